Context: an optimization exercise on an open-source flow, tuned for small area, a short achievable clock period and few clock cycles. The choices shown serve that exercise and are no tape-out recipe.
RTL that was checked went through simulation tests only; none was proved equivalent to the original.
Runs are listed by start time; runs that overlapped did not see each other's results, and the first one shown may already differ from the original design.
The series may have gaps, and a smaller design here may also do less where the tests do not look.
Function not checked in runs 2 and 3: the RTL went through the layout flow alone.
No activity file was given, so power comes from the tool's default toggle rates.

### flow/config.mk
export PLATFORM = sky130hd
export DESIGN_NAME = job_record_list_insert_search_delete
export DESIGN_NICKNAME = job_record_list_insert_search_delete
export VERILOG_FILES = /design/flow/design.v
export SDC_FILE = /design/flow/constraint.sdc
export NUM_CORES = 4
export LEC_CHECK = 0
export CAP_MARGIN = 20
export CORE_MARGIN = 2
export CORE_UTILIZATION = 40
export SLEW_MARGIN = 20
### flow/constraint.sdc
create_clock -name core_clock -period 6.0 [get_ports {i_clk}]
set_input_delay 1.2000 -clock core_clock [delete_from_list [all_inputs] [get_ports {i_clk}]]
set_output_delay 1.2000 -clock core_clock [all_outputs]
set_load 0.01 [all_outputs]
### flow/design.v
package jrl_pkg;
    localparam int unsigned DEPTH_DEF = 16;
    localparam logic [1:0] CMD_INSERT = 2'd0;
    localparam logic [1:0] CMD_SEARCH = 2'd1;
    localparam logic [1:0] CMD_DELETE = 2'd2;
    localparam logic [1:0] ST_OK       = 2'd0;
    localparam logic [1:0] ST_BADPOS   = 2'd1;
    localparam logic [1:0] ST_FULL     = 2'd2;
    localparam logic [1:0] ST_NOTFOUND = 2'd3;
    typedef struct packed {
        logic [1:0]  cmd;
        logic [4:0]  position;
        logic [7:0]  job_id;
        logic [7:0]  memory_size;
        logic [15:0] arrival_time;
        logic [15:0] run_time;
        logic [15:0] deadline;
        logic [15:0] start_time;
        logic [15:0] memory_address;
        logic [7:0]  process_id;
    } t_req;
    typedef struct packed {
        logic [1:0]  status;
        logic [7:0]  found_job_id;
        logic [7:0]  found_memory_size;
        logic [15:0] found_arrival_time;
        logic [15:0] found_run_time;
        logic [15:0] found_deadline;
        logic [15:0] found_start_time;
        logic [15:0] found_memory_address;
        logic [7:0]  found_process_id;
        logic [4:0]  entries_held;
    } t_rsp;
    typedef struct packed {
        logic [7:0]  job_id;
        logic [7:0]  memory_size;
        logic [15:0] arrival_time;
        logic [15:0] run_time;
        logic [15:0] deadline;
        logic [15:0] start_time;
        logic [15:0] memory_address;
        logic [7:0]  process_id;
    } t_rec;
    typedef enum logic [2:0] {
        S_IDLE,
        S_DECODE,
        S_INS_RD,
        S_INS_WR,
        S_INS_PUT,
        S_SCAN_RD,
        S_SCAN_CMP,
        S_DEL_WR
    } t_state;
endpackage
module jrl_mem #(
    parameter int unsigned DEPTH = jrl_pkg::DEPTH_DEF
) (
    input  logic               i_clk,
    input  logic [DEPTH-1:0]   i_we,
    input  logic [103:0]       i_wdata,
    input  logic [DEPTH-1:0]   i_rsel,
    output logic [103:0]       o_rdata,
    output logic [DEPTH*8-1:0] o_ids
);
    logic [103:0] r_mem [0:DEPTH-1];
    for (genvar j = 0; j < DEPTH; j++) begin : g_slot
        always_ff @(posedge i_clk) begin
            if (i_we[j]) begin
                r_mem[j] <= i_wdata;
            end
        end
        assign o_ids[j*8 +: 8] = r_mem[j][103:96];
    end
    always_comb begin
        o_rdata = '0;
        for (int j = 0; j < DEPTH; j++) begin
            o_rdata = o_rdata | (r_mem[j] & {104{i_rsel[j]}});
        end
    end
endmodule
module job_record_list_insert_search_delete #(
    parameter int unsigned DEPTH = jrl_pkg::DEPTH_DEF
) (
    input  logic          i_clk,
    input  logic          i_rst_n,
    input  logic          start,
    input  logic [110:0]  i_req,
    output logic          busy,
    output logic          o_done,
    output logic [110:0]  o_rsp
);
    localparam int unsigned AW   = (DEPTH > 1) ? $clog2(DEPTH) : 1;
    localparam int unsigned CW   = $clog2(DEPTH + 1);
    localparam int unsigned CMPW = ((CW > 5) ? CW : 5) + 1;
    logic               r1_v;
    jrl_pkg::t_req      r1_req;
    logic [DEPTH-1:0]   r_valid;
    logic [AW-1:0]      r_pos [0:DEPTH-1];
    logic [CW-1:0]      r_count;
    logic               r2_v;
    logic [1:0]         r2_status;
    logic [DEPTH-1:0]   r2_sel;
    logic               r3_v;
    jrl_pkg::t_rsp      r3_rsp;
    logic [DEPTH*8-1:0] ids;
    logic [103:0]       rdata;
    logic [DEPTH-1:0]   we;
    logic [DEPTH-1:0]   match;
    logic [DEPTH-1:0]   earlier;
    logic [DEPTH-1:0]   first;
    logic               found;
    logic [DEPTH-1:0]   free_sel;
    logic [CMPW-1:0]    pos_ext;
    logic [CMPW-1:0]    cnt_ext;
    logic               pos_ok;
    logic               is_full;
    logic [AW-1:0]      ins_pos;
    logic               is_ins;
    logic               is_srch;
    logic               is_del;
    logic               ins_do;
    logic               del_do;
    logic [1:0]         status;
    jrl_mem #(
        .DEPTH (DEPTH)
    ) u_mem (
        .i_clk   (i_clk),
        .i_we    (we),
        .i_wdata (r1_req[103:0]),
        .i_rsel  (r2_sel),
        .o_rdata (rdata),
        .o_ids   (ids)
    );
    assign busy = 1'b0;
    always_ff @(posedge i_clk) begin
        if (!i_rst_n) begin
            r1_v <= 1'b0;
        end else begin
            r1_v <= start;
        end
    end
    always_ff @(posedge i_clk) begin
        r1_req <= i_req;
    end
    assign is_ins  = r1_v && (r1_req.cmd == jrl_pkg::CMD_INSERT);
    assign is_srch = r1_v && (r1_req.cmd == jrl_pkg::CMD_SEARCH);
    assign is_del  = r1_v && (r1_req.cmd == jrl_pkg::CMD_DELETE);
    assign pos_ext = CMPW'(r1_req.position);
    assign cnt_ext = CMPW'(r_count);
    assign pos_ok  = (pos_ext != '0) && (pos_ext <= cnt_ext + CMPW'(1));
    assign is_full = (r_count == CW'(DEPTH));
    assign ins_pos = AW'(pos_ext - CMPW'(1));
    assign ins_do  = is_ins && pos_ok && !is_full;
    always_comb begin
        for (int j = 0; j < DEPTH; j++) begin
            match[j] = r_valid[j] && (ids[j*8 +: 8] == r1_req.job_id);
        end
        for (int j = 0; j < DEPTH; j++) begin
            earlier[j] = 1'b0;
            for (int i = 0; i < DEPTH; i++) begin
                if (i != j) begin
                    earlier[j] = earlier[j] | (match[i] && (r_pos[i] < r_pos[j]));
                end
            end
        end
        first = match & ~earlier;
        found = |match;
    end
    assign del_do = is_del && found;
    always_comb begin
        free_sel = '0;
        for (int j = DEPTH - 1; j >= 0; j--) begin
            if (!r_valid[j]) begin
                free_sel = '0;
                free_sel[j] = 1'b1;
            end
        end
    end
    assign we = ins_do ? free_sel : '0;
    always_comb begin
        status = jrl_pkg::ST_OK;
        case (r1_req.cmd)
            jrl_pkg::CMD_INSERT: begin
                if (!pos_ok) begin
                    status = jrl_pkg::ST_BADPOS;
                end else if (is_full) begin
                    status = jrl_pkg::ST_FULL;
                end
            end
            jrl_pkg::CMD_SEARCH, jrl_pkg::CMD_DELETE: begin
                if (!found) begin
                    status = jrl_pkg::ST_NOTFOUND;
                end
            end
            default: status = jrl_pkg::ST_OK;
        endcase
    end
    always_ff @(posedge i_clk) begin
        if (!i_rst_n) begin
            r_valid <= '0;
            r_count <= '0;
        end else begin
            if (ins_do) begin
                r_valid <= r_valid | free_sel;
                r_count <= r_count + CW'(1);
            end else if (del_do) begin
                r_valid <= r_valid & ~first;
                r_count <= r_count - CW'(1);
            end
        end
    end
    always_ff @(posedge i_clk) begin
        for (int j = 0; j < DEPTH; j++) begin
            if (ins_do) begin
                if (free_sel[j]) begin
                    r_pos[j] <= ins_pos;
                end else if (r_pos[j] >= ins_pos) begin
                    r_pos[j] <= r_pos[j] + AW'(1);
                end
            end else if (del_do) begin
                if (earlier[j]) begin
                    r_pos[j] <= r_pos[j] - AW'(1);
                end
            end
        end
    end
    always_ff @(posedge i_clk) begin
        if (!i_rst_n) begin
            r2_v <= 1'b0;
        end else begin
            r2_v <= r1_v;
        end
    end
    always_ff @(posedge i_clk) begin
        r2_status <= status;
        r2_sel    <= is_srch ? first : '0;
    end
    always_ff @(posedge i_clk) begin
        if (!i_rst_n) begin
            r3_v <= 1'b0;
        end else begin
            r3_v <= r2_v;
        end
    end
    always_ff @(posedge i_clk) begin
        r3_rsp.status <= r2_status;
        {r3_rsp.found_job_id, r3_rsp.found_memory_size, r3_rsp.found_arrival_time,
         r3_rsp.found_run_time, r3_rsp.found_deadline, r3_rsp.found_start_time,
         r3_rsp.found_memory_address, r3_rsp.found_process_id} <= rdata;
        r3_rsp.entries_held <= 5'(r_count);
    end
    assign o_done = r3_v;
    assign o_rsp  = r3_rsp;
endmodule
### flow/run.sh
#!/bin/bash
# synth_recipe.tcl (not shown) runs the flow's synth.tcl, then flattens the netlist and writes it again
# the make line also repeats each setting of config.mk as NAME=value (left out here)
make -C /OpenROAD-flow-scripts/flow DESIGN_CONFIG=/design/flow/config.mk WORK_HOME=/design/flow/orfs CLKGATE_MAP_FILE= SYNTH_SCRIPT=/design/flow/synth_recipe.tcl finish
==> results of run 1 <==
-- critical path: cells and delay by family (launching register included) --
family / cells / cell delay [ps]
flip-flops: 1 / 310
AO/OA/AOI/OAI: 2 / 730
AND/OR/NAND/NOR: 4 / 1960
XOR/XNOR: 1 / 760
buffers and inverters: 2 / 490
-- cells by family after synthesis --
kind of cell,after synthesis,share of synthesized area [%]
AND/OR/NAND/NOR,962,6.02
AO/OA/AOI/OAI,1587,14.2
other,1,0.00441
buffers and inverters,447,2.14
flip-flops,1992,67.3
adder cells (fa/ha/maj),593,8.74
multiplexers,16,0.189
XOR/XNOR,140,1.44
-- layout make-up --
type / instances / area, sq um
Clock inverter: 103 / 1060
Sequential cell: 1992 / 57200
Antenna cell: 8 / 20.0
Inverter: 171 / 652
Clock buffer: 268 / 5420
Timing Repair Buffer: 425 / 4230
Multi-Input combinational cell: 3299 / 26100
Tap cell: 2821 / 3530
Fill cell: 18200 / 113000
-- cell usage after synthesis, drive strengths merged, types with 24 or more instances --
cell    number  share of area [%]
xnor2      131                1.4
edfxtp    1728                 61
clkbuf     200               0.88
a221oi     426                4.4
and3        29               0.22
o211ai      26               0.23
a22o       416                4.3
nand3      126               0.74
ha         592                8.7
nand4      240                1.8
dfxtp      264                6.2
inv        171               0.76
o31ai       24               0.21
nor3        69               0.44
o21ai      148               0.88
nor2b       47               0.35
buf         76               0.50
nand2      225               0.99
a21oi      297                1.8
nor4        34               0.27
nor2        92               0.41
-- worst max path at each step --
stage,startpoint,to,slack (ps),cells past startpoint
3_5_place_dp,r1_req[102]$_DFF_P_,r_pos[7][1]$_DFFE_PP_,1500,9
2_1_floorplan,r1_req[104]$_DFF_P_,r_pos[9][0]$_DFFE_PP_,-1590,13
6_report,r1_req[102]$_DFF_P_,r_pos[4][2]$_DFFE_PP_,1340,9
3_3_place_gp,r_count[0]$_SDFFE_PN0P_,u_mem.r_mem[8][69]$_DFFE_PP_,1470,13
4_1_cts,r1_req[102]$_DFF_P_,r_pos[7][3]$_DFFE_PP_,1520,9
5_1_grt,r1_req[99]$_DFF_P_,r_pos[7][0]$_DFFE_PP_,1320,9
-- state kept, by name (all words and copies together) (netlist names) --
register and count:
r1_req 111, r3_v 1, r_pos 64, r2_sel 16
r3_rsp 111, r1_v 1, u_mem.r_mem 1664, r2_status 2
r_valid 16, r_count 5, r2_v 1
-- report_power, final --
group | total [mW] | internal (mW) | switching, mW
registers | 15.4 | 15.1 | 0.239
logic | 1.11 | 0.416 | 0.698
clock network | 12.3 | 6.94 | 5.36
-- cells in the final DEF, fill, tap and decap left out, types with 14 or more instances in the layout --
cell type and instances:
clkdlybuf4s50_1 225, and3_1 25, nand3_1 126, mux2i_1 16
o211ai_1 26, o21ai_0 146, clkbuf_16 201, nor3_1 58
clkinv_2 35, xnor2_1 130, a32oi_1 23, a31oi_1 17
a21o_1 21, clkbuf_1 53, o22ai_1 23, a221oi_1 426
a21oi_1 296, o31ai_1 24, nand4_1 240, nor2_1 80
dfxtp_4 16, o221ai_1 15, a22o_1 416, nor4_1 32
inv_1 169, dfxtp_1 248, edfxtp_1 1728, buf_4 161
ha_1 592, clkbuf_8 14, nand2b_1 21, nor2b_1 47
nand2_1 225, buf_12 37, or3_1 21, a41oi_1 20
clkinv_1 30
-- per-stage QoR --
| step | setup TNS, ps | hold WS (ps) |
|---|---|---|
| finish | 0 | 330 |
| detailed placement | 0 | 323 |
| floorplan | -530100 | 310 |
| global route | 0 | 347 |
| CTS | 0 | 336 |
| global placement | 0 | 320 |
-- routing by layer --
| layer | up-vias | share of wire (%) | track usage (%) |
|---|---|---|---|
| met5 | - | 0 | 0 |
| met3 | 656 | 9.2 | 5.25 |
| met2 | 3405 | 44 | 42.3 |
| met4 | 0 | 4.4 | 11.4 |
| li1 | 24200 | - | - |
| met1 | 29300 | 42 | 38.8 |
==> flow_summary.yaml, run 1 <==
worst_setup_path:
  r2r-start: "r1_req[102]$_DFF_P_"
  crit_required_ps: 6470
  path_max_fanout: 16
  crit_slowest_cell: "nor3_2"
  cp_cell_sequence: "buf_4 > xnor2_1 > nand2_1 > nor3_2 > nor2_1 > nand4_1 > o21ai_2 > buf_4 > o31ai_1"
  rr_worst_depth: 9
  path_common_cell: "buf_4"
  rrSetupSlack_ps: 1340
  critical_path_class: "reg2reg"
  cp.arrival_ps: 5120
  crit_path_end_kind: "flip-flop"
  startpoint_type: "flip-flop"
  r2r-end: "r_pos[4][2]$_DFFE_PP_"
  max_stage_delay_ps: 980
synth:
  syn_nets: 6445
  syn_inst: 5738
  synth-main-ff-cell: "edfxtp_1"
  synth-seq-area-share_pct: 67.3
  ys_warn_count: 4
  ys_ff_latch: 1992
  yosysUniqueCellTypes: 84
  async_flop_share_pct: 0
  avgSynthCellArea_sq_um: 14.8
  syn_area_sq_mm: 0.0850
  synth_edf_count: 1728
place:
  gp_congestion: 1.03
  place_area_sq_mm: 0.0918
  post-dp-hpwl_mm: 183
  port_buffers: 225
  dp.cells: 8707
  place_ws_ps: 1500
hold_path:
  holdPathEnd: "r3_rsp[109]$_DFF_P_"
  min_path_type: "reg2reg"
  holdPathStages: 0
  min_from: "r2_status[0]$_DFF_P_"
cts:
  cts-root-buf: "clkbuf_16"
  cts_buffer_depth: 3
  cts_buffers: 195
  path_clk_slew_ps: 60
  clock-sinks: 1992
  ctsResizeCount: 0
  post_cts_buffers: 0
  h-tree-depth: 4
  insertion_delay_ps: 860
  cts_hold_buf: 0
  cts_tree: "built"
timing:
  skew_ps: 49.0
  min_period_ps: 4660
  fmax_mhz: 215
  hold_violations: 0
  maxSlewViolCount: 0
  timing.final.crit_share_pct: 77.6
  setup-violations-final: 0
  rsz0062_at_grt: "no"
  max_slew.worst_pin.slew_ps: 1310
  fin_ws_ps: 1340
  relSlewSlack_pct: 12.9
routing:
  drt-total-wl_mm: 307
  ant_nets: 0
  drc: 0
  vias: 57600
  first_iter_violations: 7620
  viasPerCell: 6.34
  drt-wirelength-per-cell_um: 33.8
  drt-pass1-iter-count: 8
power_and_ir_drop:
  p_total_mw: 28.8
  cellPowerDensity_mw_per_mm2: 293
  leakagePower_nw: 33.5
  ir_drop_v: 0.000249
run:
  cap_violations: 0
floorplan:
  rows: 169
  die_y_um: 465
  fp.coreArea_sq_mm: 0.212
  die_area_sq_mm: 0.216
  dieWidth_um: 465
  start_util_pct: 40.1
  ios: 227
finish:
  nets: 6791
  syn_to_final_growth_pct: 15.7
  finish.utilization_pct: 46.4
  instances_no_fill: 9087
  layout-drive-gt1-share_pct: 8.88
  fin_area_sq_mm: 0.0983
global_routing:
  grt_pass1_vias: 55200
  grt_max_degree: 105
  grt_pass1_wl_mm: 428
  overflow: 0
  grt_usage_pct: 27.7
  antenna_found_initial: 7
outcome:
  status: "complete, no violations"
Testbench counts, summed over its fixed seeds: cycles 4,824.
==> run 2, diff against run 1 <==
==> flow/design.v (replaced) <==
package jrl_pkg;
    localparam int unsigned DEPTH_DEF = 16;
    localparam logic [1:0] CMD_INSERT = 2'd0;
    localparam logic [1:0] CMD_SEARCH = 2'd1;
    localparam logic [1:0] CMD_DELETE = 2'd2;
    localparam logic [1:0] ST_OK       = 2'd0;
    localparam logic [1:0] ST_BADPOS   = 2'd1;
    localparam logic [1:0] ST_FULL     = 2'd2;
    localparam logic [1:0] ST_NOTFOUND = 2'd3;
    typedef struct packed {
        logic [1:0]  cmd;
        logic [4:0]  position;
        logic [7:0]  job_id;
        logic [7:0]  memory_size;
        logic [15:0] arrival_time;
        logic [15:0] run_time;
        logic [15:0] deadline;
        logic [15:0] start_time;
        logic [15:0] memory_address;
        logic [7:0]  process_id;
    } t_req;
    typedef struct packed {
        logic [1:0]  status;
        logic [7:0]  found_job_id;
        logic [7:0]  found_memory_size;
        logic [15:0] found_arrival_time;
        logic [15:0] found_run_time;
        logic [15:0] found_deadline;
        logic [15:0] found_start_time;
        logic [15:0] found_memory_address;
        logic [7:0]  found_process_id;
        logic [4:0]  entries_held;
    } t_rsp;
    typedef struct packed {
        logic [7:0]  job_id;
        logic [7:0]  memory_size;
        logic [15:0] arrival_time;
        logic [15:0] run_time;
        logic [15:0] deadline;
        logic [15:0] start_time;
        logic [15:0] memory_address;
        logic [7:0]  process_id;
    } t_rec;
    typedef enum logic [2:0] {
        S_IDLE,
        S_DECODE,
        S_INS_RD,
        S_INS_WR,
        S_INS_PUT,
        S_SCAN_RD,
        S_SCAN_CMP,
        S_DEL_WR
    } t_state;
endpackage
module jrl_mem #(
    parameter int unsigned DEPTH = jrl_pkg::DEPTH_DEF,
    parameter int unsigned DW    = 96
) (
    input  logic             i_clk,
    input  logic [DEPTH-1:0] i_we,
    input  logic [DW-1:0]    i_wdata,
    input  logic [DEPTH-1:0] i_rsel,
    output logic [DW-1:0]    o_rdata
);
    logic [DW-1:0] r_mem [0:DEPTH-1];
    for (genvar j = 0; j < DEPTH; j++) begin : g_slot
        always_ff @(posedge i_clk) begin
            if (i_we[j]) begin
                r_mem[j] <= i_wdata;
            end
        end
    end
    always_comb begin
        o_rdata = '0;
        for (int j = 0; j < DEPTH; j++) begin
            o_rdata = o_rdata | (r_mem[j] & {DW{i_rsel[j]}});
        end
    end
endmodule
module job_record_list_insert_search_delete #(
    parameter int unsigned DEPTH = jrl_pkg::DEPTH_DEF
) (
    input  logic          i_clk,
    input  logic          i_rst_n,
    input  logic          start,
    input  logic [110:0]  i_req,
    output logic          busy,
    output logic          o_done,
    output logic [110:0]  o_rsp
);
    localparam int unsigned AW   = (DEPTH > 1) ? $clog2(DEPTH) : 1;
    localparam int unsigned CW   = $clog2(DEPTH + 1);
    localparam int unsigned CMPW = ((CW > 5) ? CW : 5) + 1;
    localparam int unsigned DW   = 96;
    logic               r1_v;
    logic [1:0]         r1_cmd;
    logic [4:0]         r1_position;
    logic [7:0]         r1_job_id;
    logic [DW-1:0]      r1_data;
    logic [DEPTH-1:0]   r1_match;    
    logic               r1_badpos;   
    logic               r1_full;     
    logic               r1_ins;      
    logic [DEPTH-1:0]   r1_we;       
    logic [7:0]         r_id  [0:DEPTH-1];
    logic [AW-1:0]      r_map [0:DEPTH-1];
    logic [CW-1:0]      r_count;
    logic               r2_v;
    logic [1:0]         r2_status;
    logic               r2_hit;
    logic [AW-1:0]      r2_slot;
    logic [7:0]         r2_job_id;
    logic               r3_v;
    jrl_pkg::t_rsp      r3_rsp;
    logic [DW-1:0]      rdata;
    logic [DEPTH-1:0]   rsel;
    logic               is_srch;
    logic               is_del;
    logic               ins_do;
    logic               del_do;
    logic [DEPTH-1:0]   ins_from;
    logic [DEPTH-1:0]   ins_at;
    logic [DEPTH-1:0]   map_up;
    logic [DEPTH-1:0]   at_or_after;
    logic [DEPTH-1:0]   first;
    logic               found;
    logic [AW-1:0]      found_slot;
    logic [DEPTH-1:0]   found_oh;
    logic [AW-1:0]      free_slot;
    logic [AW-1:0]      next_slot;
    logic [1:0]         status;
    logic [DEPTH-1:0]   eq_now;
    logic               eq_new;
    logic [DEPTH-1:0]   match_next;
    logic [DEPTH-1:0]   free_next;
    logic [CMPW-1:0]    pos_in;
    logic [CMPW-1:0]    cnt_ext;
    logic               le0;
    logic               le1;
    logic               le2;
    logic               pos_ok_next;
    logic               full_next;
    logic               ins_next;
    jrl_mem #(
        .DEPTH (DEPTH),
        .DW    (DW)
    ) u_mem (
        .i_clk   (i_clk),
        .i_we    (r1_we),
        .i_wdata (r1_data),
        .i_rsel  (rsel),
        .o_rdata (rdata)
    );
    assign busy = 1'b0;
    always_comb begin
        for (int k = 0; k < DEPTH; k++) begin
            eq_now[k] = (r_id[k] == i_req[103:96]);
        end
        eq_new = (r1_job_id == i_req[103:96]);
        for (int k = 0; k < DEPTH; k++) begin
            if (ins_do) begin
                if (ins_at[k]) begin
                    match_next[k] = eq_new;
                end else if (ins_from[k] && k > 0) begin
                    match_next[k] = eq_now[(k > 0) ? k - 1 : 0];
                end else begin
                    match_next[k] = eq_now[k];
                end
                match_next[k] = match_next[k] && (CW'(k) <= r_count);
            end else if (del_do) begin
                if (at_or_after[k] && k < DEPTH - 1) begin
                    match_next[k] = eq_now[(k < DEPTH - 1) ? k + 1 : k];
                end else begin
                    match_next[k] = eq_now[k];
                end
                match_next[k] = match_next[k] && (CW'(k + 1) < r_count);
            end else begin
                match_next[k] = eq_now[k] && (CW'(k) < r_count);
            end
        end
    end
    assign pos_in  = CMPW'(i_req[108:104]);
    assign cnt_ext = CMPW'(r_count);
    assign le0     = (pos_in <= cnt_ext);
    assign le1     = (pos_in <= cnt_ext + CMPW'(1));
    assign le2     = (pos_in <= cnt_ext + CMPW'(2));
    always_comb begin
        if (ins_do) begin
            pos_ok_next = le2;
            full_next   = (r_count == CW'(DEPTH - 1));
        end else if (del_do) begin
            pos_ok_next = le0;
            full_next   = 1'b0;
        end else begin
            pos_ok_next = le1;
            full_next   = (r_count == CW'(DEPTH));
        end
        pos_ok_next = pos_ok_next && (pos_in != '0);
    end
    assign ins_next = start && (i_req[110:109] == jrl_pkg::CMD_INSERT) && pos_ok_next && !full_next;
    always_comb begin
        for (int j = 0; j < DEPTH; j++) begin
            if (ins_do) begin
                free_next[j] = (next_slot == AW'(j)) && (r_count < CW'(DEPTH - 1));
            end else if (del_do && r_count == CW'(DEPTH)) begin
                free_next[j] = found_oh[j];
            end else begin
                free_next[j] = (free_slot == AW'(j)) && (r_count < CW'(DEPTH));
            end
        end
    end
    always_ff @(posedge i_clk) begin
        if (!i_rst_n) begin
            r1_v   <= 1'b0;
            r1_ins <= 1'b0;
            r1_we  <= '0;
        end else begin
            r1_v   <= start;
            r1_ins <= ins_next;
            r1_we  <= ins_next ? free_next : '0;
        end
    end
    always_ff @(posedge i_clk) begin
        r1_cmd      <= i_req[110:109];
        r1_position <= i_req[108:104];
        r1_job_id   <= i_req[103:96];
        r1_data     <= i_req[DW-1:0];
        r1_match    <= match_next;
        r1_badpos   <= !pos_ok_next;
        r1_full     <= full_next;
    end
    assign is_srch = r1_v && (r1_cmd == jrl_pkg::CMD_SEARCH);
    assign is_del  = r1_v && (r1_cmd == jrl_pkg::CMD_DELETE);
    assign ins_do  = r1_ins;
    always_comb begin
        for (int k = 0; k < DEPTH; k++) begin
            ins_from[k] = (r1_position <= 5'(k + 1));
            ins_at[k]   = (r1_position == 5'(k + 1));
            map_up[k]   = ins_from[k] && (CW'(k) <= r_count);
        end
        at_or_after[0] = r1_match[0];
        for (int k = 1; k < DEPTH; k++) begin
            at_or_after[k] = at_or_after[k - 1] | r1_match[k];
        end
        first[0] = r1_match[0];
        for (int k = 1; k < DEPTH; k++) begin
            first[k] = r1_match[k] & ~at_or_after[k - 1];
        end
        found = at_or_after[DEPTH - 1];
        found_slot = '0;
        for (int k = 0; k < DEPTH; k++) begin
            found_slot = found_slot | (r_map[k] & {AW{first[k]}});
        end
        for (int j = 0; j < DEPTH; j++) begin
            found_oh[j] = (found_slot == AW'(j));
        end
        free_slot = r_map[0];
        next_slot = r_map[0];
        for (int k = 0; k < DEPTH; k++) begin
            if (r_count == CW'(k)) begin
                free_slot = r_map[k];
                next_slot = r_map[(k + 1 < DEPTH) ? k + 1 : k];
            end
        end
    end
    assign del_do = is_del && found;
    always_comb begin
        status = jrl_pkg::ST_OK;
        case (r1_cmd)
            jrl_pkg::CMD_INSERT: begin
                if (r1_badpos) begin
                    status = jrl_pkg::ST_BADPOS;
                end else if (r1_full) begin
                    status = jrl_pkg::ST_FULL;
                end
            end
            jrl_pkg::CMD_SEARCH, jrl_pkg::CMD_DELETE: begin
                if (!found) begin
                    status = jrl_pkg::ST_NOTFOUND;
                end
            end
            default: status = jrl_pkg::ST_OK;
        endcase
    end
    always_ff @(posedge i_clk) begin
        if (!i_rst_n) begin
            r_count <= '0;
        end else if (ins_do) begin
            r_count <= r_count + CW'(1);
        end else if (del_do) begin
            r_count <= r_count - CW'(1);
        end
    end
    always_ff @(posedge i_clk) begin
        for (int k = 0; k < DEPTH; k++) begin
            if (ins_do) begin
                if (ins_at[k]) begin
                    r_id[k] <= r1_job_id;
                end else if (ins_from[k] && k > 0) begin
                    r_id[k] <= r_id[(k > 0) ? k - 1 : 0];
                end
            end else if (del_do) begin
                if (at_or_after[k] && k < DEPTH - 1) begin
                    r_id[k] <= r_id[(k < DEPTH - 1) ? k + 1 : k];
                end
            end
        end
    end
    always_ff @(posedge i_clk) begin
        for (int k = 0; k < DEPTH; k++) begin
            if (!i_rst_n) begin
                r_map[k] <= AW'(k);
            end else if (ins_do) begin
                if (ins_at[k]) begin
                    r_map[k] <= free_slot;
                end else if (map_up[k] && k > 0) begin
                    r_map[k] <= r_map[(k > 0) ? k - 1 : 0];
                end
            end else if (del_do) begin
                if (k == DEPTH - 1) begin
                    r_map[k] <= found_slot;
                end else if (at_or_after[k]) begin
                    r_map[k] <= r_map[(k < DEPTH - 1) ? k + 1 : k];
                end
            end
        end
    end
    always_ff @(posedge i_clk) begin
        if (!i_rst_n) begin
            r2_v <= 1'b0;
        end else begin
            r2_v <= r1_v;
        end
    end
    always_ff @(posedge i_clk) begin
        r2_status <= status;
        r2_hit    <= is_srch && found;
        r2_slot   <= found_slot;
        r2_job_id <= r1_job_id;
    end
    always_comb begin
        for (int j = 0; j < DEPTH; j++) begin
            rsel[j] = r2_hit && (r2_slot == AW'(j));
        end
    end
    always_ff @(posedge i_clk) begin
        if (!i_rst_n) begin
            r3_v <= 1'b0;
        end else begin
            r3_v <= r2_v;
        end
    end
    always_ff @(posedge i_clk) begin
        r3_rsp.status <= r2_status;
        r3_rsp.found_job_id <= r2_hit ? r2_job_id : 8'd0;
        {r3_rsp.found_memory_size, r3_rsp.found_arrival_time, r3_rsp.found_run_time,
         r3_rsp.found_deadline, r3_rsp.found_start_time, r3_rsp.found_memory_address,
         r3_rsp.found_process_id} <= rdata;
        r3_rsp.entries_held <= 5'(r_count);
    end
    assign o_done = r3_v;
    assign o_rsp  = r3_rsp;
endmodule
--- a/flow/config.mk
+++ b/flow/config.mk
@@ -8,4 +8,5 @@
 export CAP_MARGIN = 20
 export CORE_MARGIN = 2
-export CORE_UTILIZATION = 40
+export CORE_UTILIZATION = 60
+export SETUP_SLACK_MARGIN = 3.2
 export SLEW_MARGIN = 20
==> run 2 against run 1 <==
  * Synthesized area shrank 9.9%
  * Sequential share of layout area grew 5.4 points
  * Setup slack gained 1600 ps
  * Via count shrank 15%
  * Register-to-register slack gained 1600 ps
  * Wire length shrank 26%
  * Utilization grew 24 points
  * Critical path type unchanged
==> flow_summary.yaml, run 2 <==
finish:
  layout_commonest_cell: "edfxtp_1"
  fin_area_sq_mm: 0.0895
  mostFrequentLayoutCells: "edfxtp_1, a221oi_1, a22o_1, nand2_1, dfxtp_1"
  nets: 5458
  fill_cells: 8429
  syn_to_final_growth_pct: 16.9
  largest_reg_flops: 1536
  top_register: "u_mem.r_mem"
  reg_top3: "u_mem.r_mem: 1536 flops, r_id: 128 flops, r3_rsp: 111 flops"
  layout-drive-gt1-share_pct: 15.0
  multiInputGateArea_sq_mm: 0.0196
  instances_no_fill: 7152
  seq_area_sq_mm: 0.0570
power_and_ir_drop:
  p_total_mw: 28.1
  cellPowerDensity_mw_per_mm2: 314
  ir_drop_v: 0.000309
  leakagePower_nw: 30.0
synth:
  yosysUniqueCellTypes: 97
  synth_top_area_share_pct: 65.3
  synth-seq-area-share_pct: 74.3
  synth-main-ff-cell: "edfxtp_1"
  syn_inst: 5033
  avgSynthCellArea_sq_um: 15.2
  netlist_top_cells_count: "edfxtp_1, a221oi_1, a22o_1, dfxtp_1, nand2_1"
  syn_nets: 5174
  synth_edf_count: 1664
  ys_ff_latch: 2008
  ys_warn_count: 5
  synth.most_common_cell: "edfxtp_1"
  syn_area_sq_mm: 0.0766
  async_flop_share_pct: 0
  synth_top_cell_by_area: "edfxtp_1"
  yosys-top-cells-area: "edfxtp_1, dfxtp_1, a221oi_1"
hold_path:
  min_from: "r2_status[1]$_DFF_P_"
  holdPathEnd: "r3_rsp[110]$_DFF_P_"
  holdPathStages: 0
  min_path_type: "reg2reg"
place:
  gp_congestion: 0.949
  place_area_sq_mm: 0.0807
  place_ws_ps: 1730
  post-dp-hpwl_mm: 116
  port_buffers: 225
  dp.cells: 6662
run:
  cap_violations: 0
floorplan:
  fp.coreArea_sq_mm: 0.127
  rows: 131
  dieWidth_um: 361
  ios: 227
  die_area_sq_mm: 0.130
  die_y_um: 361
  start_util_pct: 60.3
worst_setup_path:
  path_max_fanout: 5
  crit_required_ps: 6690
  rrSetupSlack_ps: 2950
  critical_path_class: "reg2reg"
  startpoint_type: "flip-flop"
  cp.arrival_ps: 3750
  r2r-start: "r_count[1]$_SDFFE_PN0P_"
  r2r-end: "r1_we[6]$_SDFF_PN0_"
  crit_path_end_kind: "flip-flop"
  rr_worst_depth: 15
timing:
  hold_violations: 0
  rsz0062_at_grt: "yes"
  setup-violations-final: 0
  fmax_mhz: 328
  maxSlewViolCount: 0
  relSlewSlack_pct: 23.7
  skew_ps: 54.8
  max_slew.worst_pin.slew_ps: 1150
  fin_ws_ps: 2950
  timing.final.crit_share_pct: 50.9
  setup_tns_ps: 0
  min_period_ps: 3050
routing:
  drc: 0
  drt-wirelength-per-cell_um: 31.7
  drt-pass1-iter-count: 9
  drt-total-wl_mm: 227
  vias: 49200
  first_iter_violations: 6952
  viasPerCell: 6.88
  ant_nets: 0
global_routing:
  grt_max_degree: 242
  antenna_found_initial: 11
  grt_usage_pct: 34.3
  grt_pass1_vias: 47400
  overflow: 0
  grt_pass1_wl_mm: 327
cts:
  path_clk_slew_ps: 60
  clock-sinks: 2008
  insertion_delay_ps: 830
  h-tree-depth: 4
  cts_buffer_depth: 3
  cts_tree: "built"
  cts_buffers: 195
  cts-root-buf: "clkbuf_16"
  cts_hold_buf: 0
outcome:
  status: "complete, no violations"
-- run 2: changes by cell type after synthesis, sizes merged, moves of 80 or more --
cell / before / now
inv: 171 / 38
xor2: 9 / 94
xnor2: 131 / 51
nand4: 240 / 115
nand2: 225 / 316
dfxtp: 264 / 344
clkbuf: 200 / 296
ha: 592 / 27
nor2: 92 / 230
a21oi: 297 / 201
-- run 2: power by group --
group | internal, mW | switching (mW) | total, mW | leakage (nW)
Sequential | 15.1 | 0.184 | 15.3 | 17.8
Clock | 7.05 | 5.17 | 12.2 | 3.12
Combinational | 0.235 | 0.334 | 0.569 | 9.05
Total | 22.4 | 5.69 | 28.1 | 30.0
-- run 2: routing by layer --
| layer | GRT usage, % | up-vias | routed length [um] |
|---|---|---|---|
| li1 | - | 20900 | - |
| met5 | 0 | - | 23 |
| met2 | 55.4 | 2867 | 108000 |
| met3 | 5.71 | 508 | 20900 |
| met4 | 12.5 | 4 | 8660 |
| met1 | 47.6 | 25000 | 89000 |
-- run 2: worst max-delay path: stages (launching register included) --
cell and delay (ps):
dfxtp_4 390, buf_12 140, ha_4 170, buf_6 130
nor4bb_1 120, buf_4 150, buf_6 120, a21oi_2 120
a21oi_2 80, a2111oi_4 470, o22ai_4 140, buf_4 170
buf_6 120, buf_16 140, and4_4 190, a211o_1 300
-- run 2: stage by stage --
| stage | hold slack (ps) | utilization [%] |
|---|---|---|
| 2_1_floorplan | 310 | - |
| 3_5_place_dp | 317 | 63.6 |
| 6_report | 333 | 70.4 |
| 5_1_grt | 344 | 70.4 |
| 4_1_cts | 335 | 69.9 |
| 3_3_place_gp | 315 | 63.5 |
-- run 2: layout make-up --
| type | instances | share of cell area [%] |
|---|---|---|
| antenna | 3 | 0.00839 |
| clock buffer | 288 | 6.14 |
| clock inverter | 79 | 1.04 |
| inverter | 39 | 0.178 |
| multi-input combinational | 2633 | 21.9 |
| sequential | 2008 | 63.7 |
| tap | 1662 | 2.32 |
| timing repair buffer | 440 | 4.75 |
-- run 2: what timing repair did --
action                                  4_1_cts  5_1_grt
setup buffers                                82       30
gates resized for setup                     362      110
endpoints found under the hold margin         0        0
pin swaps                                    78       49
gates cloned                                  7        1
endpoints found under the setup margin      413      162
-- run 2: cell families after synthesis --
group / share of synthesized area [%]
adders and majority gates: 0.441
other: 0.00490
and+or+nand+nor: 6.10
AOI/OAI and AO/OA: 14.3
DFF: 74.3
buffers and inverters: 2.04
muxes: 1.15
xor gates and xnor gates: 1.66
-- run 2: worst max path at each step --
stage                                       start                    to  depth (start not counted)
after floorplan                        i_req[105]   r1_we[2]$_SDFF_PN0_                         10
after global placement                  i_req[99]  r1_match[11]$_DFF_P_                          8
after detailed placement                i_req[99]  r1_match[11]$_DFF_P_                          8
after CTS                 r_count[1]$_SDFFE_PN0P_   r1_we[2]$_SDFF_PN0_                         10
after global routing      r_count[1]$_SDFFE_PN0P_  r1_we[11]$_SDFF_PN0_                         15
final                     r_count[1]$_SDFFE_PN0P_   r1_we[6]$_SDFF_PN0_                         15
==> run 3, diff against run 2 <==
--- a/flow/design.v
+++ b/flow/design.v
@@ -106,4 +106,5 @@
     logic [AW-1:0]      r_map [0:DEPTH-1];
     logic [CW-1:0]      r_count;
+    logic [DEPTH-1:0]   r_live;      
     logic               r2_v;
     logic [1:0]         r2_status;
@@ -130,4 +131,6 @@
     logic [AW-1:0]      next_slot;
     logic [1:0]         status;
+    logic [DEPTH:0]     live_ext;    
+    logic [DEPTH-1:0]   at_count;    
     logic [DEPTH-1:0]   eq_now;
     logic               eq_new;
@@ -167,5 +170,5 @@
                     match_next[k] = eq_now[k];
                 end
-                match_next[k] = match_next[k] && (CW'(k) <= r_count);
+                match_next[k] = match_next[k] && live_ext[k];
             end else if (del_do) begin
                 if (at_or_after[k] && k < DEPTH - 1) begin
@@ -174,7 +177,7 @@
                     match_next[k] = eq_now[k];
                 end
-                match_next[k] = match_next[k] && (CW'(k + 1) < r_count);
+                match_next[k] = match_next[k] && live_ext[k + 2 <= DEPTH ? k + 2 : DEPTH];
             end else begin
-                match_next[k] = eq_now[k] && (CW'(k) < r_count);
+                match_next[k] = eq_now[k] && r_live[k];
             end
         end
@@ -188,5 +191,5 @@
         if (ins_do) begin
             pos_ok_next = le2;
-            full_next   = (r_count == CW'(DEPTH - 1));
+            full_next   = r_live[DEPTH - 2];
         end else if (del_do) begin
             pos_ok_next = le0;
@@ -194,5 +197,5 @@
         end else begin
             pos_ok_next = le1;
-            full_next   = (r_count == CW'(DEPTH));
+            full_next   = r_live[DEPTH - 1];
         end
         pos_ok_next = pos_ok_next && (pos_in != '0);
@@ -202,9 +205,9 @@
         for (int j = 0; j < DEPTH; j++) begin
             if (ins_do) begin
-                free_next[j] = (next_slot == AW'(j)) && (r_count < CW'(DEPTH - 1));
-            end else if (del_do && r_count == CW'(DEPTH)) begin
+                free_next[j] = (next_slot == AW'(j)) && !r_live[DEPTH - 2];
+            end else if (del_do && r_live[DEPTH - 1]) begin
                 free_next[j] = found_oh[j];
             end else begin
-                free_next[j] = (free_slot == AW'(j)) && (r_count < CW'(DEPTH));
+                free_next[j] = (free_slot == AW'(j)) && !r_live[DEPTH - 1];
             end
         end
@@ -230,4 +233,6 @@
         r1_full     <= full_next;
     end
+    assign live_ext = {r_live, 1'b1};
+    assign at_count = live_ext[DEPTH-1:0] & ~r_live;
     assign is_srch = r1_v && (r1_cmd == jrl_pkg::CMD_SEARCH);
     assign is_del  = r1_v && (r1_cmd == jrl_pkg::CMD_DELETE);
@@ -237,5 +242,5 @@
             ins_from[k] = (r1_position <= 5'(k + 1));
             ins_at[k]   = (r1_position == 5'(k + 1));
-            map_up[k]   = ins_from[k] && (CW'(k) <= r_count);
+            map_up[k]   = ins_from[k] && live_ext[k];
         end
         at_or_after[0] = r1_match[0];
@@ -255,10 +260,10 @@
             found_oh[j] = (found_slot == AW'(j));
         end
-        free_slot = r_map[0];
-        next_slot = r_map[0];
+        free_slot = '0;
+        next_slot = '0;
         for (int k = 0; k < DEPTH; k++) begin
-            if (r_count == CW'(k)) begin
-                free_slot = r_map[k];
-                next_slot = r_map[(k + 1 < DEPTH) ? k + 1 : k];
+            free_slot = free_slot | (r_map[k] & {AW{at_count[k]}});
+            if (k + 1 < DEPTH) begin
+                next_slot = next_slot | (r_map[(k + 1 < DEPTH) ? k + 1 : k] & {AW{at_count[k]}});
             end
         end
@@ -286,8 +291,11 @@
         if (!i_rst_n) begin
             r_count <= '0;
+            r_live  <= '0;
         end else if (ins_do) begin
             r_count <= r_count + CW'(1);
+            r_live  <= {r_live[DEPTH-2:0], 1'b1};
         end else if (del_do) begin
             r_count <= r_count - CW'(1);
+            r_live  <= {1'b0, r_live[DEPTH-1:1]};
         end
     end
==> run 3 against run 2 <==
  * Die area is 0.49% lower
  * Non-clock buffer count down 77
  * First-iteration DRC count shrank 5.0%
  * Power is 1.6% higher
  * Maximum frequency rose by 7.9%
  * Design area decreased by 2.1%
  * Still clean on timing, DRC and antenna
  * Combinational power grew 18%
  * Clock-buffer cell count fell by 2
  * Clock skew shrank 10 ps
  * Sequential power barely moved
  * Synthesized area decreased by 0.50%
==> flow_summary.yaml, run 3 <==
timing:
  min_period_ps: 2830
  skew_ps: 44.8
  timing.final.crit_share_pct: 47.2
  max_slew.worst_pin.slew_ps: 1110
  relSlewSlack_pct: 26.1
  setup-violations-final: 0
  setup_tns_ps: 0
  maxSlewViolCount: 0
  rsz0062_at_grt: "yes"
  fmax_mhz: 353
  hold_violations: 0
power_and_ir_drop:
  p_switching_mw: 5.91
  p_comb_share_pct: 2.3
  leakagePower_nw: 29.6
  p_total_mw: 28.5
  pwr-share-clk_pct: 43.4
  ir_drop_v: 0.000321
  seqPwrFrac_pct: 54.2
  swShare_pct: 20.7
  p_int_mw: 22.6
  cellPowerDensity_mw_per_mm2: 326
floorplan:
  ios: 227
  rows: 130
  die_area_sq_mm: 0.130
  fp.coreArea_sq_mm: 0.126
  start_util_pct: 60.6
  die_y_um: 360
  dieWidth_um: 360
cts:
  clock-sinks: 2024
  insertion_delay_ps: 820
  cts_buffers: 197
  path_clk_slew_ps: 60
  cts_tree: "built"
  h-tree-depth: 4
  cts_hold_buf: 0
  cts-root-buf: "clkbuf_16"
  cts_buffer_depth: 3
finish:
  instances_no_fill: 6957
  layout-drive-gt1-share_pct: 11.8
  fill_cells: 8410
  layout_commonest_cell: "edfxtp_1"
  largest_reg_flops: 1536
  nets: 5268
  top_register: "u_mem.r_mem"
  reg_top3: "u_mem.r_mem: 1536 flops, r_id: 128 flops, r3_rsp: 111 flops"
  syn_to_final_growth_pct: 15.1
  mostFrequentLayoutCells: "edfxtp_1, a22o_1, a221oi_1, dfxtp_1, nand2_1"
place:
  port_buffers: 225
  post-dp-hpwl_mm: 113
  dp.cells: 6552
  gp_congestion: 0.929
synth:
  yosys-top-cells-area: "edfxtp_1, dfxtp_1, a22o_1"
  synth-seq-area-share_pct: 75.1
  ys_ff_latch: 2024
  async_flop_share_pct: 0
  yosysUniqueCellTypes: 85
  synth_top_area_share_pct: 65.6
  synth_edf_count: 1664
  ys_warn_count: 5
  syn_area_sq_mm: 0.0762
  syn_inst: 4901
  netlist_top_cells_count: "edfxtp_1, a22o_1, a221oi_1, dfxtp_1, clkbuf_1"
  syn_nets: 5039
  synth.most_common_cell: "edfxtp_1"
  synth-main-ff-cell: "edfxtp_1"
  synth_top_cell_by_area: "edfxtp_1"
  avgSynthCellArea_sq_um: 15.5
outcome:
  status: "complete, no violations"
global_routing:
  grt_pass1_wl_mm: 314
  overflow: 0
  grt_usage_pct: 32.9
  grt_max_degree: 114
  grt_pass1_vias: 45500
  antenna_found_initial: 11
worst_setup_path:
  startpoint_type: "flip-flop"
  crit_slowest_cell: "dfxtp_1"
  path_max_fanout: 9
  crit_path_end_kind: "flip-flop"
  crit_required_ps: 6710
  cp.arrival_ps: 3540
  cp_cell_sequence: "nor4_1 > a32o_1 > o31ai_1 > and4_4 > clkinv_2 > nor4_4 > or4b_1 > a21oi_1"
  max_stage_delay_ps: 550
  crit_family: "simple AND/OR/NAND/NOR gates"
  critical_path_class: "reg2reg"
  path_buf_inv: 1
hold_path:
  min_path_type: "reg2reg"
routing:
  ant_nets: 0
  viasPerCell: 6.86
  drc: 0
  first_iter_violations: 6601
  drt-wirelength-per-cell_um: 31.1
  drt-pass1-iter-count: 6
  drt-total-wl_mm: 216
  vias: 47700
run:
  cap_violations: 0
==> run 3: cell types whose count changed after synthesis, moves of 18 or more <==
cell      previous run  this run
nand2_1            315       245
mux2i_1             62       128
a31oi_1             92        47
xnor2_1             51        23
xor2_1              94       122
o21ai_0            124       100
nand3_1             56        33
o211ai_1            33        10
a211oi_1            21        43
o221ai_1            22         1
buf_2               26         6
a22oi_1             15        33
==> run 3: kinds of logic after synthesis <==
| group | synth area share [%] |
|---|---|
| simple gates | 5.58 |
| mux | 1.83 |
| flops | 75.1 |
| buf+inv | 1.83 |
| xor+xnor | 1.67 |
| compound gates | 13.6 |
| fa+ha+maj | 0.404 |
| other cells | 0.00492 |
==> run 3: per-layer routing <==
layer  wire, um  global-route usage, %
met1      90600                   49.6
met2      98200                   49.7
met3      22100                   5.79
met4       5370                   9.26
met5         50                      0
==> run 3: metrics by stage <==
step | setup slack (ps) | area (sq um) | hold WS [ps] | util [%]
2_1_floorplan | 3170 | 76300 | 310 | -
3_3_place_gp | 2020 | 80400 | 325 | 64.0
3_5_place_dp | 1930 | 80400 | 327 | 64.0
4_1_cts | 3070 | 87500 | 340 | 69.6
5_1_grt | 3090 | 87600 | 356 | 69.7
6_report | 3170 | 87700 | 341 | 69.7
==> run 3: layout make-up <==
cell class              instances  area, sq um  share of cell area [%]
diodes                          1         2.50                 0.00285
clock buffers                 286         5750                    6.56
clock inverters                89          855                   0.975
inverters                      30          120                   0.137
multi-input cells            2514        18100                    20.7
flip-flops and latches       2024        57300                    65.4
well taps                    1650         2060                    2.36
repair buffers                363         3410                    3.89
==> run 3: what timing repair did <==
| item | in CTS | in global routing |
|---|---|---|
| pin swaps | 13 | 6 |
| setup buffers | 22 | 1 |
| gates resized for setup | 211 | 48 |
| cloned | 5 | 1 |
| endpoints found under the setup margin | 396 | 108 |
==> run 3: power by group through the flow <==
stage / Clock, mW / Combinational [mW] / Sequential (mW)
final: 12.4 / 0.670 / 15.5
after global routing: 13.0 / 0.710 / 15.5
after CTS: 12.5 / 0.652 / 15.5
after detailed placement: 0 / 0.625 / 15.8
after global placement: 0 / 0.621 / 15.8
after floorplan: 0 / 0.360 / 15.7
==> run 3: final timing paths <==
kind / start / endpoint / slack (ps) / cells after the start
hold / removal: r2_status[0]$_DFF_P_ / r3_rsp[109]$_DFF_P_ / 340 / 0
setup / recovery: r1_match[10]$_DFF_P_ / r1_we[0]$_SDFF_PN0_ / 3170 / 8
setup reg to reg: r1_match[10]$_DFF_P_ / r1_we[0]$_SDFF_PN0_ / 3170 / 8
hold reg to reg: r2_status[0]$_DFF_P_ / r3_rsp[109]$_DFF_P_ / 340 / 0
==> run 4, diff against run 3 <==
--- a/flow/design.v
+++ b/flow/design.v
@@ -95,8 +95,8 @@
     logic               r1_v;
     logic [1:0]         r1_cmd;
-    logic [4:0]         r1_position;
+    logic [DEPTH-1:0]   r1_from;     
     logic [7:0]         r1_job_id;
     logic [DW-1:0]      r1_data;
-    logic [DEPTH-1:0]   r1_match;    
+    logic [DEPTH-1:0]   r1_aoa;      
     logic               r1_badpos;   
     logic               r1_full;     
@@ -136,4 +136,5 @@
     logic               eq_new;
     logic [DEPTH-1:0]   match_next;
+    logic [DEPTH-1:0]   aoa_next;
     logic [DEPTH-1:0]   free_next;
     logic [CMPW-1:0]    pos_in;
@@ -182,4 +183,8 @@
             end
         end
+        aoa_next = match_next;
+        for (int l = 1; l < DEPTH; l = l * 2) begin
+            aoa_next = aoa_next | (aoa_next << l);
+        end
     end
     assign pos_in  = CMPW'(i_req[108:104]);
@@ -226,8 +231,10 @@
     always_ff @(posedge i_clk) begin
         r1_cmd      <= i_req[110:109];
-        r1_position <= i_req[108:104];
+        for (int k = 0; k < DEPTH; k++) begin
+            r1_from[k] <= (i_req[108:104] <= 5'(k + 1));
+        end
         r1_job_id   <= i_req[103:96];
         r1_data     <= i_req[DW-1:0];
-        r1_match    <= match_next;
+        r1_aoa      <= aoa_next;
         r1_badpos   <= !pos_ok_next;
         r1_full     <= full_next;
@@ -240,15 +247,12 @@
     always_comb begin
         for (int k = 0; k < DEPTH; k++) begin
-            ins_from[k] = (r1_position <= 5'(k + 1));
-            ins_at[k]   = (r1_position == 5'(k + 1));
+            ins_from[k] = r1_from[k];
+            ins_at[k]   = r1_from[k] && !((k > 0) ? r1_from[(k > 0) ? k - 1 : 0] : 1'b0);
             map_up[k]   = ins_from[k] && live_ext[k];
         end
-        at_or_after[0] = r1_match[0];
-        for (int k = 1; k < DEPTH; k++) begin
-            at_or_after[k] = at_or_after[k - 1] | r1_match[k];
-        end
-        first[0] = r1_match[0];
+        at_or_after = r1_aoa;
+        first[0] = r1_aoa[0];
         for (int k = 1; k < DEPTH; k++) begin
-            first[k] = r1_match[k] & ~at_or_after[k - 1];
+            first[k] = r1_aoa[k] & ~r1_aoa[k - 1];
         end
         found = at_or_after[DEPTH - 1];
--- a/flow/config.mk
+++ b/flow/config.mk
@@ -9,4 +9,6 @@
 export CORE_MARGIN = 2
 export CORE_UTILIZATION = 60
-export SETUP_SLACK_MARGIN = 3.2
+export CTS_CLUSTER_DIAMETER = 100
+export CTS_CLUSTER_SIZE = 30
+export SETUP_SLACK_MARGIN = 3.5
 export SLEW_MARGIN = 20
==> run 4 against run 3 <==
  * Die area grew 0.38%
  * Worst hold slack lost 0.77 ps
  * Synthesized cell count shrank 1.2%
  * Sequential share of layout area grew 2.5 points
  * Sequential power is essentially flat
  * Critical path depth grew 3
  * Setup slack gained 340 ps
  * Clock skew shrank 16 ps
  * Global-route usage grew 0.93 points
  * Highest routed layer unchanged
  * Largest cell class unchanged
  * Critical endpoint is now r1_aoa[9]$_DFF_P_
  * Synthesized area grew 0.38%
  * Still clean
  * Critical path type is now in2reg
==> flow_summary.yaml, run 4 <==
outcome:
  status: "complete, no violations"
timing:
  fmax_mhz: 401
  max_slew.worst_pin.slew_ps: 1100
  setup-violations-final: 0
  hold_violations: 0
  maxSlewViolCount: 0
  min_period_ps: 2490
  setup_tns_ps: 0
  skew_ps: 29.1
  rsz0062_at_grt: "yes"
  timing.final.crit_share_pct: 41.6
  relSlewSlack_pct: 26.6
worst_setup_path:
  crit_required_ps: 6660
  critical_path_class: "in2reg"
  crit_path_end_kind: "flip-flop"
  path_max_fanout: 8
  cp.arrival_ps: 3150
  startpoint_type: "input port"
synth:
  synth.most_common_cell: "edfxtp_1"
  synth-seq-area-share_pct: 75.1
  syn_area_sq_mm: 0.0765
  synth_edf_count: 1664
  synthSimpleGateAreaFrac_pct: 5.15
  ys_ff_latch: 2035
  synth-compound-area-share_pct: 12.8
  synth_comb_area_leader: "compound AO/OA/AOI/OAI gates"
  synth_fa_ha_area_share_pct: 0.402
  synth_top_cell_by_area: "edfxtp_1"
  synth_top_area_share_pct: 65.3
  async_flop_share_pct: 0
  yosysUniqueCellTypes: 82
  avgSynthCellArea_sq_um: 15.8
  synth_xor_area_share_pct: 1.73
  yosys-top-cells-area: "edfxtp_1, dfxtp_1, a221oi_1"
  netlist_top_cells_count: "edfxtp_1, a221oi_1, a22o_1, dfxtp_1, nand2_1"
  ys_warn_count: 5
  syn_inst: 4840
  synth-main-ff-cell: "edfxtp_1"
  synthMuxAreaShare_pct: 2.80
  syn_nets: 4978
cts:
  cts_buffers: 80
  insertion_delay_ps: 710
  cts_hold_buf: 0
  path_clk_slew_ps: 120
  cts-root-buf: "clkbuf_16"
  h-tree-depth: 3
  clock-sinks: 2035
  cts_tree: "built"
  cts_buffer_depth: 3
place:
  gp_congestion: 0.974
  port_buffers: 225
  post-dp-hpwl_mm: 116
power_and_ir_drop:
  ir_drop_v: 0.000361
  p_int_mw: 18.3
  pwr-share-clk_pct: 30.1
  leakagePower_nw: 27.9
  cellPowerDensity_mw_per_mm2: 273
  seqPwrFrac_pct: 66.9
  p_switching_mw: 4.83
  p_comb_share_pct: 2.9
  swShare_pct: 20.9
global_routing:
  grt_usage_pct: 33.8
  grt_pass1_vias: 44300
  grt_max_degree: 98
  overflow: 0
  antenna_found_initial: 6
  grt_pass1_wl_mm: 319
run:
  cap_violations: 0
routing:
  ant_nets: 0
  vias: 46900
  drt-wirelength-per-cell_um: 33.3
  drt-total-wl_mm: 224
  drc: 0
  first_iter_violations: 6793
  drt-pass1-iter-count: 8
  viasPerCell: 6.95
floorplan:
  die_y_um: 361
  ios: 227
  fp.coreArea_sq_mm: 0.126
  start_util_pct: 60.7
  rows: 130
  die_area_sq_mm: 0.130
  dieWidth_um: 361
hold_path:
  min_path_type: "reg2reg"
finish:
  mostFrequentLayoutCells: "edfxtp_1, a221oi_1, a22o_1, dfxtp_1, nand2_1"
  finish.utilization_pct: 67.3
  syn_to_final_growth_pct: 11.0
  nets: 5166
  reg_top3: "u_mem.r_mem: 1536 flops, r_id: 128 flops, r3_rsp: 111 flops"
  top_register: "u_mem.r_mem"
  layout-drive-gt1-share_pct: 14.6
  largest_reg_flops: 1536
  layout_commonest_cell: "edfxtp_1"
-- run 4: cell types whose count changed after synthesis, moves of 29 or more --
cell,previous run,this run
xor2_1,122,43
xnor2_1,23,95
clkbuf_1,297,226
a21oi_1,202,157
mux2i_1,128,170
buf_2,6,44
nand4_1,109,139
mux2_2,10,39
-- run 4: cells by family after synthesis --
family                     Yosys count
AOI/OAI and AO/OA                 1262
xor gates and xnor gates           145
and+or+nand+nor                    799
adders and majority gates           24
other                                1
buffers and inverters              365
muxes                              209
DFF                               2035
-- run 4: final cells by class --
| class | instances | area, sq um |
|---|---|---|
| fill | 8615 | 41200 |
| clock inverter | 12 | 213 |
| multi-input combinational | 2442 | 18400 |
| sequential | 2035 | 57700 |
| tap | 1650 | 2060 |
| timing repair buffer | 431 | 4100 |
| inverter | 38 | 161 |
| antenna | 2 | 5.00 |
| clock buffer | 134 | 2270 |
-- run 4: worst paths after layout --
kind	start	endpoint	slack [ps]	cells past startpoint
worst min register to register	r2_status[1]$_DFF_P_	r3_rsp[110]$_DFF_P_	340	0
worst min-delay path	r2_status[1]$_DFF_P_	r3_rsp[110]$_DFF_P_	340	0
worst max register to register	r_live[8]$_SDFFE_PN0P_	r1_we[9]$_SDFF_PN0_	3520	9
worst max-delay path	i_req[98]	r1_aoa[9]$_DFF_P_	3510	11
-- run 4: power by group through the flow --
stage | Clock, mW | Sequential (mW) | Combinational [mW]
2_1_floorplan | 0 | 15.7 | 0.345
3_3_place_gp | 0 | 15.8 | 0.551
3_5_place_dp | 0 | 15.8 | 0.553
4_1_cts | 7.04 | 15.5 | 0.627
5_1_grt | 7.48 | 15.5 | 0.715
6_report | 6.98 | 15.5 | 0.675
-- run 4: through the flow --
step | setup slack, ps | power, mW | hold WS [ps] | std cells | instance area (sq um)
5_1_grt | 3400 | 23.7 | 346 | 6742 | 84900
4_1_cts | 3470 | 23.2 | 340 | 6727 | 84300
2_1_floorplan | 2970 | 16.1 | 310 | 4840 | 76600
3_3_place_gp | 1570 | 16.4 | 312 | 6487 | 80600
6_report | 3510 | 23.2 | 340 | 6744 | 84900
3_5_place_dp | 1540 | 16.4 | 313 | 6489 | 80700
-- run 4: routing by layer --
layer  vias to the layer above  global-route usage, %  share of wire (%)
met5                         -                      0              0.022
met4                         8                   7.02                2.3
met3                       308                   6.50                 11
met2                      2809                   51.9                 45
met1                     24000                   51.0                 41
li1                      19700                      -                  -
-- run 4: timing repair --
item                                    CTS  global route
gates resized for setup                 677           198
pin swaps                                49            32
setup buffers                            80            14
endpoints found under the setup margin  335           179
gates cloned                             12             1
-- run 4: worst max-delay path: stages --
cell and delay [ps]:
buf_6 120, buf_12 140, xor2_2 150, nor4_2 310, nand2_2 160, buf_6 150, mux2_2 250, o311a_1 320
nand4_1 150, nor3_4 90, nand4bb_1 100
Testbench counts for the RTL of run 4, summed over its fixed seeds: cycles 4,824.
==> run 5, diff against run 4 <==
--- a/flow/config.mk
+++ b/flow/config.mk
@@ -10,5 +10,5 @@
 export CORE_UTILIZATION = 60
 export CTS_CLUSTER_DIAMETER = 100
-export CTS_CLUSTER_SIZE = 30
+export CTS_CLUSTER_SIZE = 22
 export SETUP_SLACK_MARGIN = 3.5
 export SLEW_MARGIN = 20
==> run 5 against run 4 <==
  * Setup slack lost 49 ps
  * Die area unchanged
  * Wire length barely moved
  * Design area rose by 0.68%
  * Power grew 3.3%
  * Combinational power is 2% lower
  * Critical path depth is 1 higher
  * Via count up 0.14%
  * Register-to-register slack worse by 40 ps
  * Sequential power about the same
  * Largest cell class unchanged
  * Largest power group unchanged
  * Highest routed layer unchanged
==> flow_summary.yaml, run 5 <==
power_and_ir_drop:
  ir_drop_v: 0.000327
  p_int_mw: 19.0
  pwr-share-clk_pct: 32.4
  cellPowerDensity_mw_per_mm2: 280
  p_total_mw: 23.9
  leakagePower_nw: 28.2
  p_switching_mw: 4.97
  swShare_pct: 20.8
  seqPwrFrac_pct: 64.8
  p_comb_share_pct: 2.8
timing:
  min_period_ps: 2540
  hold_violations: 0
  hold_ws_ps: 333
  setup_tns_ps: 0
  maxSlewViolCount: 0
  skew_ps: 35.7
  timing.final.crit_share_pct: 42.4
  rsz0062_at_grt: "yes"
  setup-violations-final: 0
  fmax_mhz: 393
  max_slew.worst_pin.slew_ps: 1100
  relSlewSlack_pct: 26.9
synth:
  synth_comb_area_leader: "compound AO/OA/AOI/OAI gates"
  synth_fa_ha_area_share_pct: 0.402
  avgSynthCellArea_sq_um: 15.8
  synth-compound-area-share_pct: 12.8
  async_flop_share_pct: 0
  ys_ff_latch: 2035
  synthSimpleGateAreaFrac_pct: 5.15
  synth-seq-area-share_pct: 75.1
  syn_area_sq_mm: 0.0765
  syn_inst: 4840
  synth_xor_area_share_pct: 1.73
  yosys-top-cells-area: "edfxtp_1, dfxtp_1, a221oi_1"
  syn_nets: 4978
  ys_warn_count: 5
  yosysUniqueCellTypes: 82
  synth_top_area_share_pct: 65.3
  synth-main-ff-cell: "edfxtp_1"
  synth_top_cell_by_area: "edfxtp_1"
  synthMuxAreaShare_pct: 2.80
  synth.most_common_cell: "edfxtp_1"
  synth_edf_count: 1664
  netlist_top_cells_count: "edfxtp_1, a221oi_1, a22o_1, dfxtp_1, nand2_1"
floorplan:
  dieWidth_um: 361
  die_area_sq_mm: 0.130
  rows: 130
  start_util_pct: 60.7
  die_y_um: 361
  ios: 227
  fp.coreArea_sq_mm: 0.126
worst_setup_path:
  crit_path_end_kind: "flip-flop"
  max_stage_delay_ps: 370
  path_common_cell: "buf_12"
  cp_cell_sequence: "buf_12 > buf_16 > xor2_1 > nor4_2 > nand2_1 > buf_6 > a2111o_1 > a2bb2oi_2 > nand4bb_4 > nor3_4 > buf_12 > nand4_1"
  path_max_fanout: 8
  path_buf_inv: 4
  critical_path_class: "in2reg"
  startpoint_type: "input port"
  crit_family: "simple AND/OR/NAND/NOR gates"
  crit_required_ps: 6690
  crit_slowest_cell: "a2111o_1"
  cp.arrival_ps: 3230
hold_path:
  min_path_type: "reg2reg"
cts:
  cts_buffer_depth: 3
  clock-sinks: 2035
  h-tree-depth: 3
  insertion_delay_ps: 760
  cts-root-buf: "clkbuf_16"
  cts_tree: "built"
  cts_buffers: 103
  cts_hold_buf: 0
  path_clk_slew_ps: 100
finish:
  fill_cells: 8531
  syn_to_final_growth_pct: 11.8
  layout-drive-gt1-share_pct: 14.2
  largest_reg_flops: 1536
  top_register: "u_mem.r_mem"
  reg_top3: "u_mem.r_mem: 1536 flops, r_id: 128 flops, r3_rsp: 111 flops"
  layout_commonest_cell: "edfxtp_1"
  nets: 5193
  mostFrequentLayoutCells: "edfxtp_1, a221oi_1, a22o_1, dfxtp_1, nand2_1"
  fin_area_sq_mm: 0.0855
routing:
  drt-wirelength-per-cell_um: 33.0
  ant_nets: 0
  drt-pass1-iter-count: 7
  vias: 46900
  first_iter_violations: 6835
  viasPerCell: 6.91
  drt-total-wl_mm: 224
  drc: 0
global_routing:
  antenna_found_initial: 7
  grt_usage_pct: 33.9
  grt_pass1_vias: 44400
  overflow: 0
  grt_pass1_wl_mm: 319
  grt_max_degree: 98
place:
  post-dp-hpwl_mm: 116
  place_area_sq_mm: 0.0807
  gp_congestion: 0.974
  port_buffers: 225
run:
  cap_violations: 0
outcome:
  status: "complete, no violations"
==> run 5: power by group through the flow <==
| stage | Sequential (mW) | Combinational, mW | Clock, mW |
|---|---|---|---|
| floorplan | 15.7 | 0.345 | 0 |
| global route | 15.5 | 0.705 | 8.30 |
| finish | 15.5 | 0.664 | 7.76 |
| detailed placement | 15.8 | 0.553 | 0 |
| CTS | 15.5 | 0.627 | 7.83 |
| global placement | 15.8 | 0.551 | 0 |
==> run 5: cell type report <==
type | count | area (sq um) | share of cell area, %
clock inverters | 11 | 154 | 0.180
clock buffers | 182 | 2920 | 3.41
multi-input cells | 2442 | 18400 | 21.5
inverters | 38 | 156 | 0.183
diodes | 1 | 2.50 | 0.00293
flip-flops and latches | 2035 | 57600 | 67.4
repair buffers | 435 | 4200 | 4.91
well taps | 1650 | 2060 | 2.42
==> run 5: worst paths after layout <==
path	startpoint	endpoint	slack, ps	depth (start not counted)
setup / recovery	i_req[103]	r1_aoa[15]$_DFF_P_	3460	12
hold / removal	r2_status[1]$_DFF_P_	r3_rsp[110]$_DFF_P_	330	0
setup reg to reg	r1_aoa[0]$_DFF_P_	r1_we[4]$_SDFF_PN0_	3480	8
hold reg to reg	r2_status[1]$_DFF_P_	r3_rsp[110]$_DFF_P_	330	0
==> run 5: layer usage <==
metal | vias up | wire length, um | track usage [%] | part of all wire, %
met5 | - | 52 | 0 | 0.023
met4 | 8 | 4950 | 7.14 | 2.2
met3 | 311 | 25400 | 6.80 | 11
met2 | 2770 | 102000 | 52.1 | 45
met1 | 24000 | 91900 | 50.7 | 41
li1 | 19800 | - | - | -
==> run 5: per-stage QoR <==
| step | util, % | instances | setup WS, ps |
|---|---|---|---|
| 4_1_cts | 67.3 | 6779 | 3410 |
| 5_1_grt | 67.8 | 6793 | 3350 |
| 3_3_place_gp | 64.0 | 6487 | 1570 |
| 2_1_floorplan | - | 4840 | 2970 |
| 3_5_place_dp | 64.0 | 6489 | 1540 |
| 6_report | 67.8 | 6794 | 3460 |
==> run 5: logic make-up (layout without fill, tap and decap cells) <==
family / after synthesis / after routing
flops: 2035 / 2035
compound gates: 1262 / 1262
simple gates: 799 / 801
buf+inv: 365 / 666
mux: 209 / 209
xor+xnor: 145 / 145
fa+ha+maj: 24 / 24
other cells: 1 / 2
==> run 5: repair_timing <==
action | 4_1_cts | 5_1_grt
setup buffers | 86 | 14
gates cloned | 11 | 0
hold endpoints to repair | 0 | 0
pin swaps | 52 | 28
resized for setup | 729 | 154
endpoints found under the setup margin | 335 | 193
==> run 6, diff against run 5 <==
==> flow/flow/run.sh (new file) <==
#!/bin/bash
# The standard layout (standard.sh, synthesis included, unchanged),
# except that the port buffers it inserts are buf_2 cells rather than the
# delay cells buffer_ports picks by default. Every port still gets its buffer.
# make's output goes to standard.log; each ORFS step keeps its own log under
# orfs/logs/.
set -euo pipefail
export BUFFER_PORTS_ARGS="-buffer_cell sky130_fd_sc_hd__buf_2"
bash standard.sh > standard.log 2>&1
==> flow/standard.sh (new file) <==
#!/bin/bash
# synth_recipe.tcl (not shown) runs the flow's synth.tcl, then flattens the netlist and writes it again
# the make line also repeats each setting of config.mk as NAME=value (left out here)
make -C /OpenROAD-flow-scripts/flow DESIGN_CONFIG=/design/flow/config.mk WORK_HOME=/design/flow/orfs CLKGATE_MAP_FILE= SYNTH_SCRIPT=/design/flow/synth_recipe.tcl "${@:-finish}"
removed: flow/run.sh
==> run 6 against run 5 <==
  * First-iteration DRC count increased by 0.95%
  * Wire length is 1.4% higher
  * Sequential share of layout area grew 1.0 points
  * Synthesized area did not move
  * Clock skew rose by 12 ps
  * Largest cell class unchanged
  * Register-to-register slack lost 30 ps
  * Sequential cell count unchanged
  * Setup slack got worse by 10 ps
==> flow_summary.yaml, run 6 <==
outcome:
  status: "complete, no violations"
routing:
  viasPerCell: 6.91
  wl_met1_mm: 95.1
  first_iter_violations: 6900
  top_layer: "met5"
  ant_nets: 0
  drt-pass1-iter-count: 7
  drt-total-wl_mm: 227
  route.met3.wl_mm: 25.8
  drc: 0
  wl_met2_mm: 101
  drt-wirelength-per-cell_um: 33.7
  vias: 46600
synth:
  yosysUniqueCellTypes: 82
  synth-main-ff-cell: "edfxtp_1"
  avgSynthCellArea_sq_um: 15.8
  syn_inst: 4840
  ys_ff_latch: 2035
  syn_nets: 4978
  ys_warn_count: 5
  netlist_top_cells_count: "edfxtp_1, a221oi_1, a22o_1, dfxtp_1, nand2_1"
  synth_edf_count: 1664
  yosys-top-cells-area: "edfxtp_1, dfxtp_1, a221oi_1"
  synth_top_cell_by_area: "edfxtp_1"
  synth-seq-area-share_pct: 75.1
  syn_area_sq_mm: 0.0765
  synth_top_area_share_pct: 65.3
  synth.most_common_cell: "edfxtp_1"
  async_flop_share_pct: 0
place:
  post-dp-hpwl_mm: 114
  port_buffers: 225
  gp_congestion: 0.983
  dp.cells: 6470
cts:
  cts_hold_buf: 0
  path_clk_slew_ps: 90
  cts-root-buf: "clkbuf_16"
  h-tree-depth: 3
  clock-sinks: 2035
  cts_buffer_depth: 3
  insertion_delay_ps: 770
  cts_tree: "built"
  cts_buffers: 103
timing:
  setup_tns_ps: 0
  hold_ws_ps: 341
  min_period_ps: 2550
  skew_ps: 47.8
  rsz0062_at_grt: "yes"
  max_slew.worst_pin.slew_ps: 1180
  fmax_mhz: 392
  maxSlewViolCount: 0
  relSlewSlack_pct: 21.5
  setup-violations-final: 0
  timing.final.crit_share_pct: 42.5
  hold_violations: 0
floorplan:
  start_util_pct: 60.7
  rows: 130
  ios: 227
  die_y_um: 361
  fp.coreArea_sq_mm: 0.126
  die_area_sq_mm: 0.130
  dieWidth_um: 361
power_and_ir_drop:
  cellPowerDensity_mw_per_mm2: 283
  ir_drop_v: 0.000280
  leakagePower_nw: 27.8
  p_int_mw: 18.9
  p_switching_mw: 4.96
  seqPwrFrac_pct: 65.0
  pwr-share-clk_pct: 32.5
  p_comb_share_pct: 2.5
  swShare_pct: 20.8
global_routing:
  grt_max_degree: 97
  grt_pass1_wl_mm: 320
  grt_pass1_vias: 43700
  overflow: 0
  antenna_found_initial: 8
  grt_usage_pct: 34.3
finish:
  syn_to_final_growth_pct: 10.1
  mostFrequentLayoutCells: "edfxtp_1, a221oi_1, a22o_1, dfxtp_1, nand2_1"
  nets: 5136
  instances_no_fill: 6738
  layout_commonest_cell: "edfxtp_1"
  largest_reg_flops: 1536
  reg_top3: "u_mem.r_mem: 1536 flops, r_id: 128 flops, r3_rsp: 111 flops"
  top_register: "u_mem.r_mem"
  layout-drive-gt1-share_pct: 14.4
hold_path:
  min_path_type: "reg2reg"
worst_setup_path:
  crit_path_end_kind: "flip-flop"
  cp.arrival_ps: 3220
  critical_path_class: "reg2reg"
  path_max_fanout: 5
  startpoint_type: "flip-flop"
  crit_required_ps: 6670
run:
  cap_violations: 0
## run 6: cell counts after synthesis
No cell type changed its count.
## run 6: per-stage QoR
step	util [%]	instance area (sq um)	worst slack, ps	total power, mW
2_1_floorplan	-	76600	2970	16.1
3_3_place_gp	62.9	79300	2140	16.3
3_5_place_dp	62.9	79300	2070	16.3
4_1_cts	66.3	83600	3470	23.9
5_1_grt	66.8	84200	3340	24.4
6_report	66.8	84200	3450	23.8
## run 6: worst paths after layout
kind / start / endpoint / slack, ps / depth (start not counted)
hold reg to reg: r2_status[1]$_DFF_P_ / r3_rsp[110]$_DFF_P_ / 340 / 0
setup / recovery: r_count[1]$_SDFFE_PN0P_ / r1_we[4]$_SDFF_PN0_ / 3450 / 13
hold / removal: r2_status[1]$_DFF_P_ / r3_rsp[110]$_DFF_P_ / 340 / 0
setup reg to reg: r_count[1]$_SDFFE_PN0P_ / r1_we[4]$_SDFF_PN0_ / 3450 / 13
## run 6: area by class of cell
| cell class | count | area (sq um) |
|---|---|---|
| flip-flops and latches | 2035 | 57600 |
| fillers | 8781 | 41900 |
| multi-input cells | 2445 | 18200 |
| repair buffers | 375 | 3110 |
| clock buffers | 181 | 2880 |
| well taps | 1650 | 2060 |
| clock inverters | 12 | 200 |
| inverters | 38 | 148 |
| diodes | 2 | 5.00 |
## run 6: logic make-up (layout without fill, tap and decap cells)
family	count (synthesis)	after routing	synth area share, %
AO/OA/AOI/OAI	1262	1262	12.8
XOR/XNOR	145	145	1.73
adder cells (fa/ha/maj)	24	24	0.402
buffers and inverters	365	606	2.03
flip-flops	2035	2035	75.1
multiplexers	209	209	2.80
other	1	3	0.00490
AND/OR/NAND/NOR	799	804	5.15
## run 6: critical path: stages (launching register included)
cell	delay, ps
dfxtp_4	390
ha_4	260
inv_2	40
ha_4	200
nor2b_1	120
o21a_1	160
o21a_1	190
o21ai_2	150
a21oi_2	100
a2111oi_4	330
nand4_1	150
buf_6	160
buf_8	140
nor2_1	80
## run 6: power by group through the flow
stage | Sequential [mW] | Clock [mW] | Combinational [mW]
finish | 15.5 | 7.74 | 0.594
global route | 15.5 | 8.29 | 0.629
CTS | 15.5 | 7.81 | 0.564
detailed placement | 15.8 | 0 | 0.511
global placement | 15.8 | 0 | 0.507
floorplan | 15.7 | 0 | 0.345
## run 6: timing repair
action | in CTS | in global routing
endpoints found under the hold margin | 0 | 0
cloned | 15 | 1
setup buffers | 43 | 14
gates resized for setup | 181 | 105
endpoints found under the setup margin | 291 | 223
pin swaps | 22 | 28
## run 6: routing by layer
layer  GRT usage [%]  vias to the layer above
li1                -                    19700
met1            52.4                    23800
met2            51.2                     2708
met3            7.12                      304
met4            7.77                        8
met5               0                        -
==> run 7, diff against run 6 <==
--- a/flow/design.v
+++ b/flow/design.v
@@ -102,4 +102,6 @@
     logic               r1_full;     
     logic               r1_ins;      
+    logic               r1_srch;     
+    logic               r1_del;      
     logic [DEPTH-1:0]   r1_we;       
     logic [7:0]         r_id  [0:DEPTH-1];
@@ -107,4 +109,6 @@
     logic [CW-1:0]      r_count;
     logic [DEPTH-1:0]   r_live;      
+    logic [DEPTH-1:0]   r_fr0;       
+    logic [DEPTH-1:0]   r_fr1;       
     logic               r2_v;
     logic [1:0]         r2_status;
@@ -129,5 +133,5 @@
     logic [DEPTH-1:0]   found_oh;
     logic [AW-1:0]      free_slot;
-    logic [AW-1:0]      next_slot;
+    logic [AW-1:0]      slot2;
     logic [1:0]         status;
     logic [DEPTH:0]     live_ext;    
@@ -135,7 +139,14 @@
     logic [DEPTH-1:0]   eq_now;
     logic               eq_new;
-    logic [DEPTH-1:0]   match_next;
+    logic [DEPTH-1:0]   hit_now;
+    logic [DEPTH-1:0]   pre_all;
+    logic [DEPTH-1:0]   pre_tail;
+    logic               head_hit;
+    logic [DEPTH-1:0]   aoa_ins;
+    logic [DEPTH-1:0]   aoa_del;
     logic [DEPTH-1:0]   aoa_next;
     logic [DEPTH-1:0]   free_next;
+    logic [DEPTH-1:0]   fr0_next;
+    logic [DEPTH-1:0]   fr1_next;
     logic [CMPW-1:0]    pos_in;
     logic [CMPW-1:0]    cnt_ext;
@@ -161,29 +172,31 @@
             eq_now[k] = (r_id[k] == i_req[103:96]);
         end
-        eq_new = (r1_job_id == i_req[103:96]);
+        eq_new   = (r1_job_id == i_req[103:96]);
+        hit_now  = eq_now & r_live;
+        pre_all  = hit_now;
+        pre_tail = hit_now & {r1_aoa[DEPTH-2:0], 1'b0};
+        for (int l = 1; l < DEPTH; l = l * 2) begin
+            pre_all  = pre_all  | (pre_all  << l);
+            pre_tail = pre_tail | (pre_tail << l);
+        end
+        head_hit = |(hit_now & ~r1_aoa);
         for (int k = 0; k < DEPTH; k++) begin
-            if (ins_do) begin
-                if (ins_at[k]) begin
-                    match_next[k] = eq_new;
-                end else if (ins_from[k] && k > 0) begin
-                    match_next[k] = eq_now[(k > 0) ? k - 1 : 0];
-                end else begin
-                    match_next[k] = eq_now[k];
-                end
-                match_next[k] = match_next[k] && live_ext[k];
-            end else if (del_do) begin
-                if (at_or_after[k] && k < DEPTH - 1) begin
-                    match_next[k] = eq_now[(k < DEPTH - 1) ? k + 1 : k];
-                end else begin
-                    match_next[k] = eq_now[k];
-                end
-                match_next[k] = match_next[k] && live_ext[k + 2 <= DEPTH ? k + 2 : DEPTH];
+            if (!ins_from[k]) begin
+                aoa_ins[k] = pre_all[k];
             end else begin
-                match_next[k] = eq_now[k] && r_live[k];
+                aoa_ins[k] = eq_new | ((k > 0) ? pre_all[(k > 0) ? k - 1 : 0] : 1'b0);
+            end
+            if (r1_aoa[k]) begin
+                aoa_del[k] = head_hit | pre_tail[(k + 1 < DEPTH) ? k + 1 : k];
+            end else begin
+                aoa_del[k] = pre_all[k];
             end
         end
-        aoa_next = match_next;
-        for (int l = 1; l < DEPTH; l = l * 2) begin
-            aoa_next = aoa_next | (aoa_next << l);
+        if (ins_do) begin
+            aoa_next = aoa_ins;
+        end else if (del_do) begin
+            aoa_next = aoa_del;
+        end else begin
+            aoa_next = pre_all;
         end
     end
@@ -208,12 +221,10 @@
     assign ins_next = start && (i_req[110:109] == jrl_pkg::CMD_INSERT) && pos_ok_next && !full_next;
     always_comb begin
-        for (int j = 0; j < DEPTH; j++) begin
-            if (ins_do) begin
-                free_next[j] = (next_slot == AW'(j)) && !r_live[DEPTH - 2];
-            end else if (del_do && r_live[DEPTH - 1]) begin
-                free_next[j] = found_oh[j];
-            end else begin
-                free_next[j] = (free_slot == AW'(j)) && !r_live[DEPTH - 1];
-            end
+        if (ins_do) begin
+            free_next = r_fr1;
+        end else if (del_do && r_live[DEPTH - 1]) begin
+            free_next = found_oh;
+        end else begin
+            free_next = r_fr0;
         end
     end
@@ -221,10 +232,14 @@
         if (!i_rst_n) begin
             r1_v   <= 1'b0;
-            r1_ins <= 1'b0;
-            r1_we  <= '0;
+            r1_ins  <= 1'b0;
+            r1_srch <= 1'b0;
+            r1_del  <= 1'b0;
+            r1_we   <= '0;
         end else begin
             r1_v   <= start;
-            r1_ins <= ins_next;
-            r1_we  <= ins_next ? free_next : '0;
+            r1_ins  <= ins_next;
+            r1_srch <= start && (i_req[110:109] == jrl_pkg::CMD_SEARCH);
+            r1_del  <= start && (i_req[110:109] == jrl_pkg::CMD_DELETE);
+            r1_we   <= ins_next ? free_next : '0;
         end
     end
@@ -242,6 +257,6 @@
     assign live_ext = {r_live, 1'b1};
     assign at_count = live_ext[DEPTH-1:0] & ~r_live;
-    assign is_srch = r1_v && (r1_cmd == jrl_pkg::CMD_SEARCH);
-    assign is_del  = r1_v && (r1_cmd == jrl_pkg::CMD_DELETE);
+    assign is_srch = r1_srch;
+    assign is_del  = r1_del;
     assign ins_do  = r1_ins;
     always_comb begin
@@ -265,9 +280,26 @@
         end
         free_slot = '0;
-        next_slot = '0;
-        for (int k = 0; k < DEPTH; k++) begin
-            free_slot = free_slot | (r_map[k] & {AW{at_count[k]}});
-            if (k + 1 < DEPTH) begin
-                next_slot = next_slot | (r_map[(k + 1 < DEPTH) ? k + 1 : k] & {AW{at_count[k]}});
+        slot2     = '0;
+        for (int j = 0; j < DEPTH; j++) begin
+            free_slot = free_slot | (AW'(j) & {AW{r_fr0[j]}});
+        end
+        for (int k = 0; k + 2 < DEPTH; k++) begin
+            slot2 = slot2 | (r_map[k + 2] & {AW{at_count[k]}});
+        end
+    end
+    always_comb begin
+        fr0_next = r_fr0;
+        fr1_next = r_fr1;
+        if (ins_do) begin
+            fr0_next = r_fr1;
+            for (int j = 0; j < DEPTH; j++) begin
+                fr1_next[j] = (slot2 == AW'(j)) && !r_live[DEPTH - 3];
+            end
+        end else if (del_do) begin
+            if (r_live[DEPTH - 1]) begin
+                fr0_next = found_oh;
+                fr1_next = '0;
+            end else if (r_live[DEPTH - 2]) begin
+                fr1_next = found_oh;
             end
         end
@@ -293,4 +325,13 @@
     end
     always_ff @(posedge i_clk) begin
+        if (!i_rst_n) begin
+            r_fr0 <= DEPTH'(1);
+            r_fr1 <= DEPTH'(2);
+        end else begin
+            r_fr0 <= fr0_next;
+            r_fr1 <= fr1_next;
+        end
+    end
+    always_ff @(posedge i_clk) begin
         if (!i_rst_n) begin
             r_count <= '0;
==> flow/run.sh (new file) <==
#!/bin/bash
# synth_recipe.tcl (not shown) runs the flow's synth.tcl, then flattens the netlist and writes it again
# the make line also repeats each setting of config.mk as NAME=value (left out here)
make -C /OpenROAD-flow-scripts/flow DESIGN_CONFIG=/design/flow/config.mk WORK_HOME=/design/flow/orfs CLKGATE_MAP_FILE= SYNTH_SCRIPT=/design/flow/synth_recipe.tcl finish
--- a/flow/config.mk
+++ b/flow/config.mk
@@ -8,7 +8,7 @@
 export CAP_MARGIN = 20
 export CORE_MARGIN = 2
-export CORE_UTILIZATION = 60
+export CORE_UTILIZATION = 72
 export CTS_CLUSTER_DIAMETER = 100
-export CTS_CLUSTER_SIZE = 22
+export CTS_CLUSTER_SIZE = 26
 export SETUP_SLACK_MARGIN = 3.5
 export SLEW_MARGIN = 20
removed: flow/flow/run.sh
removed: flow/standard.sh
==> run 7 against run 6 <==
  * Critical endpoint is now r3_rsp[96]$_DFF_P_
  * Synthesized cell count rose by 4.3%
  * Sequential share of layout area about the same
  * Design area rose by 1.2%
  * Still clean
  * Utilization up 13 points
==> flow_summary.yaml, run 7 <==
outcome:
  status: "complete, no violations"
timing:
  max_slew.worst_pin.slew_ps: 1170
  fin_ws_ps: 3460
  rsz0062_at_grt: "yes"
  relSlewSlack_pct: 22.0
  hold_violations: 0
  fmax_mhz: 394
  timing.final.crit_share_pct: 42.3
  setup_tns_ps: 0
  min_period_ps: 2540
  maxSlewViolCount: 0
  setup-violations-final: 0
  skew_ps: 38.3
cts:
  insertion_delay_ps: 740
  cts_buffer_depth: 3
  cts_hold_buf: 0
  h-tree-depth: 3
  path_clk_slew_ps: 100
  cts_tree: "built"
  cts-root-buf: "clkbuf_16"
  clock-sinks: 2069
  cts_buffers: 91
worst_setup_path:
  crit_path_end_kind: "flip-flop"
  path_max_fanout: 26
  critical_path_class: "reg2reg"
  cp.arrival_ps: 3190
  crit_required_ps: 6650
  startpoint_type: "flip-flop"
finish:
  mostFrequentLayoutCells: "edfxtp_1, a221oi_1, a22o_1, nand2_1, dfxtp_1"
  layout_commonest_cell: "edfxtp_1"
  syn_to_final_growth_pct: 10.1
  instances_no_fill: 6700
  top_register: "u_mem.r_mem"
  reg_top3: "u_mem.r_mem: 1536 flops, r_id: 128 flops, r3_rsp: 111 flops"
  finish.utilization_pct: 79.8
  layout-drive-gt1-share_pct: 12.9
  nets: 5355
  largest_reg_flops: 1536
hold_path:
  min_path_type: "reg2reg"
synth:
  syn_nets: 5186
  yosys-top-cells-area: "edfxtp_1, dfxtp_1, a221oi_1"
  synth.most_common_cell: "edfxtp_1"
  ys_ff_latch: 2069
  synth_top_cell_by_area: "edfxtp_1"
  async_flop_share_pct: 0
  ys_warn_count: 5
  syn_inst: 5050
  yosysUniqueCellTypes: 83
  netlist_top_cells_count: "edfxtp_1, dfxtp_1, a221oi_1, a22o_1, nand2_1"
  avgSynthCellArea_sq_um: 15.3
  synth-seq-area-share_pct: 75.1
  syn_area_sq_mm: 0.0773
  synth_top_area_share_pct: 64.6
  synth-main-ff-cell: "edfxtp_1"
  synth_edf_count: 1664
global_routing:
  antenna_found_initial: 7
  overflow: 0
  grt_pass1_vias: 47300
  grt_pass1_wl_mm: 317
  grt_usage_pct: 39.4
  grt_max_degree: 122
place:
  place_ws_ps: 1490
  gp_congestion: 0.986
  post-dp-hpwl_mm: 119
  dp.cells: 6438
  port_buffers: 225
power_and_ir_drop:
  leakagePower_nw: 27.8
  p_total_mw: 23.6
  ir_drop_v: 0.000434
  cellPowerDensity_mw_per_mm2: 277
floorplan:
  fp.coreArea_sq_mm: 0.107
  start_util_pct: 72.4
  dieWidth_um: 332
  die_y_um: 332
  rows: 120
  die_area_sq_mm: 0.110
  ios: 227
routing:
  vias: 49400
  ant_nets: 0
  drt-pass1-iter-count: 8
  drt-total-wl_mm: 221
  drc: 0
  viasPerCell: 7.37
  drt-wirelength-per-cell_um: 33.0
  first_iter_violations: 7735
run:
  cap_violations: 0
[run 7: cell count changes after synthesis, sizes merged, moves of 25 or more]
cell    before  now
a211oi      38   69
a21oi      157  123
a22oi       53   28
a31oi       19   99
clkbuf     227  252
dfxtp      371  405
mux2i      170   49
nand2      234  347
nor2       229  305
nor3        12   73
o21ai      113   47
xnor2       95  128
xor2        50   16
[run 7: power breakdown]
part,internal [mW],total [mW],switching (mW)
Sequential,15.5,15.7,0.184
Combinational,0.237,0.572,0.335
Clock,3.04,7.30,4.26
[run 7: worst paths after layout]
kind | end | from | cells past startpoint | slack [ps]
worst min-delay path | r3_rsp[110]$_DFF_P_ | r2_status[1]$_DFF_P_ | 0 | 340
worst max-delay path | r3_rsp[96]$_DFF_P_ | r2_slot[2]$_DFF_P_ | 7 | 3460
worst max register to register | r3_rsp[96]$_DFF_P_ | r2_slot[2]$_DFF_P_ | 7 | 3460
worst min register to register | r3_rsp[110]$_DFF_P_ | r2_status[1]$_DFF_P_ | 0 | 340
[run 7: cell families after synthesis]
| kind of cell | share of synthesized area, % |
|---|---|
| AND/OR/NAND/NOR | 6.59 |
| XOR/XNOR | 1.63 |
| adder cells (fa/ha/maj) | 0.366 |
| buffers and inverters | 2.15 |
| AO/OA/AOI/OAI | 13.3 |
| multiplexers | 0.896 |
| flip-flops | 75.1 |
| other | 0.00485 |
[run 7: critical path, stage by stage (launching register included)]
cell      delay (ps)
dfxtp_1          660
nand2_2          500
nor2_4           210
buf_4            180
buf_4            420
a22o_1           240
a221oi_1          50
nand4_1          180
[run 7: area by class of cell]
| cell class | count | area (sq um) |
|---|---|---|
| clock buffers | 158 | 2600 |
| multi-input cells | 2599 | 18500 |
| inverters | 41 | 166 |
| repair buffers | 417 | 3700 |
| diodes | 3 | 7.51 |
| flip-flops and latches | 2069 | 58300 |
| fillers | 5642 | 21600 |
| clock inverters | 10 | 175 |
| well taps | 1403 | 1760 |
[run 7: per-layer routing]
metal  up-vias  GRT usage, %  wire, um
met2      3990          63.1    105000
met5         -             0        33
met4         6          18.4     10900
li1      20400             -         -
met1     24300          53.3     77400
met3       655          7.22     27300
[run 7: timing repair]
action,4_1_cts,5_1_grt
hold endpoints to repair,0,0
cloned,8,4
pin swaps,31,16
resized for setup,605,134
setup buffers,50,29
setup endpoints to repair,375,194
[run 7: metrics by stage]
stage,hold slack [ps],cell area (sq um)
after floorplan,310,77700
after global placement,312,81200
after detailed placement,314,81200
after CTS,339,84600
after global routing,351,85100
final,341,85100
Testbench counts for the RTL of run 7, summed over its fixed seeds: cycles 4,824.
==> run 8, diff against run 7 <==
==> flow/flow/run.sh (new file) <==
#!/bin/bash
# The standard layout (standard.sh, synthesis included, unchanged),
# except that the port buffers it inserts are buf_2 cells rather than the
# delay cells buffer_ports picks by default. Every port still gets its buffer.
# make's output goes to standard.log; each ORFS step keeps its own log under
# orfs/logs/.
set -euo pipefail
export BUFFER_PORTS_ARGS="-buffer_cell sky130_fd_sc_hd__buf_2"
bash standard.sh > standard.log 2>&1
==> flow/standard.sh (new file) <==
#!/bin/bash
# synth_recipe.tcl (not shown) runs the flow's synth.tcl, then flattens the netlist and writes it again
# the make line also repeats each setting of config.mk as NAME=value (left out here)
make -C /OpenROAD-flow-scripts/flow DESIGN_CONFIG=/design/flow/config.mk WORK_HOME=/design/flow/orfs CLKGATE_MAP_FILE= SYNTH_SCRIPT=/design/flow/synth_recipe.tcl "${@:-finish}"
removed: flow/run.sh
==> run 8 against run 7 <==
  * Cell count down 0.85%
  * Die area unchanged
  * Wire length up 0.11%
  * Utilization down 1.1 points
  * Clock skew up 8.3 ps
  * Sequential share of layout area up 0.94 points
  * First-iteration DRC count up 0.49%
  * Power down 0.42%
  * Synthesized cell count unchanged
  * Clock-buffer cell count down 4
  * Largest power group unchanged
==> flow_summary.yaml, run 8 <==
global_routing:
  grt_pass1_vias: 46500
  grt_pass1_wl_mm: 314
  grt_max_degree: 240
  antenna_found_initial: 10
  overflow: 0
  grt_usage_pct: 39.1
routing:
  ant_nets: 0
  drc: 0
  drt-wirelength-per-cell_um: 33.3
  first_iter_violations: 7773
  drt-total-wl_mm: 221
  drt-pass1-iter-count: 6
  vias: 49000
  viasPerCell: 7.37
synth:
  synth-seq-area-share_pct: 75.1
  yosys-top-cells-area: "edfxtp_1, dfxtp_1, a221oi_1"
  synth_edf_count: 1664
  synth_top_area_share_pct: 64.6
  ys_warn_count: 5
  syn_inst: 5050
  ys_ff_latch: 2069
  yosysUniqueCellTypes: 83
  synth_top_cell_by_area: "edfxtp_1"
  syn_area_sq_mm: 0.0773
  avgSynthCellArea_sq_um: 15.3
  synth.most_common_cell: "edfxtp_1"
  netlist_top_cells_count: "edfxtp_1, dfxtp_1, a221oi_1, a22o_1, nand2_1"
  synth-main-ff-cell: "edfxtp_1"
  async_flop_share_pct: 0
  syn_nets: 5186
cts:
  cts_tree: "built"
  cts-root-buf: "clkbuf_16"
  path_clk_slew_ps: 110
  cts_buffer_depth: 3
  insertion_delay_ps: 770
  clock-sinks: 2069
  cts_buffers: 91
  cts_hold_buf: 0
  h-tree-depth: 3
power_and_ir_drop:
  cellPowerDensity_mw_per_mm2: 279
  p_comb_share_pct: 2.2
  ir_drop_v: 0.000340
  p_int_mw: 18.7
  leakagePower_nw: 27.4
  p_switching_mw: 4.80
  seqPwrFrac_pct: 66.8
  swShare_pct: 20.5
  pwr-share-clk_pct: 31.0
worst_setup_path:
  critical_path_class: "reg2reg"
  path_buf_inv: 1
  cp_cell_sequence: "or3b_2 > nor2_4 > buf_8 > a22o_1 > a221oi_1 > nand4_1"
  crit_family: "simple AND/OR/NAND/NOR gates"
  r2r-end: "r3_rsp[64]$_DFF_P_"
  rrSetupSlack_ps: 3410
  path_max_fanout: 48
  startpoint_type: "flip-flop"
  cp.arrival_ps: 3270
  crit_required_ps: 6680
  rr_worst_depth: 6
  path_depth: 6
  crit_slowest_cell: "or3b_2"
  r2r-start: "r2_hit$_DFF_P_"
  max_stage_delay_ps: 670
  crit_path_end_kind: "flip-flop"
timing:
  maxSlewViolCount: 0
  hold_violations: 0
  relSlewSlack_pct: 23.3
  min_period_ps: 2590
  max_slew.worst_pin.slew_ps: 1150
  timing.final.crit_share_pct: 43.2
  rsz0062_at_grt: "yes"
  setup_tns_ps: 0
  hold_ws_ps: 339
  fmax_mhz: 386
  setup-violations-final: 0
  skew_ps: 46.6
finish:
  reg_top3: "u_mem.r_mem: 1536 flops, r_id: 128 flops, r3_rsp: 111 flops"
  nets: 5299
  top_register: "u_mem.r_mem"
  seq_area_sq_mm: 0.0583
  largest_reg_flops: 1536
  layout-drive-gt1-share_pct: 13.1
  mostFrequentLayoutCells: "edfxtp_1, a221oi_1, a22o_1, nand2_1, dfxtp_1"
  syn_to_final_growth_pct: 8.56
  fill_cells: 5796
  layout_commonest_cell: "edfxtp_1"
  multiInputGateArea_sq_mm: 0.0183
floorplan:
  dieWidth_um: 332
  die_area_sq_mm: 0.110
  ios: 227
  die_y_um: 332
  start_util_pct: 72.4
  rows: 120
  fp.coreArea_sq_mm: 0.107
place:
  post-dp-hpwl_mm: 115
  gp_congestion: 0.968
  port_buffers: 225
hold_path:
  holdPathStages: 0
  min_path_type: "reg2reg"
  min_from: "r2_status[0]$_DFF_P_"
  holdPathEnd: "r3_rsp[109]$_DFF_P_"
outcome:
  status: "complete, no violations"
run:
  cap_violations: 0
## run 8: cell types whose count changed in the layout (fill, tap and decap cells not counted), moves of 4 or more
cell,delta
buf_2,+123
buf_4,-52
buf_6,+4
clkbuf_2,-11
clkdlybuf4s15_2,-18
clkdlybuf4s50_1,-99
dfxtp_1,+36
dfxtp_2,-41
dfxtp_4,+5
nor2b_1,-5
nor2b_2,+5
nor4_1,+5
nor4_2,-4
## run 8: worst max-delay path by stage
stage / from / end / slack (ps)
final: r2_hit$_DFF_P_ / r3_rsp[64]$_DFF_P_ / 3410
after detailed placement: i_req[101] / r1_aoa[11]$_DFF_P_ / 2230
after CTS: r3_rsp[9]$_DFF_P_ / o_rsp[9] / 3500
after floorplan: i_req[105] / r1_we[7]$_SDFF_PN0_ / 3240
after global placement: i_req[101] / r1_aoa[3]$_DFF_P_ / 2350
after global routing: r2_slot[2]$_DFF_P_ / r3_rsp[82]$_DFF_P_ / 3430
## run 8: power groups by stage
stage          logic [mW]  clock network [mW]  registers (mW)
5_1_grt             0.543                7.70            15.7
3_3_place_gp        0.446                   0            16.0
3_5_place_dp        0.456                   0            16.0
4_1_cts             0.479                7.25            15.7
2_1_floorplan       0.320                   0            15.9
6_report            0.512                7.27            15.7
## run 8: repair_timing
item,CTS,global route
cloned,5,6
setup buffers,20,27
endpoints found under the hold margin,0,0
pin swaps,11,13
resized for setup,105,100
setup endpoints to repair,235,169
## run 8: routing by layer
layer  global-route usage, %  wire length, um  vias up
li1                        -                -    20300
met1                    54.1            78600    24300
met2                    62.7           105000     3774
met3                    6.23            26500      570
met4                    17.5            10600       10
met5                       0               56        -
## run 8: final cells by class
type | instances | area share, %
tap | 1403 | 2.09
timing repair buffer | 364 | 3.25
inverter | 41 | 0.206
antenna | 3 | 0.00894
sequential | 2069 | 69.4
clock buffer | 154 | 3.02
clock inverter | 13 | 0.230
multi-input combinational | 2596 | 21.8
## run 8: logic make-up (layout without fill, tap and decap cells)
kind of cell | count (synthesis) | in the layout | synth area share, %
flops | 2069 | 2069 | 75.1
compound gates | 1289 | 1289 | 13.3
simple gates | 1070 | 1073 | 6.59
buf+inv | 388 | 572 | 2.15
xor+xnor | 144 | 144 | 1.63
mux | 67 | 67 | 0.896
fa+ha+maj | 22 | 22 | 0.366
other cells | 1 | 4 | 0.00485
## run 8: stage by stage
step           instances  cell area, sq um  utilization [%]  total power, mW  setup slack [ps]
2_1_floorplan       5050             77700                -             16.3              3240
3_3_place_gp        6415             79900             74.9             16.4              2350
3_5_place_dp        6415             79900             74.9             16.5              2230
4_1_cts             6607             83200             78.0             23.4              3500
5_1_grt             6641             83900             78.6             23.9              3430
6_report            6643             83900             78.6             23.5              3410
==> run 9, diff against run 8 <==
--- a/flow/design.v
+++ b/flow/design.v
@@ -91,5 +91,4 @@
     localparam int unsigned AW   = (DEPTH > 1) ? $clog2(DEPTH) : 1;
     localparam int unsigned CW   = $clog2(DEPTH + 1);
-    localparam int unsigned CMPW = ((CW > 5) ? CW : 5) + 1;
     localparam int unsigned DW   = 96;
     logic               r1_v;
@@ -114,5 +113,5 @@
     logic [1:0]         r2_status;
     logic               r2_hit;
-    logic [AW-1:0]      r2_slot;
+    logic [DEPTH-1:0]   r2_sel;      
     logic [7:0]         r2_job_id;
     logic               r3_v;
@@ -149,9 +148,6 @@
     logic [DEPTH-1:0]   fr0_next;
     logic [DEPTH-1:0]   fr1_next;
-    logic [CMPW-1:0]    pos_in;
-    logic [CMPW-1:0]    cnt_ext;
-    logic               le0;
-    logic               le1;
-    logic               le2;
+    logic [33:0]        cnt_ge;      
+    logic [31:0]        pos_ok_vec;  
     logic               pos_ok_next;
     logic               full_next;
@@ -201,21 +197,18 @@
         end
     end
-    assign pos_in  = CMPW'(i_req[108:104]);
-    assign cnt_ext = CMPW'(r_count);
-    assign le0     = (pos_in <= cnt_ext);
-    assign le1     = (pos_in <= cnt_ext + CMPW'(1));
-    assign le2     = (pos_in <= cnt_ext + CMPW'(2));
+    assign cnt_ge = {16'b0, r_live, 2'b11};
     always_comb begin
         if (ins_do) begin
-            pos_ok_next = le2;
-            full_next   = r_live[DEPTH - 2];
+            pos_ok_vec = {cnt_ge[30:0], 1'b0};
+            full_next  = r_live[DEPTH - 2];
         end else if (del_do) begin
-            pos_ok_next = le0;
-            full_next   = 1'b0;
+            pos_ok_vec = cnt_ge[32:1];
+            full_next  = 1'b0;
         end else begin
-            pos_ok_next = le1;
-            full_next   = r_live[DEPTH - 1];
+            pos_ok_vec = cnt_ge[31:0];
+            full_next  = r_live[DEPTH - 1];
         end
-        pos_ok_next = pos_ok_next && (pos_in != '0);
+        pos_ok_vec[0] = 1'b0;
+        pos_ok_next   = pos_ok_vec[i_req[108:104]];
     end
     assign ins_next = start && (i_req[110:109] == jrl_pkg::CMD_INSERT) && pos_ok_next && !full_next;
@@ -389,12 +382,8 @@
         r2_status <= status;
         r2_hit    <= is_srch && found;
-        r2_slot   <= found_slot;
+        r2_sel    <= (is_srch && found) ? found_oh : '0;
         r2_job_id <= r1_job_id;
     end
-    always_comb begin
-        for (int j = 0; j < DEPTH; j++) begin
-            rsel[j] = r2_hit && (r2_slot == AW'(j));
-        end
-    end
+    assign rsel = r2_sel;
     always_ff @(posedge i_clk) begin
         if (!i_rst_n) begin
==> flow/run.sh (new file) <==
#!/bin/bash
# synth_recipe.tcl (not shown) runs the flow's synth.tcl, then flattens the netlist and writes it again
# the make line also repeats each setting of config.mk as NAME=value (left out here)
make -C /OpenROAD-flow-scripts/flow DESIGN_CONFIG=/design/flow/config.mk WORK_HOME=/design/flow/orfs CLKGATE_MAP_FILE= SYNTH_SCRIPT=/design/flow/synth_recipe.tcl finish
removed: flow/flow/run.sh
removed: flow/standard.sh
==> run 9 against run 8 <==
  * Synthesized cell count down 2.1%
  * Global-route usage is 1.5 points lower
  * Clock skew shrank 15 ps
  * Power down 0.47%
  * Via count down 1.4%
  * Clock power is 2% lower
  * Largest power group unchanged
  * Design area grew 0.69%
  * Highest routed layer unchanged
  * Non-clock buffer count rose by 17
==> flow_summary.yaml, run 9 <==
floorplan:
  ios: 227
  dieWidth_um: 332
  fp.coreArea_sq_mm: 0.107
  die_y_um: 332
  rows: 120
  start_util_pct: 72.4
  die_area_sq_mm: 0.110
synth:
  ys_ff_latch: 2081
  synth.most_common_cell: "edfxtp_1"
  syn_area_sq_mm: 0.0773
  syn_inst: 4944
  ys_warn_count: 5
  synth_top_area_share_pct: 64.7
  synth_edf_count: 1664
  syn_nets: 5064
  synth_top_cell_by_area: "edfxtp_1"
  async_flop_share_pct: 0
  yosysUniqueCellTypes: 86
  synth-main-ff-cell: "edfxtp_1"
  synth-seq-area-share_pct: 75.5
  yosys-top-cells-area: "edfxtp_1, dfxtp_1, a221oi_1"
  avgSynthCellArea_sq_um: 15.6
  netlist_top_cells_count: "edfxtp_1, dfxtp_1, a221oi_1, a22o_1, nor2_1"
worst_setup_path:
  path_max_fanout: 54
  r2r-start: "r2_sel[12]$_SDFF_PN0_"
  startpoint_type: "flip-flop"
  rr_worst_depth: 4
  crit_path_end_kind: "flip-flop"
  max_stage_delay_ps: 940
  critical_path_class: "reg2reg"
  crit_required_ps: 6630
  crit_family: "buffers and inverters"
  r2r-end: "r3_rsp[10]$_DFF_P_"
  path_buf_inv: 1
  cp_cell_sequence: "buf_4 > a22o_1 > a221oi_1 > nand4_1"
  crit_slowest_cell: "buf_4"
  cp.arrival_ps: 3240
  rrSetupSlack_ps: 3380
global_routing:
  grt_usage_pct: 37.6
  overflow: 0
  grt_pass1_wl_mm: 304
  antenna_found_initial: 7
  grt_max_degree: 134
  grt_pass1_vias: 45400
finish:
  mostFrequentLayoutCells: "edfxtp_1, a221oi_1, a22o_1, nor2_1, dfxtp_1"
  largest_reg_flops: 1536
  reg_top3: "u_mem.r_mem: 1536 flops, r_id: 128 flops, r3_rsp: 111 flops"
  fill_cells: 5878
  layout-drive-gt1-share_pct: 12.4
  syn_to_final_growth_pct: 9.39
  nets: 5178
  layout_commonest_cell: "edfxtp_1"
  top_register: "u_mem.r_mem"
power_and_ir_drop:
  cellPowerDensity_mw_per_mm2: 276
  ir_drop_v: 0.000329
  leakagePower_nw: 27.7
timing:
  fmax_mhz: 382
  hold_violations: 0
  min_period_ps: 2620
  max_slew.worst_pin.slew_ps: 1160
  setup_tns_ps: 0
  relSlewSlack_pct: 22.9
  maxSlewViolCount: 0
  hold_ws_ps: 336
  skew_ps: 31.8
  rsz0062_at_grt: "yes"
  timing.final.crit_share_pct: 43.6
  setup-violations-final: 0
hold_path:
  holdPathStages: 0
  holdPathEnd: "r3_rsp[110]$_DFF_P_"
  min_from: "r2_status[1]$_DFF_P_"
  min_path_type: "reg2reg"
cts:
  clock-sinks: 2081
  cts_buffer_depth: 3
  cts_tree: "built"
  cts_buffers: 90
  cts-root-buf: "clkbuf_16"
  insertion_delay_ps: 730
  h-tree-depth: 3
  path_clk_slew_ps: 100
  cts_hold_buf: 0
routing:
  first_iter_violations: 7852
  viasPerCell: 7.38
  ant_nets: 0
  drc: 0
  drt-pass1-iter-count: 6
  vias: 48300
  drt-wirelength-per-cell_um: 32.5
  drt-total-wl_mm: 212
place:
  gp_congestion: 0.971
  post-dp-hpwl_mm: 111
  port_buffers: 225
outcome:
  status: "complete, no violations"
run:
  cap_violations: 0
## run 9: changes by cell type after synthesis, moves of 13 or more
cell      before  now
nor3_1        68   51
o21ai_1        7   20
nand2_1      347  182
buf_1         36   50
mux2i_1       49  128
xnor2_1      128   48
nor2_1       300  320
nand3_1       48   15
a211oi_1      69   94
xor2_1        16   92
a222oi_1      16    0
ha_1          21    5
a21oi_1      122  206
a31oi_1       99    9
## run 9: routing by layer
layer | vias up | global-route usage, % | wire, um
li1 | 20000 | - | -
met1 | 23900 | 55.6 | 78100
met2 | 3886 | 57.8 | 98200
met3 | 486 | 6.99 | 28600
met4 | 8 | 12.2 | 7350
met5 | - | 0 | 53
## run 9: what timing repair did
action | 4_1_cts | 5_1_grt
setup endpoints to repair | 372 | 164
pin swaps | 14 | 34
gates cloned | 1 | 4
setup buffers | 32 | 35
resized for setup | 568 | 186
## run 9: worst max path at each step
| stage | startpoint | end | slack [ps] | cells after the start |
|---|---|---|---|---|
| finish | r2_sel[12]$_SDFF_PN0_ | r3_rsp[10]$_DFF_P_ | 3380 | 4 |
| global route | r1_ins$_SDFF_PN0_ | r1_we[0]$_SDFF_PN0_ | 3410 | 9 |
| CTS | i_req[96] | r1_aoa[8]$_DFF_P_ | 3460 | 10 |
| detailed placement | i_req[102] | r1_aoa[4]$_DFF_P_ | 1430 | 10 |
| global placement | i_req[102] | r1_aoa[7]$_DFF_P_ | 1510 | 10 |
| floorplan | i_req[96] | r1_aoa[8]$_DFF_P_ | 2940 | 11 |
## run 9: through the flow
| step | util [%] | setup slack (ps) | area [sq um] | instances | total power, mW |
|---|---|---|---|---|---|
| after floorplan | - | 2940 | 77400 | 4944 | 16.3 |
| after global placement | 75.5 | 1510 | 80600 | 6295 | 16.5 |
| after detailed placement | 75.5 | 1430 | 80600 | 6295 | 16.5 |
| after CTS | 78.4 | 3460 | 83700 | 6497 | 23.3 |
| after global routing | 79.2 | 3410 | 84500 | 6539 | 23.9 |
| final | 79.2 | 3380 | 84500 | 6539 | 23.4 |
## run 9: cells by family after synthesis
group,synth area share (%)
simple gates,5.45
compound gates,13.3
xor+xnor,1.59
mux,1.95
flops,75.5
other cells,0.00485
fa+ha+maj,0.107
buf+inv,2.16
## run 9: cell type report
type | instances | area [sq um] | share of cell area, %
sequential | 2081 | 58600 | 69.3
multi-input combinational | 2473 | 17900 | 21.2
timing repair buffer | 381 | 3410 | 4.04
clock buffer | 162 | 2570 | 3.05
tap | 1403 | 1760 | 2.08
inverter | 31 | 140 | 0.166
clock inverter | 7 | 91.3 | 0.108
antenna | 1 | 2.50 | 0.00296
## run 9: power breakdown
group,switching (mW),internal [mW]
Combinational,0.259,0.208
Sequential,0.175,15.6
Clock,4.18,2.97
Testbench counts for the RTL of run 9, summed over its fixed seeds: cycles 4,824.
==> run 10, diff against run 9 <==
==> flow/flow/run.sh (new file) <==
#!/bin/bash
# The standard layout (standard.sh, synthesis included, unchanged),
# except that the port buffers it inserts are buf_2 cells rather than the
# delay cells buffer_ports picks by default. Every port still gets its buffer.
# make's output goes to standard.log; each ORFS step keeps its own log under
# orfs/logs/.
set -euo pipefail
export BUFFER_PORTS_ARGS="-buffer_cell sky130_fd_sc_hd__buf_2"
bash standard.sh > standard.log 2>&1
==> flow/standard.sh (new file) <==
#!/bin/bash
# synth_recipe.tcl (not shown) runs the flow's synth.tcl, then flattens the netlist and writes it again
# the make line also repeats each setting of config.mk as NAME=value (left out here)
make -C /OpenROAD-flow-scripts/flow DESIGN_CONFIG=/design/flow/config.mk WORK_HOME=/design/flow/orfs CLKGATE_MAP_FILE= SYNTH_SCRIPT=/design/flow/synth_recipe.tcl "${@:-finish}"
removed: flow/run.sh
==> run 10 against run 9 <==
  * Still clean on timing, DRC and antenna
  * Sequential cell count did not move
  * Combinational power fell by 4%
  * Clock power rose by 0.6%
  * Synthesized area did not move
  * Die area did not move
  * Clock skew rose by 5.5 ps
  * Register-to-register slack improved by 50 ps
  * Worst hold slack got worse by 1.7 ps
  * Critical path depth rose by 3
  * Clock-buffer cell count fell by 1
  * Largest cell class unchanged
==> flow_summary.yaml, run 10 <==
synth:
  netlist_top_cells_count: "edfxtp_1, dfxtp_1, a221oi_1, a22o_1, nor2_1"
  ys_ff_latch: 2081
  ys_warn_count: 5
  synth_top_area_share_pct: 64.7
  synth-seq-area-share_pct: 75.5
  synth_fa_ha_area_share_pct: 0.107
  syn_inst: 4944
  synthMuxAreaShare_pct: 1.95
  avgSynthCellArea_sq_um: 15.6
  synth_edf_count: 1664
  synth_comb_area_leader: "compound AO/OA/AOI/OAI gates"
  syn_nets: 5064
  synth.most_common_cell: "edfxtp_1"
  yosys-top-cells-area: "edfxtp_1, dfxtp_1, a221oi_1"
  synthSimpleGateAreaFrac_pct: 5.45
  synth-compound-area-share_pct: 13.3
  syn_area_sq_mm: 0.0773
  async_flop_share_pct: 0
  synth_top_cell_by_area: "edfxtp_1"
  yosysUniqueCellTypes: 86
  synth_xor_area_share_pct: 1.59
  synth-main-ff-cell: "edfxtp_1"
worst_setup_path:
  max_stage_delay_ps: 920
  path_buf_inv: 0
  crit_path_end_kind: "flip-flop"
  rr_worst_depth: 7
  cp_cell_sequence: "or4_1 > nor2_2 > a211oi_1 > a21oi_1 > nand2_1 > o21ai_0 > nand2_1"
  path_max_fanout: 16
  crit_required_ps: 6590
  startpoint_type: "flip-flop"
  path_depth: 7
  crit_slowest_cell: "nor2_2"
  path_common_cell: "nand2_1"
  critical_path_class: "reg2reg"
  cp.arrival_ps: 3150
  crit_family: "simple AND/OR/NAND/NOR gates"
finish:
  seq_area_sq_mm: 0.0585
  layout_commonest_cell: "edfxtp_1"
  reg_top3: "u_mem.r_mem: 1536 flops, r_id: 128 flops, r3_rsp: 111 flops"
  multiInputGateArea_sq_mm: 0.0179
  layout-drive-gt1-share_pct: 13.5
  nets: 5182
  syn_to_final_growth_pct: 8.41
  top_register: "u_mem.r_mem"
  mostFrequentLayoutCells: "edfxtp_1, a221oi_1, a22o_1, dfxtp_1, nor2_1"
  fill_cells: 5998
  largest_reg_flops: 1536
power_and_ir_drop:
  pwr-share-clk_pct: 30.8
  p_int_mw: 18.7
  seqPwrFrac_pct: 67.3
  leakagePower_nw: 27.7
  p_switching_mw: 4.69
  ir_drop_v: 0.000341
  swShare_pct: 20.0
  p_comb_share_pct: 1.9
  cellPowerDensity_mw_per_mm2: 279
timing:
  setup_tns_ps: 0
  hold_violations: 0
  fmax_mhz: 390
  max_slew.worst_pin.slew_ps: 1170
  skew_ps: 37.3
  relSlewSlack_pct: 21.7
  timing.final.crit_share_pct: 42.7
  rsz0062_at_grt: "yes"
  fin_ws_ps: 3440
  maxSlewViolCount: 0
  min_period_ps: 2560
  setup-violations-final: 0
global_routing:
  antenna_found_initial: 8
  grt_max_degree: 114
  grt_usage_pct: 37.0
  overflow: 0
  grt_pass1_vias: 45200
  grt_pass1_wl_mm: 300
cts:
  cts_buffers: 90
  clock-sinks: 2081
  cts_buffer_depth: 3
  h-tree-depth: 3
  insertion_delay_ps: 740
  path_clk_slew_ps: 100
  cts-root-buf: "clkbuf_16"
  cts_tree: "built"
place:
  post-dp-hpwl_mm: 111
  place_ws_ps: 2250
  port_buffers: 225
  gp_congestion: 0.968
floorplan:
  dieWidth_um: 332
  start_util_pct: 72.4
  die_area_sq_mm: 0.110
  rows: 120
  fp.coreArea_sq_mm: 0.107
  ios: 227
  die_y_um: 332
routing:
  ant_nets: 0
  viasPerCell: 7.34
  drt-wirelength-per-cell_um: 32.2
  vias: 48000
  first_iter_violations: 7558
  drt-pass1-iter-count: 10
  drt-total-wl_mm: 211
  drc: 0
hold_path:
  min_path_type: "reg2reg"
  holdPathStages: 0
run:
  cap_violations: 0
outcome:
  status: "complete, no violations"
## run 10: cell counts after synthesis
No cell type changed its count.
## run 10: power by group through the flow
stage               clock network, mW  logic, mW  registers, mW
floorplan                           0      0.265           16.0
global placement                    0      0.375           16.0
detailed placement                  0      0.383           16.1
CTS                              7.21      0.400           15.7
global route                     7.65      0.475           15.7
finish                           7.19      0.450           15.7
## run 10: final cells by class
cell class | count | share of cell area [%]
flip-flops and latches | 2081 | 69.9
multi-input cells | 2473 | 21.3
repair buffers | 385 | 3.31
clock buffers | 161 | 3.03
well taps | 1403 | 2.10
clock inverters | 8 | 0.163
inverters | 31 | 0.163
diodes | 3 | 0.00896
## run 10: logic make-up (layout without fill, tap and decap cells)
logic type | count (synthesis) | after routing
AO/OA/AOI/OAI | 1311 | 1311
AND/OR/NAND/NOR | 867 | 868
other | 1 | 4
flip-flops | 2081 | 2081
multiplexers | 147 | 147
adder cells (fa/ha/maj) | 6 | 6
buffers and inverters | 391 | 585
XOR/XNOR | 140 | 140
## run 10: per-layer routing
| metal | share of wire, % | GRT usage (%) |
|---|---|---|
| met2 | 47 | 57.9 |
| met4 | 2.9 | 10.9 |
| met5 | 0.023 | 0 |
| met3 | 13 | 6.72 |
| met1 | 38 | 54.3 |
## run 10: worst paths after layout
path	slack, ps	startpoint	end
hold reg to reg	330	r2_status[1]$_DFF_P_	r3_rsp[110]$_DFF_P_
setup / recovery	3440	r_fr0[15]$_SDFFE_PN0P_	r_map[10][1]$_SDFFE_PN1P_
setup reg to reg	3440	r_fr0[15]$_SDFFE_PN0P_	r_map[10][1]$_SDFFE_PN1P_
hold / removal	330	r2_status[1]$_DFF_P_	r3_rsp[110]$_DFF_P_
## run 10: timing repair
item / in CTS / in global routing
pin swaps: 6 / 28
endpoints found under the setup margin: 323 / 103
hold endpoints to repair: 0 / 0
gates resized for setup: 100 / 139
setup buffers: 20 / 51
gates cloned: 0 / 5
hold buffers: 0 / 0
## run 10: metrics by stage
| step | util, % | hold slack (ps) | area, sq um | power, mW | instances |
|---|---|---|---|---|---|
| 2_1_floorplan | - | 310 | 77400 | 16.3 | 4944 |
| 3_3_place_gp | 74.4 | 325 | 79400 | 16.4 | 6297 |
| 3_5_place_dp | 74.4 | 312 | 79400 | 16.4 | 6297 |
| 4_1_cts | 77.3 | 335 | 82600 | 23.3 | 6486 |
| 5_1_grt | 78.5 | 344 | 83800 | 23.9 | 6543 |
| 6_report | 78.5 | 335 | 83800 | 23.4 | 6545 |
==> run 11, diff against run 10 <==
--- a/flow/design.v
+++ b/flow/design.v
@@ -113,5 +113,5 @@
     logic [1:0]         r2_status;
     logic               r2_hit;
-    logic [DEPTH-1:0]   r2_sel;      
+    logic [AW-1:0]      r2_slot;
     logic [7:0]         r2_job_id;
     logic               r3_v;
@@ -382,8 +382,12 @@
         r2_status <= status;
         r2_hit    <= is_srch && found;
-        r2_sel    <= (is_srch && found) ? found_oh : '0;
+        r2_slot   <= found_slot;
         r2_job_id <= r1_job_id;
     end
-    assign rsel = r2_sel;
+    always_comb begin
+        for (int j = 0; j < DEPTH; j++) begin
+            rsel[j] = r2_hit && (r2_slot == AW'(j));
+        end
+    end
     always_ff @(posedge i_clk) begin
         if (!i_rst_n) begin
==> run 11 against run 10 <==
  * Still clean on timing, DRC and antenna
  * Setup slack better by 76 ps
  * Cell count up 0.43%
  * Sequential cell count down 12
  * Critical endpoint is now r1_aoa[3]$_DFF_P_
  * Largest power group unchanged
  * Highest routed layer unchanged
==> flow_summary.yaml, run 11 <==
outcome:
  status: "complete, no violations"
cts:
  cts-root-buf: "clkbuf_16"
  path_clk_slew_ps: 100
  h-tree-depth: 3
  clock-sinks: 2069
  cts_buffer_depth: 3
  cts_buffers: 90
  insertion_delay_ps: 740
  cts_hold_buf: 0
  cts_tree: "built"
floorplan:
  start_util_pct: 72.4
  fp.coreArea_sq_mm: 0.107
  die_area_sq_mm: 0.110
  die_y_um: 332
  dieWidth_um: 332
  ios: 227
  rows: 120
worst_setup_path:
  crit_family: "simple AND/OR/NAND/NOR gates"
  crit_slowest_cell: "nor4_2"
  startpoint_type: "input port"
  max_stage_delay_ps: 450
  crit_path_end_kind: "flip-flop"
  path_max_fanout: 7
  path_buf_inv: 2
  crit_required_ps: 6610
  cp_cell_sequence: "buf_16 > xnor2_2 > nand4_1 > nor4_2 > nor4_2 > o2111ai_4 > buf_12 > nor3_4 > a41oi_2"
  critical_path_class: "in2reg"
  cp.arrival_ps: 3100
  path_common_cell: "nor4_2"
synth:
  synth_top_area_share_pct: 64.6
  syn_inst: 4939
  ys_warn_count: 5
  synth.most_common_cell: "edfxtp_1"
  synth-seq-area-share_pct: 75.0
  async_flop_share_pct: 0
  yosys-top-cells-area: "edfxtp_1, dfxtp_1, a221oi_1"
  avgSynthCellArea_sq_um: 15.7
  synth-main-ff-cell: "edfxtp_1"
  synth_top_cell_by_area: "edfxtp_1"
  synth_edf_count: 1664
  syn_nets: 5059
  ys_ff_latch: 2069
  yosysUniqueCellTypes: 88
  netlist_top_cells_count: "edfxtp_1, dfxtp_1, a221oi_1, a22o_1, nor2_1"
  syn_area_sq_mm: 0.0774
finish:
  layout_commonest_cell: "edfxtp_1"
  top_register: "u_mem.r_mem"
  syn_to_final_growth_pct: 8.50
  largest_reg_flops: 1536
  layout-drive-gt1-share_pct: 13.8
  instances_no_fill: 6573
  fin_area_sq_mm: 0.0840
  reg_top3: "u_mem.r_mem: 1536 flops, r_id: 128 flops, r3_rsp: 111 flops"
  mostFrequentLayoutCells: "edfxtp_1, a221oi_1, a22o_1, dfxtp_1, nor2_1"
  nets: 5209
  fill_cells: 6013
place:
  dp.cells: 6316
  place_ws_ps: 2310
  port_buffers: 225
  gp_congestion: 0.970
  place_area_sq_mm: 0.0798
  post-dp-hpwl_mm: 115
global_routing:
  overflow: 0
  grt_max_degree: 112
  grt_usage_pct: 38.4
  antenna_found_initial: 17
  grt_pass1_vias: 46000
  grt_pass1_wl_mm: 309
routing:
  drt-pass1-iter-count: 6
  viasPerCell: 7.38
  drt-wirelength-per-cell_um: 32.8
  ant_nets: 0
  vias: 48500
  first_iter_violations: 7408
  drc: 0
  drt-total-wl_mm: 216
timing:
  fin_ws_ps: 3510
  min_period_ps: 2490
  relSlewSlack_pct: 27.1
  skew_ps: 40.6
  maxSlewViolCount: 0
  hold_violations: 0
  max_slew.worst_pin.slew_ps: 1090
  fmax_mhz: 402
  setup-violations-final: 0
  rsz0062_at_grt: "yes"
  timing.final.crit_share_pct: 41.5
  setup_tns_ps: 0
power_and_ir_drop:
  p_int_mw: 18.7
  seqPwrFrac_pct: 67.1
  p_total_mw: 23.3
  ir_drop_v: 0.000356
  cellPowerDensity_mw_per_mm2: 278
  pwr-share-clk_pct: 31.1
  leakagePower_nw: 27.5
  p_comb_share_pct: 1.8
  p_switching_mw: 4.66
  swShare_pct: 20.0
run:
  cap_violations: 0
hold_path:
  min_path_type: "reg2reg"
## run 11: changes by cell type after synthesis, sizes merged, moves of 12 or more
cell | before | now
a21oi | 206 | 219
dfxtp | 417 | 405
nand2 | 183 | 168
nor4 | 28 | 45
xor2 | 92 | 17
clkbuf | 260 | 240
a211oi | 95 | 67
nor2 | 320 | 297
nand3 | 15 | 39
xnor2 | 48 | 124
and3b | 0 | 14
nand3b | 12 | 47
mux2i | 128 | 141
## run 11: what timing repair did
action	in CTS	in global routing
gates resized for setup	125	84
gates cloned	7	3
endpoints found under the setup margin	353	138
setup buffers	42	32
pin swaps	18	13
## run 11: path summary, 6_finish.rpt
kind | start | end | slack [ps] | depth (start not counted)
min | r2_status[1]$_DFF_P_ | r3_rsp[110]$_DFF_P_ | 340 | 0
max reg2reg | r1_we[15]$_SDFF_PN0_ | u_mem.r_mem[15][3]$_DFFE_PP_ | 3520 | 1
max | i_req[98] | r1_aoa[3]$_DFF_P_ | 3510 | 9
min reg2reg | r2_status[1]$_DFF_P_ | r3_rsp[110]$_DFF_P_ | 340 | 0
## run 11: per-stage QoR
step / util (%) / hold slack [ps]
floorplan: - / 310
global placement: 74.7 / 313
detailed placement: 74.7 / 316
CTS: 77.9 / 340
global route: 78.6 / 351
finish: 78.6 / 336
## run 11: cell type report
class	instances	area [sq um]	area share, %
diodes	6	15.0	0.0179
clock buffers	160	2610	3.11
clock inverters	7	97.6	0.116
inverters	31	133	0.158
multi-input cells	2495	18200	21.7
flip-flops and latches	2069	58300	69.4
well taps	1403	1760	2.09
repair buffers	402	2910	3.46
## run 11: cell families after synthesis
| group | after synthesis | synth area share (%) |
|---|---|---|
| DFF | 2069 | 75.0 |
| AOI/OAI and AO/OA | 1291 | 13.1 |
| and+or+nand+nor | 889 | 5.94 |
| buffers and inverters | 382 | 2.11 |
| muxes | 160 | 2.13 |
| xor gates and xnor gates | 141 | 1.60 |
| adders and majority gates | 6 | 0.107 |
| other | 1 | 0.00484 |
## run 11: power by group through the flow
stage / Sequential [mW] / Clock [mW] / Combinational [mW]
detailed placement: 16.0 / 0 / 0.365
floorplan: 15.9 / 0 / 0.263
finish: 15.7 / 7.25 / 0.427
global placement: 16.0 / 0 / 0.359
global route: 15.7 / 7.71 / 0.449
CTS: 15.7 / 7.27 / 0.384
## run 11: routing by layer
metal,vias up,track usage [%],wire length [um]
li1,20100,-,-
met1,24200,55.2,79600
met2,3710,60.4,101000
met3,534,7.47,27300
met4,16,13.0,7960
met5,-,0,107
Testbench counts for the RTL of run 11, summed over its fixed seeds: cycles 4,824.

==> re-timing with driven ports <==
Ports are ideal in the flow. The routed layouts listed here were re-timed in OpenROAD.
Step 1 (the two cells are an assumption about what drives the block):
set clk [get_ports {i_clk}]
set_driving_cell -lib_cell sky130_fd_sc_hd__clkbuf_16 $clk
set_driving_cell -lib_cell sky130_fd_sc_hd__buf_2 [delete_from_list [all_inputs] $clk]
Step 2, shift: input delay + t, output delay - t, t = (earliest + latest rising clock arrival at the registers) / 2. This alone moves slack from input paths to output paths.
Three values: no drivers, after step 1, after step 2; two values: the first two.
run	shift t [ns]	slack for setup (ns)	clock arrival spread, ns
run 1	0.930	1.343 / 1.343 / 1.343	0.057 / 0.056
run 2	0.877	2.947 / 2.947 / 2.310	0.057 / 0.058
run 3	0.883	3.170 / 3.148 / 2.445	0.045 / 0.045
run 4	0.788	3.507 / 3.458 / 2.770	0.040 / 0.040
run 5	0.827	3.458 / 3.460 / 2.667	0.039 / 0.040
run 6	0.829	3.447 / 3.440 / 2.725	0.049 / 0.049
run 7	0.802	3.464 / 3.449 / 2.719	0.045 / 0.045
run 8	0.823	3.406 / 3.406 / 2.678	0.049 / 0.049
run 9	0.790	3.384 / 3.384 / 2.717	0.036 / 0.036
run 10	0.803	3.436 / 3.431 / 2.636	0.044 / 0.044
run 11	0.804	3.512 / 3.444 / 2.641	0.046 / 0.046
After both steps every run listed still meets setup and hold. For run 11, which loses most, drivers alone change the setup slack by -0.068 ns; drivers and shift together by -0.871 ns.
